Source: an optimization exercise on an open RTL-to-GDS flow (aim: small area, a short achievable clock period and few clock cycles per item). Production flows keep margins and buffers that such runs may drop. Only simulation tests tie the RTL to the original design; equivalence was not proved. Order is by start time. A run may have started before the one above it ended, and the first run may already hold edits. Not every run is shown, and edits may drop behaviour that the tests do not exercise. Power is estimated from default activity; no workload was simulated.

==> design.v <==
module alu_exec_unit #(
    parameter  int WIDTH = 64,
    parameter  int DEPTH = 32,
    localparam int AW    = $clog2(DEPTH)
) (
    input  logic             i_clock,
    input  logic             i_reset_n,
    input  logic             i_cmd_valid,
    output logic             o_cmd_ready,
    input  logic [2:0]       i_cmd_op,
    input  logic [AW-1:0]    i_cmd_rs1,
    input  logic [AW-1:0]    i_cmd_rs2,
    input  logic [AW-1:0]    i_cmd_rd,
    input  logic             i_ld_valid,
    input  logic [AW-1:0]    i_ld_addr,
    input  logic [WIDTH-1:0] i_ld_data,
    output logic             o_rsp_valid,
    output logic [WIDTH-1:0] o_rsp_result,
    output logic             o_rsp_carry,
    output logic             o_rsp_overflow,
    output logic             o_rsp_zero,
    output logic             o_rsp_illegal
);
    typedef enum logic [1:0] {IDLE, READ, EXEC, WRITE} state_t;
    state_t             r_state;
    state_t             w_next;
    logic [WIDTH-1:0]   r_regs [DEPTH];
    logic [2:0]         r_op;
    logic [AW-1:0]      r_rs1;
    logic [AW-1:0]      r_rs2;
    logic [AW-1:0]      r_rd;
    logic [WIDTH-1:0]   r_a;
    logic [WIDTH-1:0]   r_b;
    logic [WIDTH-1:0]   r_result;
    logic               r_carry;
    logic               r_ovf;
    logic               r_zero;
    logic               r_illegal;
    logic               w_accept;
    logic               w_load;
    logic               w_wb;
    logic [WIDTH:0]     w_add;
    logic [WIDTH:0]     w_sub;
    logic               w_add_ovf;
    logic               w_sub_ovf;
    logic [WIDTH-1:0]   w_result;
    logic               w_carry;
    logic               w_ovf;
    logic               w_illegal;
    assign o_cmd_ready = (r_state == IDLE) & ~i_ld_valid;
    assign w_accept    = i_cmd_valid & o_cmd_ready;
    assign w_load      = (r_state == IDLE) & i_ld_valid & (i_ld_addr != '0);
    assign w_wb        = (r_state == WRITE) & ~r_illegal & (r_rd != '0);
    assign o_rsp_valid    = (r_state == WRITE);
    assign o_rsp_result   = r_result;
    assign o_rsp_carry    = r_carry;
    assign o_rsp_overflow = r_ovf;
    assign o_rsp_zero     = r_zero;
    assign o_rsp_illegal  = r_illegal;
    assign w_add     = {1'b0, r_a} + {1'b0, r_b};
    assign w_sub     = {1'b0, r_a} + {1'b0, ~r_b} + {{WIDTH{1'b0}}, 1'b1};
    assign w_add_ovf = (r_a[WIDTH-1] ^ r_b[WIDTH-1] ^ w_add[WIDTH-1]) ^ w_add[WIDTH];
    assign w_sub_ovf = (r_a[WIDTH-1] ^ ~r_b[WIDTH-1] ^ w_sub[WIDTH-1]) ^ w_sub[WIDTH];
    always_ff @(posedge i_clock or negedge i_reset_n) begin
        if (!i_reset_n) r_state <= IDLE;
        else            r_state <= w_next;
    end
    always_comb begin
        w_next = r_state;
        case (r_state)
            IDLE:    w_next = w_accept ? READ : IDLE;
            READ:    w_next = EXEC;
            EXEC:    w_next = WRITE;
            default: w_next = IDLE;
        endcase
    end
    always_ff @(posedge i_clock or negedge i_reset_n) begin
        if (!i_reset_n) begin
            for (int i = 0; i < DEPTH; i++) r_regs[i] <= '0;
        end else if (w_load) r_regs[i_ld_addr] <= i_ld_data;
        else if (w_wb)   r_regs[r_rd] <= r_result;
    end
    always_ff @(posedge i_clock or negedge i_reset_n) begin
        if (!i_reset_n) begin
            r_op  <= '0;
            r_rs1 <= '0;
            r_rs2 <= '0;
            r_rd  <= '0;
            r_a   <= '0;
            r_b   <= '0;
        end else begin
            if (w_accept) begin
                r_op  <= i_cmd_op;
                r_rs1 <= i_cmd_rs1;
                r_rs2 <= i_cmd_rs2;
                r_rd  <= i_cmd_rd;
            end
            if (r_state == READ) begin
                r_a <= r_regs[r_rs1];
                r_b <= r_regs[r_rs2];
            end
        end
    end
    always_comb begin
        w_result  = '0;
        w_carry   = 1'b0;
        w_ovf     = 1'b0;
        w_illegal = 1'b0;
        case (r_op)
            3'b000: w_result = r_a & r_b;
            3'b001: w_result = r_a | r_b;
            3'b010: begin
                w_result = w_add[WIDTH-1:0];
                w_carry  = w_add[WIDTH];
                w_ovf    = w_add_ovf;
            end
            3'b011: begin
                w_result = w_sub[WIDTH-1:0];
                w_carry  = w_sub[WIDTH];
                w_ovf    = w_sub_ovf;
            end
            3'b100:  w_result = {{(WIDTH-1){1'b0}}, w_sub[WIDTH-1] ^ w_sub_ovf};
            3'b101:  w_result = ~(r_a | r_b);
            default: w_illegal = 1'b1;
        endcase
    end
    always_ff @(posedge i_clock or negedge i_reset_n) begin
        if (!i_reset_n) begin
            r_result  <= '0;
            r_carry   <= 1'b0;
            r_ovf     <= 1'b0;
            r_zero    <= 1'b0;
            r_illegal <= 1'b0;
        end else if (r_state == EXEC) begin
            r_result  <= w_result;
            r_carry   <= w_carry;
            r_ovf     <= w_ovf;
            r_zero    <= (w_result == '0);
            r_illegal <= w_illegal;
        end
    end
endmodule
==> run.sh <==
#!/bin/bash
# synth_recipe.tcl (not shown) runs the flow's synth.tcl, then flattens the netlist and writes it again
# the make line also repeats each setting of config.mk as NAME=value (left out here)
make -C /OpenROAD-flow-scripts/flow DESIGN_CONFIG=/design/flow/config.mk WORK_HOME=/design/flow/orfs CLKGATE_MAP_FILE= SYNTH_SCRIPT=/design/flow/synth_recipe.tcl finish
==> config.mk <==
export PLATFORM = sky130hd
export DESIGN_NAME = alu_exec_unit
export DESIGN_NICKNAME = alu_exec_unit
export VERILOG_FILES = /design/flow/design.v
export SDC_FILE = /design/flow/constraint.sdc
export NUM_CORES = 4
export LEC_CHECK = 0
export CAP_MARGIN = 20
export CORE_MARGIN = 2
export CORE_UTILIZATION = 25
export GPL_ROUTABILITY_DRIVEN = 1
export PLACE_DENSITY = 0.35
export SLEW_MARGIN = 20
==> constraint.sdc <==
create_clock -name core_clock -period 5.0 [get_ports {i_clock}]
set_input_delay 1.0000 -clock core_clock [delete_from_list [all_inputs] [get_ports {i_clock}]]
set_output_delay 1.0000 -clock core_clock [all_outputs]
set_load 0.01 [all_outputs]
==> results.tsv, run 1 <==
metric	value	unit
ir_drop	461	uV
netlist_area	0.114	sq mm
synth_area_per_cell	9.15	sq um
clock_latency	0.97	ns
drt_first_pass_iters	9	
ios	161	
final_max_slew_viol_count	0	
placed_area	0.129	sq mm
ys_async_sr_fraction	1.00	
skew	0.0809	ns
clockBufferDepth	4	
tns	0	ns
finalInstanceArea	0.139	sq mm
clock.fmax	205	MHz
drt_iter0_markers	17000	
core-area	0.453	sq mm
synthDistinctLibCells	98	
relSlewSlack	0.0639	
cts-htree-levels	5	
die_h	679	um
critical_path_class	flip-flop to flip-flop	
worstPathRequired	5.85	ns
antenna_left	0	
critPathLaunchType	flip-flop	
nFillCells	47100	
leakage	57.6	nW
final_nets	12800	
post-route-util	0.308	
drt_wl_total	793	mm
cts-root-buf	clkbuf_16	
synthesis.nets	12700	
yosysWarnings	2	
drc	0	
rows	247	
synthCells	12400	
outcome	finished clean	
die_w	679	um
power	101	mW
grt_pass1_vias	110000	
timing_hold_violations_final	0	
synth_edf_count	0	
wl_per_cell	42.3	um
start_util	0.251	
dieArea	0.461	sq mm
power_density	722	mW/mm^2
tritoncts	done	
vias_per_cell	6.18	
clkTransAtPathRegs	0.06	ns
io_buffers	160	
synth_ff_type	dfrtp_1	
critPathArrivalTime	5.74	ns
antenna_found_initial	88	
numCtsBuffers	289	
vias	116000	
dp_slack	-0.335	ns
grt_max_degree	158	
cts.sinks	2264	
grt_usage	0.332	
fin_crit_sh	0.978	
min_path_type	flip-flop to flip-flop	
hpwl	500	mm
synth_seq_area_share	0.497	
maxCapViolCount	0	
finalSetupViolCount	0	
syn2layout_area_growth	22.4	%
grt_remaining_overflow	0	
gp_congestion	0.922	
worst_slack	0.111	ns
path_max_fanout	7	
grt_pass1_wl	1050	mm
yosys_register_bits	2264	
drive_gt1_frac	0.124	
end_kind	flip-flop	
worst_pin_slew	1.40	ns
fin_crit	4.89	ns
## cell usage in the layout (no fill, tap or decap), types with 22 or more instances in the layout
cell	Yosys	routed
clkinv_2	0	40
o22ai_1	83	65
clkdlybuf4s50_1	0	159
nand4_1	303	303
o31ai_1	30	29
a221oi_1	747	746
o221ai_1	68	65
nor3_1	116	115
xnor2_1	59	58
dfrtp_1	2264	2261
a31oi_1	34	34
nand2_1	783	778
mux2i_4	0	56
buf_4	5	583
clkbuf_8	18	55
buf_12	0	265
o211ai_1	86	86
clkbuf_1	1173	77
o21ai_0	679	672
a22o_1	679	677
a22oi_1	497	497
nor4_1	42	36
nor2b_1	31	31
a21oi_1	1818	1811
inv_1	247	245
nand2b_1	22	22
nor2_1	1852	1785
nor2_4	1	67
a222oi_1	64	64
clkbuf_16	0	298
a21o_1	25	23
diode_2	0	56
nand3_1	111	111
ha_1	200	189
## stage by stage
step	hold slack [ns]	std cells
2_1_floorplan	0.451	12400
3_3_place_gp	0.388	18100
3_5_place_dp	0.389	18200
4_1_cts	0.401	18700
5_1_grt	0.410	18700
6_report	0.403	18700
## cell usage after synthesis (18+ instances only)
library cell | count | area, sq um
a211oi_1 | 24 | 180
a21o_1 | 25 | 188
a21oi_1 | 1818 | 9100
a221oi_1 | 747 | 6540
a222oi_1 | 64 | 641
a22o_1 | 679 | 5950
a22oi_1 | 497 | 3730
a31oi_1 | 34 | 213
buf_1 | 71 | 267
clkbuf_1 | 1173 | 4400
clkbuf_8 | 18 | 248
dfrtp_1 | 2264 | 56700
ha_1 | 200 | 2500
inv_1 | 247 | 927
mux2_2 | 21 | 236
mux2i_1 | 76 | 761
nand2_1 | 783 | 2940
nand2b_1 | 22 | 138
nand3_1 | 111 | 556
nand4_1 | 303 | 1900
nor2_1 | 1852 | 6950
nor2b_1 | 31 | 194
nor3_1 | 116 | 581
nor4_1 | 42 | 263
o211ai_1 | 86 | 646
o21ai_0 | 679 | 3400
o21bai_1 | 19 | 143
o221ai_1 | 68 | 596
o22ai_1 | 83 | 519
o31ai_1 | 30 | 225
xnor2_1 | 59 | 517
## final cells by class
cell class / count / area [sq um] / area share
inverters: 249 / 940 / 0.00674
repair buffers: 1020 / 11600 / 0.0830
flip-flops and latches: 2264 / 56700 / 0.406
diodes: 56 / 140 / 0.00101
clock inverters: 81 / 963 / 0.00691
well taps: 5976 / 7480 / 0.0536
clock buffers: 430 / 8500 / 0.0610
multi-input cells: 8657 / 53100 / 0.381
## metal layers
layer	up-vias	global-route usage	routed length (um)
li1	46100	-	-
met1	59600	0.447	333000
met2	8052	0.500	341000
met3	1905	0.0862	77100
met4	38	0.148	41500
met5	-	0.00135	284
## what timing repair did
item / in CTS / in global routing
gates resized for setup: 32 / 29
setup buffers: 7 / 0
pin swaps: 10 / 5
setup endpoints to repair: 1 / 1
hold buffers: 1 / 0
hold endpoints to repair: 16 / 0
## critical path: stages (launching register included)
cell and delay [ns]:
dfrtp_1 0.38, inv_1 0.08, ha_1 0.40, buf_4 0.21, inv_1 0.09, a21o_1 0.20
a211o_1 0.30, a31oi_1 0.25, nor4b_1 0.12, buf_4 0.15, o2111ai_1 0.35, nand3_1 0.22
a311oi_1 0.70, mux2i_1 0.19, xnor2_1 0.17, a21oi_1 0.25, and4bb_1 0.26, nand4_1 0.12
o41ai_2 0.35
## registers in the layout, indices dropped and copies added, names as in the netlist
register	cells
r_a	64
r_b	64
r_carry	1
r_illegal	1
r_op	3
r_ovf	1
r_rd	5
r_regs	2048
r_result	64
r_rs1	5
r_rs2	5
r_state	2
r_zero	1
## where the power goes
group          internal (mW)  switching, mW
Sequential              26.3           8.50
Combinational           14.2           29.8
Clock                   12.6           9.20
## cell families (layout without fill, tap and decap cells)
group,Yosys count,count (layout),synth area share
flip-flops,2264,2264,0.497
XOR/XNOR,64,64,0.00492
adder cells (fa/ha/maj),202,202,0.0223
AO/OA/AOI/OAI,4956,4956,0.290
multiplexers,97,97,0.00876
other,0,56,0
buffers and inverters,1527,1780,0.0524
AND/OR/NAND/NOR,3338,3338,0.124
## path summary, 6_finish.rpt
kind	startpoint	to	slack, ns	cells after the start
worst max-delay path	r_a[25]	r_zero	0.11	18
worst min-delay path	r_regs[0][3]	r_regs[0][3]	0.40	0
worst max register to register	r_a[25]	r_zero	0.11	18
worst min register to register	r_regs[0][3]	r_regs[0][3]	0.40	0
max in group asynchronous	i_reset_n	r_regs[6][46]	2.63	4
min in group asynchronous	i_reset_n	r_rd[4]	0.62	2
Testbench counts, summed over its fixed seeds: cycles 39,888, commands 9,600.
==> run 2: changes to the inputs <==
==> design.v (replaced) <==
module alu_exec_unit #(
    parameter  int WIDTH = 64,
    parameter  int DEPTH = 32,
    localparam int AW    = $clog2(DEPTH)
) (
    input  logic             i_clock,
    input  logic             i_reset_n,
    input  logic             i_cmd_valid,
    output logic             o_cmd_ready,
    input  logic [2:0]       i_cmd_op,
    input  logic [AW-1:0]    i_cmd_rs1,
    input  logic [AW-1:0]    i_cmd_rs2,
    input  logic [AW-1:0]    i_cmd_rd,
    input  logic             i_ld_valid,
    input  logic [AW-1:0]    i_ld_addr,
    input  logic [WIDTH-1:0] i_ld_data,
    output logic             o_rsp_valid,
    output logic [WIDTH-1:0] o_rsp_result,
    output logic             o_rsp_carry,
    output logic             o_rsp_overflow,
    output logic             o_rsp_zero,
    output logic             o_rsp_illegal
);
    logic [WIDTH-1:0]   r_regs [DEPTH];
    logic [DEPTH-1:0]   r_written;
    logic               r_d_v;
    logic [2:0]         r_d_op;
    logic [AW-1:0]      r_d_rs1;
    logic [AW-1:0]      r_d_rs2;
    logic [AW-1:0]      r_d_rd;
    logic               r_e_v;
    logic               r_e_we;
    logic [AW-1:0]      r_e_rd;
    logic [WIDTH-1:0]   r_e_a;
    logic [WIDTH-1:0]   r_e_b;
    logic               r_e_fwd_a;
    logic               r_e_fwd_b;
    logic               r_e_and;
    logic               r_e_or;
    logic               r_e_nor;
    logic               r_e_arith;
    logic               r_e_slt;
    logic               r_e_sub;
    logic               r_e_illegal;
    logic               r_w_v;
    logic               r_w_we;
    logic [AW-1:0]      r_w_rd;
    logic [WIDTH-1:0]   r_result;
    logic               r_carry;
    logic               r_ovf;
    logic               r_zero;
    logic               r_illegal;
    logic               w_accept;
    logic               w_load;
    logic [WIDTH-1:0]   w_rf_a;
    logic [WIDTH-1:0]   w_rf_b;
    logic [WIDTH-1:0]   w_d_a;
    logic [WIDTH-1:0]   w_d_b;
    logic               w_d_legal;
    logic [WIDTH-1:0]   w_a;
    logic [WIDTH-1:0]   w_b;
    logic [WIDTH-1:0]   w_bx;
    logic [WIDTH+1:0]   w_sum;
    logic               w_ovf;
    logic               w_slt;
    logic [WIDTH-1:0]   w_result;
    logic               w_wen;
    logic [AW-1:0]      w_waddr;
    logic [WIDTH-1:0]   w_wdata;
    assign o_cmd_ready = ~i_ld_valid;
    assign w_accept    = i_cmd_valid & ~i_ld_valid;
    assign w_load      = i_ld_valid & (i_ld_addr != '0);
    assign o_rsp_valid    = r_w_v;
    assign o_rsp_result   = r_result;
    assign o_rsp_carry    = r_carry;
    assign o_rsp_overflow = r_ovf;
    assign o_rsp_zero     = r_zero;
    assign o_rsp_illegal  = r_illegal;
    assign w_wen   = r_w_we | w_load;
    assign w_waddr = r_w_we ? r_w_rd : i_ld_addr;
    assign w_wdata = r_w_we ? r_result : i_ld_data;
    always_ff @(posedge i_clock) begin
        for (int i = 1; i < DEPTH; i++)
            if (w_wen && w_waddr == AW'(i)) r_regs[i] <= w_wdata;
    end
    always_ff @(posedge i_clock or negedge i_reset_n) begin
        if (!i_reset_n) r_written <= '0;
        else if (w_wen && w_waddr != '0) r_written[w_waddr] <= 1'b1;
    end
    assign w_rf_a = r_written[r_d_rs1] ? r_regs[r_d_rs1] : '0;
    assign w_rf_b = r_written[r_d_rs2] ? r_regs[r_d_rs2] : '0;
    always_ff @(posedge i_clock or negedge i_reset_n) begin
        if (!i_reset_n) r_d_v <= 1'b0;
        else            r_d_v <= w_accept;
    end
    always_ff @(posedge i_clock) begin
        r_d_op  <= i_cmd_op;
        r_d_rs1 <= i_cmd_rs1;
        r_d_rs2 <= i_cmd_rs2;
        r_d_rd  <= i_cmd_rd;
    end
    assign w_d_a = (r_w_we && r_w_rd == r_d_rs1) ? r_result : w_rf_a;
    assign w_d_b = (r_w_we && r_w_rd == r_d_rs2) ? r_result : w_rf_b;
    assign w_d_legal = (r_d_op[2:1] != 2'b11);
    always_ff @(posedge i_clock or negedge i_reset_n) begin
        if (!i_reset_n) begin
            r_e_v  <= 1'b0;
            r_e_we <= 1'b0;
        end else begin
            r_e_v  <= r_d_v;
            r_e_we <= r_d_v & w_d_legal & (r_d_rd != '0);
        end
    end
    always_ff @(posedge i_clock) begin
        r_e_rd      <= r_d_rd;
        r_e_a       <= w_d_a;
        r_e_b       <= w_d_b;
        r_e_fwd_a   <= r_e_we && (r_e_rd == r_d_rs1);
        r_e_fwd_b   <= r_e_we && (r_e_rd == r_d_rs2);
        r_e_and     <= (r_d_op == 3'b000);
        r_e_or      <= (r_d_op == 3'b001);
        r_e_arith   <= (r_d_op[2:1] == 2'b01);
        r_e_slt     <= (r_d_op == 3'b100);
        r_e_nor     <= (r_d_op == 3'b101);
        r_e_sub     <= (r_d_op == 3'b011) | (r_d_op == 3'b100);
        r_e_illegal <= ~w_d_legal;
    end
    assign w_a  = r_e_fwd_a ? r_result : r_e_a;
    assign w_b  = r_e_fwd_b ? r_result : r_e_b;
    assign w_bx = w_b ^ {WIDTH{r_e_sub}};
    assign w_sum = {1'b0, w_a, 1'b1} + {1'b0, w_bx, r_e_sub};
    assign w_ovf = (w_a[WIDTH-1] == w_bx[WIDTH-1]) & (w_sum[WIDTH] != w_a[WIDTH-1]);
    assign w_slt = w_sum[WIDTH] ^ w_ovf;
    assign w_result = ({WIDTH{r_e_and}}   & (w_a & w_b))
                    | ({WIDTH{r_e_or}}    & (w_a | w_b))
                    | ({WIDTH{r_e_nor}}   & ~(w_a | w_b))
                    | ({WIDTH{r_e_arith}} & w_sum[WIDTH:1])
                    | {{(WIDTH-1){1'b0}}, r_e_slt & w_slt};
    always_ff @(posedge i_clock or negedge i_reset_n) begin
        if (!i_reset_n) begin
            r_w_v  <= 1'b0;
            r_w_we <= 1'b0;
        end else begin
            r_w_v  <= r_e_v;
            r_w_we <= r_e_we;
        end
    end
    always_ff @(posedge i_clock) begin
        r_w_rd    <= r_e_rd;
        r_result  <= w_result;
        r_carry   <= r_e_arith & w_sum[WIDTH+1];
        r_ovf     <= r_e_arith & w_ovf;
        r_zero    <= (w_result == '0);
        r_illegal <= r_e_illegal;
    end
endmodule
==> run 2 against run 1 <==
  * Now fails the layout checks on setup timing
  * Maximum frequency decreased by 3.1%
  * Count of clock-buffer cells in the layout decreased by 77
  * Total power decreased by 44%
  * Cell count decreased by 27%
  * Design area decreased by 9.0%
  * Synthesized cell count decreased by 41%
  * Critical endpoint is now r_zero
  * Largest cell class unchanged
  * Highest routed layer unchanged
==> results.tsv, run 2 <==
metric	value	unit	change
die_h	637	um	-6.2%
clkPwrFrac	0.356		+0.140
post-route-util	0.318		+0.0104
grt_usage	0.307		-0.0257
rows	232		-6.1%
leakage	41.9	nW	-27%
combPwrFrac	0.236		-0.202
dp_slack	-0.423	ns	-0.0885 ns
wl_per_cell	47.2	um	+11%
final_max_slew_viol_count	0		unchanged
finalSetupViolCount	1		+1
synth_common_cells	edfxtp_1 (1984), a22oi_1 (965), clkbuf_1 (482), a221oi_1 (359), a22o_1 (350)		
synth_seq_area_share	0.651		+0.154
critPathArrivalTime	5.88	ns	+0.14 ns
worst_slack	-0.0477	ns	-0.159 ns
rsz0062_at_grt	yes		
synthesis.nets	7507		-41%
vias_per_cell	6.41		+3.8%
clock.fmax	198	MHz	-3.1%
relSlewSlack	0.125		+0.0615
synth_comb_area_leader	compound AO/OA/AOI/OAI gates		
hpwl	400	mm	-20%
yosysWarnings	66		+64
tritoncts	done		
clock_latency	0.92	ns	-0.05 ns
drt_iter0_markers	17800		+4.5%
reg2regPathDepth	21		+3
rr_startpoint	r_e_fwd_b		
r2r_end	r_zero		
worstPathRequired	5.83	ns	-0.02 ns
netlist_area	0.100	sq mm	-12%
yosysTopAreaCellShare	0.595		+0.0978
clockBufferDepth	4		unchanged
io_buffers	160		unchanged
drc	0		unchanged
p_int	38.5	mW	-28%
synth_mux_area_frac	0.0304		+0.0216
critical_path_class	flip-flop to flip-flop		
skew	0.0387	ns	-0.0422 ns
synth.most_common_cell	edfxtp_1		
finalInstanceArea	0.127	sq mm	-9.0%
check-failures	setup timing		
antenna_left	0		unchanged
grt_pass1_vias	83800		-24%
synth_xor_area_frac	0.0162		+0.0113
whs	0.0780	ns	-0.325 ns
largest_reg_flops	1984		-3.1%
min_path_type	input port to async pin		
synth-simple-area-share	0.0730		-0.0510
p_switching	17.7	mW	-63%
placed_area	0.118	sq mm	-9.0%
synth_top_area_cell	edfxtp_1		
sw_frac_of_total	0.316		-0.156
layout_commonest_cell	edfxtp_1		
slowest_stage	dfxtp_4		
drt_first_pass_iters	10		+1
final_nets	8417		-34%
drive_gt1_frac	0.217		+0.0933
power	56.2	mW	-44%
synth_edf_count	1984		+1984
start_util	0.251		-0.000416
dieArea	0.405	sq mm	-12%
antenna_found_initial	65		-26%
ir_drop	336	uV	-27%
synth_compound_area_frac	0.197		-0.0936
ios	161		unchanged
die_w	637	um	-6.2%
cts-root-buf	clkbuf_16		
gp_congestion	0.906		-1.7%
core-area	0.399	sq mm	-12%
top_register	r_regs		
end_kind	flip-flop		
maxCapViolCount	0		unchanged
clkTransAtPathRegs	0.07	ns	about the same
drt_wl_total	649	mm	-18%
worst_pin_slew	1.30	ns	-0.0969 ns
synth_area_per_cell	13.6	sq um	+49%
yosys-top-cells-area	edfxtp_1 (60%), a22oi_1 (7.2%), dfxtp_1 (4.7%)		
power_density	443	mW/mm^2	-39%
cts.sinks	2254		-0.44%
synth_ff_type	edfxtp_1		
grt_remaining_overflow	0		unchanged
critPathLaunchType	flip-flop		
dp_cells	13200		-27%
numCtsBuffers	273		-5.5%
path_max_fanout	8		+1
rrSetupSlack	-0.05	ns	-0.16 ns
ys_async_sr_fraction	0.0164		-0.984
tns	-0.0477	ns	-0.0477 ns
cts-htree-levels	5		unchanged
path_cells	buf_8 > buf_6 > nor2b_4 > a21oi_2 > xnor2_1 > ha_1 > and3_4 > buf_4 > o31a_1 > a21bo_2 > a31oi_4 > o311ai_4 > or3b_4 > a2111oi_4 > buf_4 > nor2_1 > xnor2_1 > a211o_1 > or4_1 > or4_4 > nor4_2		
synthCells	7345		-41%
outcome	complete, but fails checks		
cp_num_buf_inv	4		unchanged
grt_max_degree	65		-59%
grt_pass1_wl	837	mm	-20%
synthAdderAreaFrac	0.00888		-0.0134
fin_crit	5.05	ns	+0.159 ns
timing_hold_violations_final	0		unchanged
yosys_register_bits	2254		-0.44%
syn2layout_area_growth	26.8	%	
pwr-share-seq	0.408		+0.062
layout.cells.most_common_list	edfxtp_1 (1984), a22oi_1 (965), buf_4 (806)		
vias	88200		-24%
fin_crit_sh	1.01		+0.0318
crit_family	simple AND/OR/NAND/NOR gates		
ctsHoldBuffers	0		-1
synthDistinctLibCells	90		-8.2%
instances_no_fill	13800		-27%
slowest_delay	0.48	ns	-0.22 ns
==> run 2: cell type report <==
class                           count  area [sq um]
Tap cell                         5265          6590
Clock buffer                      353          7440
Clock inverter                    131          1160
Inverter                           59           221
Antenna cell                       25          62.6
Multi-Input combinational cell   4465         33800
Timing Repair Buffer             1202         12400
Sequential cell                  2254         65200
Fill cell                       39400        272000
==> run 2: worst max path at each step <==
stage / startpoint / endpoint / slack, ns / depth (start not counted)
after CTS: r_e_fwd_b / r_zero / -0.15 / 21
after floorplan: r_e_fwd_b / r_zero / -0.25 / 24
after detailed placement: r_e_fwd_b / r_zero / -0.42 / 20
after global placement: r_e_fwd_b / r_zero / -0.51 / 21
final: r_e_fwd_b / r_zero / -0.05 / 21
after global routing: r_e_fwd_b / r_zero / -0.30 / 21
==> run 2: timing repair <==
action / in CTS / in global routing
setup buffers: 5 / 2
endpoints found under the setup margin: 1 / 1
pin swaps: 8 / 5
hold endpoints to repair: 0 / 0
resized for setup: 35 / 23
gates cloned: 2 / 0
==> run 2: cell families after synthesis <==
| family | Yosys count |
|---|---|
| compound gates | 2514 |
| fa+ha+maj | 71 |
| simple gates | 1434 |
| buf+inv | 626 |
| flops | 2254 |
| mux | 261 |
| xor+xnor | 185 |
==> run 2: power groups by stage <==
stage | Sequential (mW) | Clock, mW | Combinational (mW)
floorplan | 22.8 | 0 | 5.50
global placement | 23.3 | 0 | 12.9
detailed placement | 23.3 | 0 | 12.8
CTS | 22.9 | 20.2 | 13.0
global route | 23.0 | 20.8 | 13.8
finish | 22.9 | 20.0 | 13.3
==> run 2: per-layer routing <==
metal,wire length [um],vias to the layer above,GRT usage
li1,-,32700,-
met1,261000,46000,0.409
met2,279000,7593,0.463
met3,73800,1778,0.0851
met4,34500,16,0.136
met5,114,-,0
Testbench counts for the RTL of run 2, summed over its fixed seeds: cycles 11,232, commands 9,600.
==> run 3: changes to the inputs <==
==> design.v (replaced) <==
module alu_exec_unit #(
    parameter  int WIDTH = 64,
    parameter  int DEPTH = 32,
    localparam int AW    = $clog2(DEPTH)
) (
    input  logic             i_clock,
    input  logic             i_reset_n,
    input  logic             i_cmd_valid,
    output logic             o_cmd_ready,
    input  logic [2:0]       i_cmd_op,
    input  logic [AW-1:0]    i_cmd_rs1,
    input  logic [AW-1:0]    i_cmd_rs2,
    input  logic [AW-1:0]    i_cmd_rd,
    input  logic             i_ld_valid,
    input  logic [AW-1:0]    i_ld_addr,
    input  logic [WIDTH-1:0] i_ld_data,
    output logic             o_rsp_valid,
    output logic [WIDTH-1:0] o_rsp_result,
    output logic             o_rsp_carry,
    output logic             o_rsp_overflow,
    output logic             o_rsp_zero,
    output logic             o_rsp_illegal
);
    localparam int LV = $clog2(WIDTH + 1);    
    logic [WIDTH-1:0]   r_regs [DEPTH];
    logic [DEPTH-1:1]   r_written;
    logic               r_d_v;
    logic [2:0]         r_d_op;
    logic [AW-1:0]      r_d_rd;
    logic [DEPTH-1:1]   r_d_sel_a;
    logic [DEPTH-1:1]   r_d_sel_b;
    logic               r_d_wbyp_a;    
    logic               r_d_wbyp_b;
    logic               r_d_fwd_a;     
    logic               r_d_fwd_b;
    logic               r_e_v;
    logic               r_e_we;
    logic [AW-1:0]      r_e_rd;
    logic [WIDTH-1:0]   r_e_a;
    logic [WIDTH-1:0]   r_e_bx;
    logic               r_e_and;
    logic               r_e_or;
    logic               r_e_nor;
    logic               r_e_arith;
    logic               r_e_slt;
    logic               r_e_sub;
    logic               r_e_illegal;
    logic               r_w_v;
    logic               r_w_we;
    logic [DEPTH-1:1]   r_w_wsel;
    logic [WIDTH-1:0]   r_result;
    logic               r_carry;
    logic               r_ovf;
    logic               r_zero;
    logic               r_illegal;
    logic               w_accept;
    logic [DEPTH-1:1]   w_wen;
    logic [WIDTH-1:0]   w_wdata;
    logic               w_d_we;
    logic               w_d_sub;
    logic [WIDTH-1:0]   w_d_a;
    logic [WIDTH-1:0]   w_d_b;
    logic [WIDTH-1:0]   w_d_bx;
    logic [WIDTH-1:0]   w_e_a;
    logic [WIDTH-1:0]   w_e_bx;
    logic [WIDTH-1:0]   w_p;
    logic [WIDTH-1:0]   w_logic;
    logic [WIDTH-1:0]   w_res0;
    logic [WIDTH-1:0]   w_res1;
    logic [WIDTH:0]     w_c;
    logic               w_slt;
    logic [WIDTH-1:0]   w_result;
    assign o_cmd_ready = ~i_ld_valid;
    assign w_accept    = i_cmd_valid & ~i_ld_valid;
    assign o_rsp_valid    = r_w_v;
    assign o_rsp_result   = r_result;
    assign o_rsp_carry    = r_carry;
    assign o_rsp_overflow = r_ovf;
    assign o_rsp_zero     = r_zero;
    assign o_rsp_illegal  = r_illegal;
    always_comb begin
        for (int i = 1; i < DEPTH; i++)
            w_wen[i] = r_w_wsel[i] | (i_ld_valid & (i_ld_addr == AW'(i)));
    end
    assign w_wdata = r_w_we ? r_result : i_ld_data;
    always_ff @(posedge i_clock) begin
        for (int i = 1; i < DEPTH; i++)
            if (w_wen[i]) r_regs[i] <= w_wdata;
    end
    always_ff @(posedge i_clock or negedge i_reset_n) begin
        if (!i_reset_n) r_written <= '0;
        else            r_written <= r_written | w_wen;
    end
    assign w_d_we  = r_d_v & (r_d_op[2:1] != 2'b11) & (r_d_rd != '0);
    assign w_d_sub = (r_d_op == 3'b011) | (r_d_op == 3'b100);
    always_ff @(posedge i_clock or negedge i_reset_n) begin
        if (!i_reset_n) r_d_v <= 1'b0;
        else            r_d_v <= w_accept;
    end
    always_ff @(posedge i_clock) begin
        r_d_op     <= i_cmd_op;
        r_d_rd     <= i_cmd_rd;
        r_d_fwd_a  <= w_d_we & (r_d_rd == i_cmd_rs1);
        r_d_fwd_b  <= w_d_we & (r_d_rd == i_cmd_rs2);
        r_d_wbyp_a <= r_e_we & (r_e_rd == i_cmd_rs1);
        r_d_wbyp_b <= r_e_we & (r_e_rd == i_cmd_rs2);
        for (int i = 1; i < DEPTH; i++) begin
            r_d_sel_a[i] <= (i_cmd_rs1 == AW'(i)) & (r_written[i] | w_wen[i])
                          & ~(r_e_we & (r_e_rd == i_cmd_rs1));
            r_d_sel_b[i] <= (i_cmd_rs2 == AW'(i)) & (r_written[i] | w_wen[i])
                          & ~(r_e_we & (r_e_rd == i_cmd_rs2));
        end
    end
    always_comb begin
        w_d_a = {WIDTH{r_d_wbyp_a}} & r_result;
        w_d_b = {WIDTH{r_d_wbyp_b}} & r_result;
        for (int i = 1; i < DEPTH; i++) begin
            w_d_a = w_d_a | ({WIDTH{r_d_sel_a[i]}} & r_regs[i]);
            w_d_b = w_d_b | ({WIDTH{r_d_sel_b[i]}} & r_regs[i]);
        end
    end
    assign w_d_bx = w_d_b ^ {WIDTH{w_d_sub}};
    always_comb begin
        for (int i = 0; i < WIDTH; i++) begin
            w_e_a[i]    = w_result[i] ? (r_d_fwd_a | w_d_a[i]) : (~r_d_fwd_a & w_d_a[i]);
            w_e_bx[i]   = w_result[i] ? (r_d_fwd_b ? ~w_d_sub : w_d_bx[i])
                                      : (r_d_fwd_b ?  w_d_sub : w_d_bx[i]);
        end
    end
    always_ff @(posedge i_clock or negedge i_reset_n) begin
        if (!i_reset_n) begin
            r_e_v  <= 1'b0;
            r_e_we <= 1'b0;
        end else begin
            r_e_v  <= r_d_v;
            r_e_we <= w_d_we;
        end
    end
    always_ff @(posedge i_clock) begin
        r_e_rd      <= r_d_rd;
        r_e_a       <= w_e_a;
        r_e_bx      <= w_e_bx;
        r_e_and     <= (r_d_op == 3'b000);
        r_e_or      <= (r_d_op == 3'b001);
        r_e_arith   <= (r_d_op[2:1] == 2'b01);
        r_e_slt     <= (r_d_op == 3'b100);
        r_e_nor     <= (r_d_op == 3'b101);
        r_e_sub     <= w_d_sub;
        r_e_illegal <= (r_d_op[2:1] == 2'b11);
    end
    assign w_p = r_e_a ^ r_e_bx;
    logic [WIDTH:0] w_pp [LV+1];
    logic [WIDTH:0] w_vv [LV+1];
    assign w_pp[0] = {w_p, 1'b0};
    assign w_vv[0] = {r_e_a, r_e_sub};
    for (genvar l = 0; l < LV; l++) begin : g_lvl
        for (genvar j = 0; j <= WIDTH; j++) begin : g_pos
            if (j >= (1 << l)) begin : g_op
                assign w_vv[l+1][j] = w_pp[l][j] ? w_vv[l][j-(1<<l)] : w_vv[l][j];
                assign w_pp[l+1][j] = w_pp[l][j] & w_pp[l][j-(1<<l)];
            end else begin : g_cp
                assign w_vv[l+1][j] = w_vv[l][j];
                assign w_pp[l+1][j] = w_pp[l][j];
            end
        end
    end
    assign w_c = w_vv[LV];
    assign w_logic = (w_p & {WIDTH{r_e_or}})
                   | (~w_p & ((r_e_a & {WIDTH{r_e_and | r_e_or}}) | (~r_e_a & {WIDTH{r_e_nor}})));
    assign w_res0 = ({WIDTH{r_e_arith}} &  w_p) | w_logic;
    assign w_res1 = ({WIDTH{r_e_arith}} & ~w_p) | w_logic;
    assign w_slt = w_p[WIDTH-1] ^ w_c[WIDTH];
    always_comb begin
        for (int i = 0; i < WIDTH; i++) w_result[i] = w_c[i] ? w_res1[i] : w_res0[i];
        if (r_e_slt) w_result[0] = w_slt;
    end
    always_ff @(posedge i_clock or negedge i_reset_n) begin
        if (!i_reset_n) begin
            r_w_v    <= 1'b0;
            r_w_we   <= 1'b0;
            r_w_wsel <= '0;
        end else begin
            r_w_v  <= r_e_v;
            r_w_we <= r_e_we;
            for (int i = 1; i < DEPTH; i++) r_w_wsel[i] <= r_e_we & (r_e_rd == AW'(i));
        end
    end
    always_ff @(posedge i_clock) begin
        r_result  <= w_result;
        r_carry   <= r_e_arith & w_c[WIDTH];
        r_ovf     <= r_e_arith & (w_c[WIDTH] ^ w_c[WIDTH-1]);
        r_zero    <= (w_result == '0);
        r_illegal <= r_e_illegal;
    end
endmodule
--- a/config.mk
+++ b/config.mk
@@ -6,8 +6,11 @@
 export NUM_CORES = 4
 export LEC_CHECK = 0
+export ABC_AREA = 1
 export CAP_MARGIN = 20
 export CORE_MARGIN = 2
-export CORE_UTILIZATION = 25
+export CORE_UTILIZATION = 40
 export GPL_ROUTABILITY_DRIVEN = 1
-export PLACE_DENSITY = 0.35
+export GPL_TIMING_DRIVEN = 1
+export PLACE_DENSITY = 0.5
+export SETUP_SLACK_MARGIN = 2.5
 export SLEW_MARGIN = 20
==> run 3 against run 2 <==
  * Now clean on timing, DRC and antenna
  * Core utilization up 21 points
  * Synthesized cell count up 39%
  * Total power up 1.3%
  * Global-route usage up 16 points
  * Wire length up 0.16%
  * Clock power up 4%
  * Sequential power up 2%
  * Via count up 15%
  * Maximum frequency up 76%
  * Largest power group unchanged
  * Clock skew up 0.038 ns
  * Register-to-register slack better by 2.2 ns
  * Worst setup slack better by 2.2 ns
==> results.tsv, run 3 <==
metric	value	unit	change
ctsHoldBuffers	0		unchanged
numCtsBuffers	286		+4.8%
synth-simple-area-share	0.200		+0.127
grt_pass1_vias	91600		+9.3%
synthAdderAreaFrac	0		-0.00888
top_register	r_regs		
tns	0	ns	+0.0477 ns
synth_edf_count	1984		unchanged
grt_usage	0.463		+0.157
drive_gt1_frac	0.275		+0.0572
fin_crit	2.87	ns	-2.17 ns
netlist_area	0.106	sq mm	+5.6%
worstPathRequired	5.62	ns	-0.21 ns
cts.sinks	2333		+3.5%
cts-root-buf	clkbuf_16		
die_h	518	um	-19%
grt_pass1_wl	836	mm	-0.11%
synth_common_cells	nand2_1 (3294), edfxtp_1 (1984), nor2_1 (440), inv_1 (430), nand3_1 (420)		
clock.fmax	348	MHz	+76%
io_buffers	160		unchanged
final_max_slew_viol_count	0		unchanged
synth_ff_type	edfxtp_1		
outcome	finished clean		
power_density	411	mW/mm^2	-7.2%
clock_latency	1.00	ns	+0.08 ns
worst_pin_slew	1.22	ns	-0.0770 ns
synth_comb_area_leader	simple AND/OR/NAND/NOR gates		
final_nets	11200		+33%
synth_seq_area_share	0.633		-0.0179
ys_async_sr_fraction	0.0287		+0.0123
power	56.9	mW	+1.3%
rsz0062_at_grt	yes		
core-area	0.263	sq mm	-34%
critPathArrivalTime	3.50	ns	-2.38 ns
yosys-top-cells-area	edfxtp_1 (56%), nand2_1 (12%), dfxtp_1 (5.3%)		
synth_xor_area_frac	0.00638		-0.00981
wl_per_cell	43.7	um	-7.4%
synthesis.nets	10300		+37%
finalSetupViolCount	0		-1
layout_commonest_cell	nand2_1		
start_util	0.403		+0.152
yosys_register_bits	2333		+3.5%
min_path_type	input port to async pin		
antenna_left	0		unchanged
drc	0		unchanged
die_w	518	um	-19%
layout.cells.most_common_list	nand2_1 (2888), edfxtp_1 (1984), buf_4 (540)		
tritoncts	done		
antenna_found_initial	93		+43%
relSlewSlack	0.163		+0.0374
gp_congestion	1.00		+11%
vias	101000		+15%
synthDistinctLibCells	56		-38%
grt_remaining_overflow	0		unchanged
clkTransAtPathRegs	0.06	ns	about the same
vias_per_cell	6.82		+6.3%
synth.most_common_cell	nand2_1		
dp_cells	13800		+4.1%
path_max_fanout	22		+14
rows	188		-19%
synth_top_area_cell	edfxtp_1		
leakage	49.9	nW	+19%
fin_crit_sh	0.575		-0.435
instances_no_fill	14900		+8.1%
cts-htree-levels	5		unchanged
ir_drop	426	uV	+27%
drt_wl_total	650	mm	+0.16%
hpwl	390	mm	-2.5%
largest_reg_flops	1984		unchanged
maxCapViolCount	0		unchanged
yosysTopAreaCellShare	0.564		-0.0314
yosysWarnings	4		-94%
dieArea	0.268	sq mm	-34%
synthCells	10200		+39%
drt_iter0_markers	19700		+11%
synth_mux_area_frac	0.00159		-0.0288
drt_first_pass_iters	10		unchanged
end_kind	flip-flop		
synth_compound_area_frac	0.119		-0.0771
synth_area_per_cell	10.3	sq um	-24%
grt_max_degree	68		+4.6%
ios	161		unchanged
clockBufferDepth	4		unchanged
critPathLaunchType	flip-flop		
critical_path_class	flip-flop to flip-flop		
timing_hold_violations_final	0		unchanged
skew	0.0770	ns	+0.0383 ns
syn2layout_area_growth	31.1	%	
run 3: changes by cell type in the layout (fill, tap and decap cells not counted), moves of 141 or more:
cell and change:
a221oi_1 -141, a22oi_1 -965, buf_4 -266, buf_6 +146
dfxtp_1 -181, dfxtp_4 +148, inv_1 +305, inv_2 +158
nand2_1 +2637, nand2_2 +287, nand2_4 +205, nand3_1 +182
run 3: through the flow:
stage	util	area, sq um	setup WS [ns]	hold WS, ns
6_report	0.528	139000	2.13	0.244
3_3_place_gp	0.438	115000	0.657	0.310
4_1_cts	0.509	134000	2.15	0.270
5_1_grt	0.527	138000	2.16	0.318
3_5_place_dp	0.439	115000	1.03	0.326
2_1_floorplan	-	106000	1.64	0.310
run 3: power breakdown:
group | leakage [nW] | total, mW | internal [mW] | switching, mW
Sequential | 21.2 | 23.3 | 22.3 | 0.977
Combinational | 24.3 | 12.9 | 4.02 | 8.89
Clock | 4.39 | 20.8 | 12.2 | 8.62
run 3: repair_timing:
action                                  in CTS  in global routing
setup buffers                              355                142
hold endpoints to repair                     0                  0
pin swaps                                  221                337
cloned                                      12                 13
endpoints found under the setup margin    1696                606
gates resized for setup                   1807                773
run 3: critical path: stages (launching register included):
cell	delay [ns]
dfxtp_4	0.61
buf_4	0.39
nand2_1	0.11
nand4_1	0.12
nor4_1	0.73
a41oi_4	0.50
run 3: logic make-up (layout without fill, tap and decap cells):
| kind of cell | after synthesis | after routing |
|---|---|---|
| buffers and inverters | 1100 | 2151 |
| AOI/OAI and AO/OA | 1753 | 1765 |
| DFF | 2333 | 2333 |
| other | 0 | 81 |
| xor gates and xnor gates | 77 | 77 |
| and+or+nand+nor | 4937 | 4937 |
| muxes | 15 | 15 |
run 3: final timing paths:
| kind | depth (start not counted) | end | from | slack (ns) |
|---|---|---|---|---|
| worst max-delay path | 5 | r_e_a[8] | r_d_sel_a[31] | 2.13 |
| worst min-delay path | 2 | r_e_v | i_reset_n | 0.24 |
| worst max register to register | 5 | r_e_a[8] | r_d_sel_a[31] | 2.13 |
| worst min register to register | 0 | r_illegal | r_e_illegal | 0.34 |
| max in group asynchronous | 2 | r_w_we | i_reset_n | 4.05 |
| min in group core_clock | 0 | r_illegal | r_e_illegal | 0.34 |
run 3: cell type report:
| class | count | area, sq um |
|---|---|---|
| Antenna cell | 81 | 203 |
| Timing Repair inverter | 1 | 8.76 |
| Timing Repair Buffer | 1090 | 12600 |
| Sequential cell | 2333 | 67600 |
| Fill cell | 23000 | 124000 |
| Inverter | 564 | 2280 |
| Clock buffer | 376 | 7760 |
| Clock inverter | 120 | 1260 |
| Tap cell | 3515 | 4400 |
| Multi-Input combinational cell | 6794 | 42400 |
run 3: metal layers:
| layer | track usage | share of wire | vias up |
|---|---|---|---|
| met2 | 0.641 | 0.40 | 10000 |
| met5 | 0.00889 | 0.0012 | - |
| met3 | 0.212 | 0.17 | 2699 |
| met1 | 0.576 | 0.35 | 49800 |
| li1 | - | - | 38700 |
| met4 | 0.310 | 0.086 | 70 |
Testbench counts for the RTL of run 3, summed over its fixed seeds: cycles 11,232, commands 9,600.
==> run 4: changes to the inputs <==
--- a/config.mk
+++ b/config.mk
@@ -9,8 +9,11 @@
 export CAP_MARGIN = 20
 export CORE_MARGIN = 2
-export CORE_UTILIZATION = 40
+export CORE_UTILIZATION = 45
+export CTS_CLUSTER_DIAMETER = 60
+export CTS_CLUSTER_SIZE = 24
 export GPL_ROUTABILITY_DRIVEN = 1
 export GPL_TIMING_DRIVEN = 1
-export PLACE_DENSITY = 0.5
+export PLACE_DENSITY = 0.55
 export SETUP_SLACK_MARGIN = 2.5
 export SLEW_MARGIN = 20
+export TNS_END_PERCENT = 10
==> run 4 against run 3 <==
  * First-iteration DRC count up 11%
  * Synthesized cell count unchanged
  * Total power shrank 8.8%
  * Sequential power about the same
  * Worst setup slack got worse by 0.16 ns
  * Critical path depth is 5 higher
  * Register-to-register slack worse by 0.16 ns
  * Maximum frequency shrank 5.2%
  * Count of clock-buffer cells in the layout shrank 187
  * Clock power is 21% lower
  * Highest routed layer unchanged
  * Combinational power decreased by 5%
==> results.tsv, run 4 <==
metric	value	unit	change
synth_area_per_cell	10.3	sq um	unchanged
slowest_stage	nand4_1		
path_cells	buf_12 > buf_12 > a22o_1 > a21oi_2 > nand4_1 > a2111oi_4 > nand4_1 > o21ai_4 > buf_6 > xor2_1		
reg2regPathDepth	10		+5
ir_drop	366	uV	-14%
slowest_delay	0.78	ns	+0.05 ns
synthDistinctLibCells	56		unchanged
final_nets	11000		-1.7%
drt_iter0_markers	21900		+11%
cts-htree-levels	4		-1
layout_commonest_cell	nand2_1		
top_layer_used	met5		
yosys-top-cells-area	edfxtp_1 (56%), nand2_1 (12%), dfxtp_1 (5.3%)		
synth_common_cells	nand2_1 (3294), edfxtp_1 (1984), nor2_1 (440), inv_1 (430), nand3_1 (420)		
relSlewSlack	0.217		+0.0537
clock.fmax	330	MHz	-5.2%
cp_num_buf_inv	3		+2
drt_first_pass_iters	9		-1
synth_edf_count	1984		unchanged
grt_pass1_wl	806	mm	-3.6%
outcome	finished clean		
fin_crit_sh	0.606		+0.0313
tritoncts	done		
rrSetupSlack	1.97	ns	-0.16 ns
wl_per_cell	43.8	um	+0.21%
worst_slack	1.97	ns	-0.156 ns
drt_wl_total	625	mm	-3.9%
ios	161		unchanged
gp_congestion	1.03		+2.2%
timing_hold_violations_final	0		unchanged
cts-root-buf	clkbuf_16		
worst_pin_slew	1.17	ns	-0.0533 ns
multi_input_area	0.0421	sq mm	-0.61%
wirelength_met1	211	mm	-6.4%
io_buffers	160		unchanged
syn2layout_area_growth	26.9	%	
start_util	0.454		+0.0510
regArea	0.0675	sq mm	-0.11%
critPathLaunchType	flip-flop		
dp_slack	1.00	ns	-0.0274 ns
dieArea	0.239	sq mm	-11%
grt_pass1_vias	90000		-1.8%
core-area	0.233	sq mm	-11%
synth_top_area_cell	edfxtp_1		
numCtsBuffers	177		-38%
drive_gt1_frac	0.258		-0.0164
layout.cells.most_common_list	nand2_1 (2954), edfxtp_1 (1984), buf_4 (524)		
nFillCells	19500		-15%
top_register	r_regs		
clockBufferDepth	3		-1
cts.sinks	2333		unchanged
synth_ff_type	edfxtp_1		
hpwl	370	mm	-5.2%
rr_startpoint	r_d_sel_b[13]		
antenna_left	0		unchanged
end_kind	flip-flop		
synth.most_common_cell	nand2_1		
netlist_area	0.106	sq mm	unchanged
synthCells	10200		unchanged
critPathArrivalTime	3.86	ns	+0.36 ns
rows	177		-5.9%
vias_per_cell	7.09		+4.0%
maxCapViolCount	0		unchanged
clock_latency	0.93	ns	-0.07 ns
grt_remaining_overflow	0		unchanged
final_max_slew_viol_count	0		unchanged
clkTransAtPathRegs	0.08	ns	+0.02 ns
hold_path_depth	0		
wl_met3	115	mm	+5.2%
fin_crit	3.03	ns	+0.156 ns
finalSetupViolCount	0		unchanged
skew	0.0519	ns	-0.0250 ns
r2r_end	r_e_bx[40]		
path_max_fanout	4		-82%
yosysWarnings	4		unchanged
synth_seq_area_share	0.633		unchanged
dr_wl_met2	243	mm	-6.1%
min_path_type	flip-flop to flip-flop		
drc	0		unchanged
yosys_register_bits	2333		unchanged
worstPathRequired	5.83	ns	+0.21 ns
die_w	489	um	-5.7%
whs	0.341	ns	+0.0969 ns
crit_family	compound AO/OA/AOI/OAI gates		
min_to	r_illegal		
largest_reg_flops	1984		unchanged
leakage	48.3	nW	-3.1%
rsz0062_at_grt	yes		
grt_max_degree	66		-2.9%
grt_usage	0.507		+0.0439
antenna_found_initial	112		+20%
die_h	489	um	-5.7%
power_density	387	mW/mm^2	-5.8%
ys_async_sr_fraction	0.0287		unchanged
min-delay-start	r_e_illegal		
critical_path_class	flip-flop to flip-flop		
yosysTopAreaCellShare	0.564		unchanged
vias	101000		-0.23%
tns	0	ns	unchanged
synthesis.nets	10300		unchanged
run 4: power by group:
part	internal (mW)	switching (mW)
clock	7.98	8.42
combinational	3.71	8.60
sequential	22.2	0.956
run 4: routing by layer:
metal	up-vias	GRT usage
met5	-	0.0184
met4	104	0.350
met3	2818	0.265
met2	10900	0.676
met1	49000	0.627
li1	38300	-
run 4: kinds of logic after synthesis:
kind of cell | count (synthesis) | synth area share
muxes | 15 | 0.00159
AOI/OAI and AO/OA | 1753 | 0.119
xor gates and xnor gates | 77 | 0.00638
and+or+nand+nor | 4937 | 0.200
buffers and inverters | 1100 | 0.0391
DFF | 2333 | 0.633
run 4: what timing repair did:
| action | in CTS | in global routing |
|---|---|---|
| endpoints found under the setup margin | 1687 | 1109 |
| pin swaps | 215 | 282 |
| setup buffers | 325 | 139 |
| resized for setup | 1584 | 722 |
| hold endpoints to repair | 8 | 0 |
| hold buffers | 1 | 0 |
| cloned | 13 | 2 |
run 4: how the worst max path moves through the flow:
stage / from / to / slack, ns / depth (start not counted)
final: r_d_sel_b[13] / r_e_bx[40] / 1.97 / 10
after global placement: r_d_sel_a[17] / r_e_a[0] / 0.54 / 6
after global routing: r_d_sel_b[18] / r_e_bx[40] / 2.06 / 8
after CTS: r_w_we / r_regs[26][39] / 2.14 / 3
after floorplan: i_ld_addr[2] / r_d_sel_a[16] / 1.64 / 7
after detailed placement: i_cmd_rs2[4] / r_d_sel_b[13] / 1.00 / 9
run 4: worst register-to-register path: stages, from the launching register on:
cell	delay, ns
dfxtp_4	0.39
buf_12	0.15
buf_12	0.13
a22o_1	0.19
a21oi_2	0.13
nand4_1	0.16
a2111oi_4	0.38
nand4_1	0.78
o21ai_4	0.38
buf_6	0.14
xor2_1	0.14
run 4: final cells by class:
type                    count  share of cell area
flip-flops and latches   2333               0.503
multi-input cells        6782               0.314
repair buffers           1026              0.0859
clock buffers             189              0.0342
well taps                3132              0.0292
inverters                 564              0.0170
clock inverters           146              0.0144
diodes                     92             0.00172
run 4: through the flow:
step,instances,utilization,area (sq um),total power [mW]
finish,14300,0.576,134000,51.9
detailed placement,13400,0.490,114000,32.1
CTS,14000,0.556,130000,49.9
global route,14200,0.575,134000,52.7
floorplan,10200,-,106000,27.3
global placement,13400,0.489,114000,32.1
==> run 5: changes to the inputs <==
--- a/design.v
+++ b/design.v
@@ -38,5 +38,5 @@
     logic [AW-1:0]      r_e_rd;
     logic [WIDTH-1:0]   r_e_a;
-    logic [WIDTH-1:0]   r_e_bx;
+    logic [WIDTH-1:0]   r_e_p;
     logic               r_e_and;
     logic               r_e_or;
@@ -47,6 +47,6 @@
     logic               r_e_illegal;
     logic               r_w_v;
-    logic               r_w_we;
-    logic [DEPTH-1:1]   r_w_wsel;
+    logic [DEPTH-1:1]   r_wsel;
+    logic [WIDTH-1:0]   r_wdata;
     logic [WIDTH-1:0]   r_result;
     logic               r_carry;
@@ -56,5 +56,4 @@
     logic               w_accept;
     logic [DEPTH-1:1]   w_wen;
-    logic [WIDTH-1:0]   w_wdata;
     logic               w_d_we;
     logic               w_d_sub;
@@ -63,5 +62,5 @@
     logic [WIDTH-1:0]   w_d_bx;
     logic [WIDTH-1:0]   w_e_a;
-    logic [WIDTH-1:0]   w_e_bx;
+    logic [WIDTH-1:0]   w_e_p;
     logic [WIDTH-1:0]   w_p;
     logic [WIDTH-1:0]   w_logic;
@@ -70,4 +69,7 @@
     logic [WIDTH:0]     w_c;
     logic               w_slt;
+    logic [WIDTH-1:0]   w_k;
+    logic [WIDTH-1:0]   w_zbit;
+    logic               w_zero;
     logic [WIDTH-1:0]   w_result;
     assign o_cmd_ready = ~i_ld_valid;
@@ -79,12 +81,8 @@
     assign o_rsp_zero     = r_zero;
     assign o_rsp_illegal  = r_illegal;
-    always_comb begin
-        for (int i = 1; i < DEPTH; i++)
-            w_wen[i] = r_w_wsel[i] | (i_ld_valid & (i_ld_addr == AW'(i)));
-    end
-    assign w_wdata = r_w_we ? r_result : i_ld_data;
+    assign w_wen = r_wsel;
     always_ff @(posedge i_clock) begin
         for (int i = 1; i < DEPTH; i++)
-            if (w_wen[i]) r_regs[i] <= w_wdata;
+            if (w_wen[i]) r_regs[i] <= r_wdata;
     end
     always_ff @(posedge i_clock or negedge i_reset_n) begin
@@ -113,6 +111,6 @@
     end
     always_comb begin
-        w_d_a = {WIDTH{r_d_wbyp_a}} & r_result;
-        w_d_b = {WIDTH{r_d_wbyp_b}} & r_result;
+        w_d_a = {WIDTH{r_d_wbyp_a}} & r_wdata;
+        w_d_b = {WIDTH{r_d_wbyp_b}} & r_wdata;
         for (int i = 1; i < DEPTH; i++) begin
             w_d_a = w_d_a | ({WIDTH{r_d_sel_a[i]}} & r_regs[i]);
@@ -123,7 +121,8 @@
     always_comb begin
         for (int i = 0; i < WIDTH; i++) begin
-            w_e_a[i]    = w_result[i] ? (r_d_fwd_a | w_d_a[i]) : (~r_d_fwd_a & w_d_a[i]);
-            w_e_bx[i]   = w_result[i] ? (r_d_fwd_b ? ~w_d_sub : w_d_bx[i])
-                                      : (r_d_fwd_b ?  w_d_sub : w_d_bx[i]);
+            w_e_a[i] = w_result[i] ? (r_d_fwd_a | w_d_a[i]) : (~r_d_fwd_a & w_d_a[i]);
+            w_e_p[i] = w_result[i]
+                ? ((r_d_fwd_a | w_d_a[i]) ^ (r_d_fwd_b ? ~w_d_sub : w_d_bx[i]))
+                : ((~r_d_fwd_a & w_d_a[i]) ^ (r_d_fwd_b ? w_d_sub : w_d_bx[i]));
         end
     end
@@ -140,5 +139,5 @@
         r_e_rd      <= r_d_rd;
         r_e_a       <= w_e_a;
-        r_e_bx      <= w_e_bx;
+        r_e_p       <= w_e_p;
         r_e_and     <= (r_d_op == 3'b000);
         r_e_or      <= (r_d_op == 3'b001);
@@ -149,5 +148,5 @@
         r_e_illegal <= (r_d_op[2:1] == 2'b11);
     end
-    assign w_p = r_e_a ^ r_e_bx;
+    assign w_p = r_e_p;
     logic [WIDTH:0] w_pp [LV+1];
     logic [WIDTH:0] w_vv [LV+1];
@@ -175,20 +174,23 @@
         if (r_e_slt) w_result[0] = w_slt;
     end
+    assign w_k    = {r_e_a[WIDTH-2:0] | w_p[WIDTH-2:0], r_e_sub};
+    assign w_zbit = r_e_arith ? ~(w_p ^ w_k) : ~w_logic;
+    assign w_zero = (&w_zbit) & ~(r_e_slt & w_slt);
     always_ff @(posedge i_clock or negedge i_reset_n) begin
         if (!i_reset_n) begin
-            r_w_v    <= 1'b0;
-            r_w_we   <= 1'b0;
-            r_w_wsel <= '0;
+            r_w_v  <= 1'b0;
+            r_wsel <= '0;
         end else begin
-            r_w_v  <= r_e_v;
-            r_w_we <= r_e_we;
-            for (int i = 1; i < DEPTH; i++) r_w_wsel[i] <= r_e_we & (r_e_rd == AW'(i));
+            r_w_v <= r_e_v;
+            for (int i = 1; i < DEPTH; i++)
+                r_wsel[i] <= r_e_we ? (r_e_rd == AW'(i)) : (i_ld_valid & (i_ld_addr == AW'(i)));
         end
     end
     always_ff @(posedge i_clock) begin
+        r_wdata   <= r_e_we ? w_result : i_ld_data;
         r_result  <= w_result;
         r_carry   <= r_e_arith & w_c[WIDTH];
         r_ovf     <= r_e_arith & (w_c[WIDTH] ^ w_c[WIDTH-1]);
-        r_zero    <= (w_result == '0);
+        r_zero    <= w_zero;
         r_illegal <= r_e_illegal;
     end
--- a/config.mk
+++ b/config.mk
@@ -9,11 +9,11 @@
 export CAP_MARGIN = 20
 export CORE_MARGIN = 2
-export CORE_UTILIZATION = 45
+export CORE_UTILIZATION = 40
 export CTS_CLUSTER_DIAMETER = 60
 export CTS_CLUSTER_SIZE = 24
 export GPL_ROUTABILITY_DRIVEN = 1
 export GPL_TIMING_DRIVEN = 1
-export PLACE_DENSITY = 0.55
+export PLACE_DENSITY = 0.5
 export SETUP_SLACK_MARGIN = 2.5
 export SLEW_MARGIN = 20
-export TNS_END_PERCENT = 10
+export TNS_END_PERCENT = 5
==> run 5 against run 4 <==
  * Via count is 7.5% higher
  * Worst setup slack improved by 0.34 ns
  * Total power increased by 9.8%
  * Sequential power up 8%
  * Clock power is 14% higher
  * Combinational power grew 7%
  * Worst hold slack got worse by 0.31 ns
  * Critical path type unchanged
==> results.tsv, run 5 <==
metric	value	unit	change
netlist_area	0.112	sq mm	+6.0%
ios	161		unchanged
synth.most_common_cell	nand2_1		
tns	0	ns	unchanged
synth_top_area_cell	edfxtp_1		
synthCells	12000		+18%
synthesis.nets	12100		+18%
hpwl	392	mm	+6.1%
final_max_slew_viol_count	0		unchanged
ctsHoldBuffers	0		-1
path_max_fanout	37		+33
final_nets	12500		+14%
slowest_delay	0.65	ns	-0.13 ns
synth-simple-area-share	0.251		+0.0509
ys_async_sr_fraction	0.0275		-0.00117
numCtsBuffers	214		+21%
min_path_type	input port to async pin		
worstPathRequired	5.83	ns	about the same
layout.cells.most_common_list	nand2_1 (5060), edfxtp_1 (1984), inv_1 (719)		
largest_reg_flops	1984		unchanged
finalInstanceArea	0.134	sq mm	about the same
synthDistinctLibCells	56		unchanged
slowest_stage	dfxtp_4		
finalSetupViolCount	0		unchanged
placed_area	0.119	sq mm	+4.4%
drive_gt1_frac	0.144		-0.114
antenna_found_initial	64		-43%
drt_iter0_markers	21800		-0.28%
yosysWarnings	4		unchanged
timing_hold_violations_final	0		unchanged
combPwrFrac	0.232		-0.005
grt_max_degree	67		+1.5%
worst_pin_slew	1.30	ns	+0.131 ns
synth_xor_area_frac	0.00461		-0.00177
drt_first_pass_iters	9		unchanged
synth_area_per_cell	9.30	sq um	-10%
fin_crit	2.69	ns	-0.342 ns
outcome	finished clean		
synth_mux_area_frac	0.000268		-0.00132
die_h	533	um	+9.1%
rows	194		+9.6%
path_cells	buf_12 > nand2_1 > nand2_1 > nor2_1 > nand4_1 > nor2_1 > nand3_1 > nand3_2 > nand3_1 > nand2_1 > nand2_1 > nand2_1		
relSlewSlack	0.132		-0.0844
synth_common_cells	nand2_1 (5159), edfxtp_1 (1984), inv_1 (741), nor2_1 (588), a221oi_1 (564)		
fin_crit_sh	0.538		-0.0683
io_buffers	160		unchanged
cts-root-buf	clkbuf_16		
reg2regPathDepth	12		+2
vias	109000		+7.5%
rsz0062_at_grt	yes		
p_int	36.2	mW	+6.8%
power_density	425	mW/mm^2	+9.7%
clkPwrFrac	0.329		+0.013
skew	0.0579	ns	+0.00593 ns
critPathLaunchType	flip-flop		
top_register	r_regs		
drc	0		unchanged
grt_remaining_overflow	0		unchanged
clkTransAtPathRegs	0.09	ns	about the same
vias_per_cell	6.62		-6.7%
synth_compound_area_frac	0.0874		-0.0321
maxCapViolCount	0		unchanged
cts.sinks	2396		+2.7%
synth_comb_area_leader	simple AND/OR/NAND/NOR gates		
synthAdderAreaFrac	0		unchanged
start_util	0.402		-0.0519
whs	0.0353	ns	-0.306 ns
die_w	533	um	+9.1%
cpMostUsedCell	nand2_1		
wl_per_cell	42.1	um	-3.8%
grt_pass1_wl	890	mm	+10%
yosys-top-cells-area	edfxtp_1 (53%), nand2_1 (17%), dfxtp_1 (6.2%)		
clock.fmax	372	MHz	+13%
clock_latency	0.97	ns	+0.04 ns
grt_usage	0.467		-0.0402
pwr-share-seq	0.440		-0.007
grt_pass1_vias	97300		+8.2%
cts-htree-levels	4		unchanged
layout_commonest_cell	nand2_1		
gp_congestion	1.05		+2.7%
tritoncts	done		
p_switching	20.7	mW	+15%
synth_edf_count	1984		unchanged
antenna_left	0		unchanged
ir_drop	263	uV	-28%
leakage	53.0	nW	+9.8%
drt_wl_total	692	mm	+11%
core-area	0.279	sq mm	+20%
synth_ff_type	edfxtp_1		
yosysTopAreaCellShare	0.532		-0.0320
end_kind	flip-flop		
clockBufferDepth	4		+1
sw_frac_of_total	0.364		+0.0175
synth_seq_area_share	0.608		-0.0247
yosys_register_bits	2396		+2.7%
critical_path_class	flip-flop to flip-flop		
dieArea	0.284	sq mm	+19%
critPathArrivalTime	3.52	ns	-0.34 ns
syn2layout_area_growth	19.7	%	
[run 5: logic make-up (layout without fill, tap and decap cells)]
kind of cell | count (synthesis) | in the layout
and+or+nand+nor | 6882 | 6883
DFF | 2396 | 2396
buffers and inverters | 1379 | 1964
AOI/OAI and AO/OA | 1321 | 1321
xor gates and xnor gates | 59 | 59
muxes | 3 | 3
other | 0 | 85
[run 5: metal layers]
layer / global-route usage / up-vias / routed length (um)
met5: 0 / - / 590
met3: 0.215 / 2486 / 119000
met2: 0.643 / 10700 / 276000
li1: - / 42400 / -
met1: 0.583 / 53100 / 240000
met4: 0.310 / 46 / 56100
[run 5: worst max-delay path, delay by kind of cell, from the launching register on]
| kind | cells | cell delay (ns) |
|---|---|---|
| buf+inv | 1 | 0.42 |
| flops | 1 | 0.65 |
| simple gates | 11 | 1.33 |
[run 5: path summary, 6_finish.rpt]
kind	from	endpoint	slack [ns]
max in group asynchronous	i_reset_n	r_wsel[20]	3.84
min reg2reg	r_e_illegal	r_illegal	0.33
max	r_d_sel_b[24]	r_e_p[38]	2.31
min	i_reset_n	r_wsel[2]	0.04
min in group core_clock	r_e_illegal	r_illegal	0.33
max reg2reg	r_d_sel_b[24]	r_e_p[38]	2.31
[run 5: power groups by stage]
stage / registers [mW] / clock network, mW / logic, mW
2_1_floorplan: 24.5 / 0 / 6.08
3_5_place_dp: 25.4 / 0 / 11.5
3_3_place_gp: 25.5 / 0 / 11.6
4_1_cts: 24.9 / 18.6 / 12.1
5_1_grt: 25.1 / 19.3 / 13.7
6_report: 25.0 / 18.7 / 13.2
[run 5: per-stage QoR]
stage | setup WS, ns | utilization | instances | power (mW)
global route | 2.38 | 0.480 | 16400 | 58.1
detailed placement | 1.07 | 0.427 | 15600 | 36.9
CTS | 2.38 | 0.470 | 16300 | 55.5
floorplan | 2.82 | - | 12000 | 30.6
finish | 2.31 | 0.481 | 16400 | 57.0
global placement | 0.454 | 0.427 | 15600 | 37.0
[run 5: final cells by class]
type	count	area [sq um]
tap	3724	4660
timing repair inverter	2	15.0
fill	26000	145000
clock buffer	227	5480
timing repair buffer	783	9110
clock inverter	174	2170
sequential	2396	68700
inverter	778	3010
multi-input combinational	8266	40800
antenna	85	213
[run 5: what timing repair did]
| item | in CTS | in global routing |
|---|---|---|
| gates cloned | 6 | 10 |
| endpoints found under the setup margin | 344 | 336 |
| setup buffers | 237 | 73 |
| pin swaps | 14 | 52 |
| resized for setup | 521 | 428 |
Testbench counts for the RTL of run 5, summed over its fixed seeds: cycles 11,232, commands 9,600.
==> run 6: changes to the inputs <==
--- a/config.mk
+++ b/config.mk
@@ -10,10 +10,10 @@
 export CORE_MARGIN = 2
 export CORE_UTILIZATION = 40
-export CTS_CLUSTER_DIAMETER = 60
-export CTS_CLUSTER_SIZE = 24
+export CTS_CLUSTER_DIAMETER = 50
+export CTS_CLUSTER_SIZE = 20
 export GPL_ROUTABILITY_DRIVEN = 1
 export GPL_TIMING_DRIVEN = 1
 export PLACE_DENSITY = 0.5
-export SETUP_SLACK_MARGIN = 2.5
+export SETUP_SLACK_MARGIN = 2.6
 export SLEW_MARGIN = 20
-export TNS_END_PERCENT = 5
+export TNS_END_PERCENT = 100
==> run 6 against run 5 <==
  * Worst setup slack gained 0.072 ns
  * Wire length increased by 3.3%
  * Via count is 2.5% higher
  * Cell count rose by 2.0%
  * Critical path type unchanged
==> results.tsv, run 6 <==
metric	value	unit	change
maxCapViolCount	0		unchanged
layout.cells.most_common_list	nand2_1 (4887), edfxtp_1 (1984), inv_1 (705)		
worst_pin_slew	1.32	ns	+0.0196 ns
leakage	56.7	nW	+7.0%
vias_per_cell	6.65		+0.45%
skew	0.0682	ns	+0.0103 ns
critPathArrivalTime	3.51	ns	about the same
rsz0062_at_grt	yes		
start_util	0.402		unchanged
synthCells	12000		unchanged
r2r_end	r_e_p[61]		
drt_wl_total	715	mm	+3.3%
rows	194		unchanged
synthAdderAreaFrac	0		unchanged
grt_remaining_overflow	0		unchanged
drive_gt1_frac	0.209		+0.0647
gp_congestion	1.05		unchanged
outcome	finished clean		
rr_startpoint	r_d_sel_b[2]		
clkTransAtPathRegs	0.07	ns	-0.02 ns
drt_iter0_markers	22700		+4.4%
synth_ff_type	edfxtp_1		
synthesis.nets	12100		unchanged
synth_mux_area_frac	0.000268		unchanged
min_path_type	input port to async pin		
critical_path_class	flip-flop to flip-flop		
die_h	533	um	unchanged
io_buffers	160		unchanged
power	63.0	mW	+11%
cts-htree-levels	5		+1
largest_reg_flops	1984		unchanged
yosysWarnings	4		unchanged
synthDistinctLibCells	56		unchanged
grt_max_degree	67		unchanged
synth-simple-area-share	0.251		unchanged
synth_compound_area_frac	0.0874		unchanged
yosys-top-cells-area	edfxtp_1 (53%), nand2_1 (17%), dfxtp_1 (6.2%)		
drt_first_pass_iters	9		unchanged
antenna_found_initial	62		-3.1%
synth_edf_count	1984		unchanged
tritoncts	done		
cts-root-buf	clkbuf_16		
fin_crit	2.62	ns	-0.0720 ns
netlist_area	0.112	sq mm	unchanged
slowest_delay	0.45	ns	-0.20 ns
wl_per_cell	42.7	um	+1.3%
hpwl	392	mm	unchanged
rrSetupSlack	2.38	ns	+0.07 ns
syn2layout_area_growth	27.5	%	
clockBufferDepth	4		unchanged
power_density	441	mW/mm^2	+3.9%
clock.fmax	382	MHz	+2.7%
synth_seq_area_share	0.608		unchanged
path_max_fanout	9		-76%
worstPathRequired	5.89	ns	+0.06 ns
grt_pass1_vias	99300		+2.0%
synth_comb_area_leader	simple AND/OR/NAND/NOR gates		
layout_commonest_cell	nand2_1		
drc	0		unchanged
core-area	0.279	sq mm	unchanged
worst_slack	2.38	ns	+0.0720 ns
top_register	r_regs		
yosysTopAreaCellShare	0.532		unchanged
final_nets	12800		+2.3%
end_kind	flip-flop		
grt_pass1_wl	911	mm	+2.4%
path_cells	buf_8 > buf_12 > buf_16 > nand2_1 > nand4_1 > nor3_1 > nand2_1 > nand2_1 > nand3_2 > nand2_1 > xor2_1 > nand2_1 > nand2_1		
dieArea	0.284	sq mm	unchanged
ios	161		unchanged
clock_latency	0.97	ns	about the same
vias	111000		+2.5%
numCtsBuffers	308		+44%
yosys_register_bits	2396		unchanged
finalSetupViolCount	0		unchanged
post-route-util	0.512		+0.0311
cpMostUsedCell	nand2_1		
tns	0	ns	unchanged
synth_common_cells	nand2_1 (5159), edfxtp_1 (1984), inv_1 (741), nor2_1 (588), a221oi_1 (564)		
final_max_slew_viol_count	0		unchanged
die_w	533	um	unchanged
ys_async_sr_fraction	0.0275		unchanged
synth_top_area_cell	edfxtp_1		
synth.most_common_cell	nand2_1		
antenna_left	0		unchanged
grt_usage	0.479		+0.0121
cts.sinks	2396		unchanged
timing_hold_violations_final	0		unchanged
ir_drop	308	uV	+17%
slowest_stage	dfxtp_4		
fin_crit_sh	0.523		-0.0144
synth_area_per_cell	9.30	sq um	unchanged
reg2regPathDepth	13		+1
relSlewSlack	0.119		-0.0131
dp_slack	1.07	ns	unchanged
critPathLaunchType	flip-flop		
synth_xor_area_frac	0.00461		unchanged
## run 6: cell counts after synthesis
No cell type changed its count.
## run 6: worst max-delay path by stage
stage,endpoint,startpoint,depth (start not counted)
after floorplan,r_d_sel_b[11],i_cmd_rs2[4],9
after global placement,r_zero,r_e_and,11
after detailed placement,r_zero,r_e_and,11
after CTS,r_zero,r_e_and,12
after global routing,r_zero,r_e_and,11
final,r_e_p[61],r_d_sel_b[2],13
## run 6: area by class of cell
cell class	count	area, sq um
timing repair buffer	970	12100
clock buffer	332	7890
clock inverter	234	2650
multi-input combinational	8269	43400
timing repair inverter	3	26.3
inverter	778	3040
antenna	61	153
fill	25300	136000
sequential	2396	68800
tap	3724	4660
## run 6: logic make-up after synthesis
family | after synthesis
multiplexers | 3
AO/OA/AOI/OAI | 1321
AND/OR/NAND/NOR | 6882
buffers and inverters | 1379
XOR/XNOR | 59
flip-flops | 2396
## run 6: layer usage
layer,part of all wire,vias to the layer above,wire length (um),GRT usage
li1,-,43000,-,-
met1,0.34,54200,244000,0.592
met2,0.39,11400,280000,0.655
met3,0.18,2756,126000,0.229
met4,0.090,42,64100,0.332
met5,0.0010,-,733,0
## run 6: worst max-delay path, delay by kind of cell, from the launching register on
family | cells | cell delay, ns
DFF | 1 | 0.45
xor gates and xnor gates | 1 | 0.18
buffers and inverters | 3 | 0.53
and+or+nand+nor | 9 | 1.37
## run 6: where the power goes
part	switching (mW)	internal [mW]	leakage, nW
clock	10.3	13.1	5.08
sequential	1.91	23.3	21.6
combinational	10.3	4.16	30.1
total	22.5	40.5	56.7
## run 6: through the flow
stage	cell area (sq um)	std cells	hold slack, ns
detailed placement	119000	15600	0.314
CTS	137000	16500	0.0183
global route	143000	16700	0.0796
global placement	119000	15600	0.311
finish	143000	16800	0.0397
floorplan	112000	12000	0.310
## run 6: what timing repair did
| action | in CTS | in global routing |
|---|---|---|
| resized for setup | 1146 | 879 |
| hold buffers | 0 | 0 |
| gates cloned | 18 | 23 |
| pin swaps | 66 | 274 |
| endpoints found under the setup margin | 355 | 285 |
| setup buffers | 317 | 159 |
| hold endpoints to repair | 0 | 0 |
==> run 7: changes to the inputs <==
==> flow/run.sh (new file) <==
#!/bin/bash
set -euo pipefail
sed 's|"\${@:-finish}"|BUFFER_PORTS_ARGS="-buffer_cell sky130_fd_sc_hd__buf_4" "${@:-finish}"|' standard.sh > standard_buf.sh
grep -q 'BUFFER_PORTS_ARGS=' standard_buf.sh
bash standard_buf.sh > flow_make.log 2>&1
==> standard.sh (new file) <==
#!/bin/bash
# synth_recipe.tcl (not shown) runs the flow's synth.tcl, then flattens the netlist and writes it again
# the make line also repeats each setting of config.mk as NAME=value (left out here)
make -C /OpenROAD-flow-scripts/flow DESIGN_CONFIG=/design/flow/config.mk WORK_HOME=/design/flow/orfs CLKGATE_MAP_FILE= SYNTH_SCRIPT=/design/flow/synth_recipe.tcl "${@:-finish}"
--- a/config.mk
+++ b/config.mk
@@ -10,10 +10,10 @@
 export CORE_MARGIN = 2
 export CORE_UTILIZATION = 40
-export CTS_CLUSTER_DIAMETER = 50
-export CTS_CLUSTER_SIZE = 20
+export CTS_CLUSTER_DIAMETER = 60
+export CTS_CLUSTER_SIZE = 24
 export GPL_ROUTABILITY_DRIVEN = 1
 export GPL_TIMING_DRIVEN = 1
 export PLACE_DENSITY = 0.5
-export SETUP_SLACK_MARGIN = 2.6
+export SETUP_SLACK_MARGIN = 2.5
 export SLEW_MARGIN = 20
-export TNS_END_PERCENT = 100
+export TNS_END_PERCENT = 5
removed: run.sh
==> run 7 against run 6 <==
  * Sequential power fell by 2%
  * Global-route usage fell by 0.48 points
  * Maximum frequency fell by 6.3%
  * Synthesized area did not move
  * Die area did not move
  * Total power fell by 8.4%
  * Combinational power barely moved
  * Worst setup slack got worse by 0.17 ns
  * Clock power fell by about 20%
  * Via count fell by 1.9%
  * Core utilization fell by 3.1 points
  * Synthesized cell count did not move
==> results.tsv, run 7 <==
metric	value	unit	change
drt_iter0_markers	21600		-5.1%
slowest_delay	0.79	ns	+0.34 ns
yosys-top-cells-area	edfxtp_1 (53%), nand2_1 (17%), dfxtp_1 (6.2%)		
cpMostUsedCell	nand2_1		
clock.fmax	358	MHz	-6.3%
drive_gt1_frac	0.154		-0.0554
cts.sinks	2396		unchanged
ir_drop	286	uV	-7.2%
io_buffers	160		unchanged
power_density	430	mW/mm^2	-2.5%
antenna_found_initial	79		+27%
ios	161		unchanged
maxCapViolCount	0		unchanged
relSlewSlack	0.0663		-0.0528
die_h	533	um	unchanged
worst_pin_slew	1.40	ns	+0.0792 ns
start_util	0.402		unchanged
largest_reg_flops	1984		unchanged
netlist_area	0.112	sq mm	unchanged
path_max_fanout	36		+27
crit_family	simple AND/OR/NAND/NOR gates		
tns	0	ns	unchanged
timing_hold_violations_final	0		unchanged
leakage	53.4	nW	-5.9%
power	57.7	mW	-8.4%
critPathLaunchType	flip-flop		
combPwrFrac	0.245		+0.016
fin_crit_sh	0.558		+0.0349
synthesis.nets	12100		unchanged
drc	0		unchanged
clock_latency	0.99	ns	+0.02 ns
layout.cells.most_common_list	nand2_1 (5061), edfxtp_1 (1984), inv_1 (717)		
ys_async_sr_fraction	0.0275		unchanged
core-area	0.279	sq mm	unchanged
wl_per_cell	42.4	um	-0.48%
yosys_register_bits	2396		unchanged
clockBufferDepth	4		unchanged
grt_pass1_wl	903	mm	-0.87%
synth_seq_area_share	0.608		unchanged
worstPathRequired	5.84	ns	-0.05 ns
syn2layout_area_growth	19.7	%	
synth_common_cells	nand2_1 (5159), edfxtp_1 (1984), inv_1 (741), nor2_1 (588), a221oi_1 (564)		
dieArea	0.284	sq mm	unchanged
synth_top_area_cell	edfxtp_1		
die_w	533	um	unchanged
synth_edf_count	1984		unchanged
p_switching	21.6	mW	-3.7%
p_int	36.0	mW	-11%
skew	0.0664	ns	-0.00181 ns
synthDistinctLibCells	56		unchanged
numCtsBuffers	217		-30%
end_kind	flip-flop		
path_cells	buf_12 > a221oi_1 > nand2_1 > nor2_1 > nand2_1 > nand2_1 > nand3_1 > nand2_1 > nand3_1 > nand2_1		
pwr-share-seq	0.429		+0.029
outcome	finished clean		
synth_ff_type	edfxtp_1		
synth_area_per_cell	9.30	sq um	unchanged
min_path_type	input port to flip-flop		
synthCells	12000		unchanged
tritoncts	done		
rsz0062_at_grt	yes		
cts-htree-levels	4		-1
cts-root-buf	clkbuf_16		
ctsHoldBuffers	0		unchanged
nFillCells	26100		+3.2%
drt_wl_total	698	mm	-2.3%
yosysTopAreaCellShare	0.532		unchanged
slowest_stage	dfxtp_4		
rows	194		unchanged
gp_congestion	1.08		+2.8%
drt_first_pass_iters	9		unchanged
final_max_slew_viol_count	0		unchanged
top_register	r_regs		
grt_pass1_vias	97800		-1.5%
vias_per_cell	6.64		about the same
sw_frac_of_total	0.375		+0.0185
yosysWarnings	4		unchanged
critical_path_class	flip-flop to flip-flop		
clkPwrFrac	0.325		-0.046
grt_remaining_overflow	0		unchanged
layout_commonest_cell	nand2_1		
grt_usage	0.474		-0.00484
finalSetupViolCount	0		unchanged
cp_num_buf_inv	1		-2
fin_crit	2.79	ns	+0.174 ns
critPathArrivalTime	3.63	ns	+0.12 ns
synth.most_common_cell	nand2_1		
final_nets	12600		-2.0%
clkTransAtPathRegs	0.08	ns	about the same
antenna_left	0		unchanged
grt_max_degree	81		+21%
vias	109000		-1.9%
hpwl	395	mm	+0.70%
==> run 7: cells by family after synthesis <==
kind of cell	after synthesis	synth area share
AO/OA/AOI/OAI	1321	0.0874
AND/OR/NAND/NOR	6882	0.251
XOR/XNOR	59	0.00461
buffers and inverters	1379	0.0482
flip-flops	2396	0.608
multiplexers	3	0.000268
==> run 7: metrics by stage <==
step	util	cell area [sq um]	setup WS (ns)	hold slack [ns]	instances
floorplan	-	112000	2.82	0.310	12000
global placement	0.425	119000	0.367	0.318	15600
detailed placement	0.426	119000	0.837	0.323	15600
CTS	0.472	132000	2.33	0.115	16300
global route	0.480	134000	2.34	0.151	16400
finish	0.481	134000	2.21	0.141	16500
==> run 7: worst paths after layout <==
kind | slack, ns | start | to | depth (start not counted)
max | 2.21 | r_d_sel_a[4] | r_e_p[54] | 10
max in group asynchronous | 4.11 | i_reset_n | r_wsel[13] | 1
max reg2reg | 2.21 | r_d_sel_a[4] | r_e_p[54] | 10
min in group asynchronous | 0.17 | i_reset_n | r_wsel[19] | 1
min reg2reg | 0.33 | r_e_illegal | r_illegal | 0
min | 0.14 | i_cmd_rd[2] | r_d_rd[2] | 1
==> run 7: worst reg2reg max path: cells and delay by family, from the launching register on <==
kind	cells	cell delay [ns]
AND/OR/NAND/NOR	8	1.21
flip-flops	1	0.79
buffers and inverters	1	0.49
AO/OA/AOI/OAI	1	0.18
==> run 7: timing repair <==
action | CTS | global route
setup buffers | 272 | 59
pin swaps | 24 | 56
cloned | 9 | 5
endpoints found under the setup margin | 263 | 291
gates resized for setup | 376 | 390
==> run 7: area by class of cell <==
| type | count | area [sq um] | share of cell area |
|---|---|---|---|
| Antenna cell | 76 | 190 | 0.00142 |
| Clock buffer | 234 | 5690 | 0.0424 |
| Clock inverter | 169 | 2060 | 0.0154 |
| Inverter | 778 | 3000 | 0.0224 |
| Multi-Input combinational cell | 8267 | 40700 | 0.304 |
| Sequential cell | 2396 | 68700 | 0.512 |
| Tap cell | 3724 | 4660 | 0.0347 |
| Timing Repair Buffer | 810 | 9150 | 0.0682 |
==> run 7: metal layers <==
layer | GRT usage | part of all wire
met5 | 0.00133 | 0.0011
met4 | 0.330 | 0.086
met3 | 0.206 | 0.17
met2 | 0.657 | 0.40
met1 | 0.591 | 0.35
==> run 7: power by group through the flow <==
| stage | Clock, mW | Combinational (mW) | Sequential (mW) |
|---|---|---|---|
| after CTS | 18.7 | 13.0 | 24.6 |
| after global routing | 19.4 | 14.7 | 24.8 |
| final | 18.8 | 14.2 | 24.8 |
| after detailed placement | 0 | 12.2 | 25.1 |
| after floorplan | 0 | 6.08 | 24.5 |
| after global placement | 0 | 12.2 | 25.2 |
==> run 8: changes to the inputs <==
==> run.sh (new file) <==
#!/bin/bash
# synth_recipe.tcl (not shown) runs the flow's synth.tcl, then flattens the netlist and writes it again
# the make line also repeats each setting of config.mk as NAME=value (left out here)
make -C /OpenROAD-flow-scripts/flow DESIGN_CONFIG=/design/flow/config.mk WORK_HOME=/design/flow/orfs CLKGATE_MAP_FILE= SYNTH_SCRIPT=/design/flow/synth_recipe.tcl finish
--- a/config.mk
+++ b/config.mk
@@ -15,5 +15,5 @@
 export GPL_TIMING_DRIVEN = 1
 export PLACE_DENSITY = 0.5
-export SETUP_SLACK_MARGIN = 2.5
+export SETUP_SLACK_MARGIN = 2.35
 export SLEW_MARGIN = 20
 export TNS_END_PERCENT = 5
removed: flow/run.sh
removed: standard.sh
==> run 8 against run 7 <==
  * Sequential share of layout area is 1.3 points higher
  * Design area down 2.5%
  * Critical path type unchanged
  * Still clean
  * Critical path depth up 1
  * Worst setup slack worse by 0.28 ns
  * Total power fell by 2.4%
  * Synthesized area unchanged
  * Synthesized cell count is the same
  * Combinational power is 11% lower
==> results.tsv, run 8 <==
metric	value	unit	change
yosysTopAreaCellShare	0.532		unchanged
synthCells	12000		unchanged
worstPathRequired	5.82	ns	-0.02 ns
clkTransAtPathRegs	0.09	ns	about the same
largest_reg_flops	1984		unchanged
skew	0.0607	ns	-0.00571 ns
top_register	r_regs		
synthDistinctLibCells	56		unchanged
rows	194		unchanged
drt_wl_total	681	mm	-2.5%
grt_usage	0.457		-0.0169
ir_drop	265	uV	-7.4%
cts-root-buf	clkbuf_16		
wl_per_cell	41.8	um	-1.4%
use_met1	0.576		-0.0149
synth_edf_count	1984		unchanged
syn2layout_area_growth	16.7	%	
layout_commonest_cell	nand2_1		
antenna_left	0		unchanged
antenna_found_initial	69		-13%
maxCapViolCount	0		unchanged
grt_util_met3	0.204		-0.00236
path_cells	buf_4 > nand2_1 > nand2_1 > a221oi_1 > nand4_1 > nor2_1 > nand2_1 > nand2_1 > nand2_1 > nand3_1 > nand2_1		
outcome	finished clean		
final_nets	12400		-1.2%
drive_gt1_frac	0.111		-0.0428
cp_num_buf_inv	1		unchanged
synthesis.nets	12100		unchanged
grt_pass1_vias	96400		-1.4%
reg2regPathDepth	11		+1
vias	107000		-2.0%
final_max_slew_viol_count	0		unchanged
cts-htree-levels	4		unchanged
tns	0	ns	unchanged
drt_first_pass_iters	7		-2
die_w	533	um	unchanged
cp.depth	11		+1
slowest_stage	buf_4		
gp_congestion	1.05		-2.7%
synth_ff_type	edfxtp_1		
numCtsBuffers	214		-1.4%
tritoncts	done		
nFillCells	26400		+1.2%
rsz0062_at_grt	yes		
grt_max_degree	67		-17%
yosysWarnings	4		unchanged
dieArea	0.284	sq mm	unchanged
start_util	0.402		unchanged
die_h	533	um	unchanged
timing_hold_violations_final	0		unchanged
netlist_area	0.112	sq mm	unchanged
drt_iter0_markers	22400		+3.6%
synth_common_cells	nand2_1 (5159), edfxtp_1 (1984), inv_1 (741), nor2_1 (588), a221oi_1 (564)		
critical_path_class	flip-flop to flip-flop		
vias_per_cell	6.58		-0.93%
synth_seq_area_share	0.608		unchanged
layout.cells.most_common_list	nand2_1 (5130), edfxtp_1 (1984), inv_1 (733)		
yosys_register_bits	2396		unchanged
grt_remaining_overflow	0		unchanged
clock.fmax	325	MHz	-9.3%
end_kind	flip-flop		
cpMostUsedCell	nand2_1		
hpwl	392	mm	-0.70%
leakage	51.7	nW	-3.1%
whs	0.0283	ns	-0.113 ns
placed_area	0.119	sq mm	+0.42%
cts.sinks	2396		unchanged
clockBufferDepth	4		unchanged
grt_pass1_wl	875	mm	-3.2%
slowest_delay	0.67	ns	-0.12 ns
use_met2	0.634		-0.0228
critPathArrivalTime	3.89	ns	+0.26 ns
core-area	0.279	sq mm	unchanged
critPathLaunchType	flip-flop		
synth.most_common_cell	nand2_1		
power_density	430	mW/mm^2	+0.11%
yosys-top-cells-area	edfxtp_1 (53%), nand2_1 (17%), dfxtp_1 (6.2%)		
clock_latency	0.97	ns	-0.02 ns
crit_family	simple AND/OR/NAND/NOR gates		
min_path_type	input port to async pin		
fin_crit	3.08	ns	+0.285 ns
synth_area_per_cell	9.30	sq um	unchanged
power	56.3	mW	-2.4%
ys_async_sr_fraction	0.0275		unchanged
relSlewSlack	0.136		+0.0699
ios	161		unchanged
synth_top_area_cell	edfxtp_1		
finalSetupViolCount	0		unchanged
worst_pin_slew	1.30	ns	-0.105 ns
grt_most_used_layer	met2		
finalInstanceArea	0.131	sq mm	-2.5%
drc	0		unchanged
io_buffers	160		unchanged
fin_crit_sh	0.615		+0.0570
path_max_fanout	23		-36%
[run 8: repair_timing]
action	in CTS	in global routing
pin swaps	6	9
gates cloned	1	6
resized for setup	164	199
hold buffers	0	0
setup buffers	116	80
endpoints found under the setup margin	299	291
endpoints found under the hold margin	0	0
[run 8: where the power goes]
part	total [mW]	switching [mW]	internal [mW]
clock network	18.7	9.20	9.52
logic	12.6	9.32	3.25
registers	25.0	1.84	23.1
[run 8: layout make-up]
type,instances,area (sq um),share of cell area
tap,3724,4660,0.0356
sequential,2396,68600,0.525
clock buffer,227,5480,0.0419
inverter,778,2970,0.0227
clock inverter,174,2170,0.0166
timing repair buffer,660,7350,0.0562
multi-input combinational,8267,39300,0.301
antenna,52,130,0.000995
timing repair inverter,1,8.76,0.0000670
[run 8: path summary, 6_finish.rpt]
path,start,slack (ns),to
worst max-delay path,r_d_sel_a[17],1.92,r_e_p[11]
worst min-delay path,i_reset_n,0.03,r_wsel[2]
worst max register to register,r_d_sel_a[17],1.92,r_e_p[11]
worst min register to register,r_e_illegal,0.33,r_illegal
max in group asynchronous,i_reset_n,3.87,r_wsel[20]
min in group core_clock,i_ld_valid,0.29,r_d_v
[run 8: per-layer routing]
metal  wire (um)  vias to the layer above  part of all wire
li1            -                    42100                 -
met1      236000                    52100              0.35
met2      271000                    10500              0.40
met3      119000                     2430              0.17
met4       54400                       58             0.080
met5         716                        -            0.0011
[run 8: per-stage QoR]
stage / utilization / std cells / worst slack [ns]
6_report: 0.469 / 16300 / 1.92
5_1_grt: 0.468 / 16200 / 2.08
4_1_cts: 0.462 / 16100 / 2.10
3_5_place_dp: 0.427 / 15600 / 1.07
3_3_place_gp: 0.427 / 15600 / 0.454
2_1_floorplan: - / 12000 / 2.82
[run 8: cell families after synthesis]
| logic type | synth area share |
|---|---|
| multiplexers | 0.000268 |
| XOR/XNOR | 0.00461 |
| flip-flops | 0.608 |
| AO/OA/AOI/OAI | 0.0874 |
| buffers and inverters | 0.0482 |
| AND/OR/NAND/NOR | 0.251 |
==> run 9: changes to the inputs <==
--- a/config.mk
+++ b/config.mk
@@ -14,6 +14,6 @@
 export GPL_ROUTABILITY_DRIVEN = 1
 export GPL_TIMING_DRIVEN = 1
-export PLACE_DENSITY = 0.5
-export SETUP_SLACK_MARGIN = 2.35
+export PLACE_DENSITY = 0.6
+export SETUP_SLACK_MARGIN = 2.5
 export SLEW_MARGIN = 20
 export TNS_END_PERCENT = 5
==> run 9 against run 8 <==
  * Total power shrank 5.8%
  * Worst setup slack better by 0.25 ns
  * Synthesized cell count did not move
  * Core utilization down 0.27 points
  * Cell count down 0.47%
  * Global-route usage is 3.0 points lower
  * Register-to-register slack better by 0.25 ns
  * Design area shrank 0.57%
  * Sequential cell count is the same
  * Die area stayed put
  * Clock skew increased by 0.028 ns
  * Clock power is 13% lower
  * Largest cell class unchanged
  * Highest routed layer unchanged
==> results.tsv, run 9 <==
metric	value	unit	change
die_w	533	um	unchanged
use_met2	0.608		-0.0262
fin_crit	2.82	ns	-0.252 ns
whs	0.0175	ns	-0.0108 ns
worst_slack	2.18	ns	+0.252 ns
cts.sinks	2396		unchanged
rows	194		unchanged
synth_ff_type	edfxtp_1		
start_util	0.402		unchanged
cts-root-buf	clkbuf_16		
numCtsBuffers	180		-16%
finalInstanceArea	0.130	sq mm	-0.57%
ios	161		unchanged
multi_input_area	0.0397	sq mm	+0.80%
yosysTopAreaCellShare	0.532		unchanged
netlist_area	0.112	sq mm	unchanged
placed_area	0.118	sq mm	-0.65%
nFillCells	25900		-1.6%
synth_common_cells	nand2_1 (5159), edfxtp_1 (1984), inv_1 (741), nor2_1 (588), a221oi_1 (564)		
wl_per_cell	38.9	um	-7.0%
yosys-top-cells-area	edfxtp_1 (53%), nand2_1 (17%), dfxtp_1 (6.2%)		
final_nets	12400		-0.28%
io_buffers	160		unchanged
worstPathRequired	5.78	ns	-0.04 ns
final_max_slew_viol_count	0		unchanged
grt_most_used_layer	met2		
dieArea	0.284	sq mm	unchanged
clkTransAtPathRegs	0.09	ns	about the same
grt_usage	0.427		-0.0301
synth_edf_count	1984		unchanged
layout_commonest_cell	nand2_1		
timing_hold_violations_final	0		unchanged
clockBufferDepth	4		unchanged
grt_util_met3	0.194		-0.00985
clock_latency	0.97	ns	about the same
critPathArrivalTime	3.61	ns	-0.28 ns
drt_first_pass_iters	10		+3
worst_pin_slew	1.37	ns	+0.0696 ns
min_path_type	input port to async pin		
use_met1	0.514		-0.0618
ctsHoldBuffers	0		unchanged
power_density	408	mW/mm^2	-5.3%
yosysWarnings	4		unchanged
grt_remaining_overflow	0		unchanged
relSlewSlack	0.0898		-0.0464
layout.cells.most_common_list	nand2_1 (5097), edfxtp_1 (1984), inv_1 (727)		
vias	107000		-0.33%
synth_seq_area_share	0.608		unchanged
drt_wl_total	631	mm	-7.4%
regArea	0.0686	sq mm	about the same
antenna_found_initial	58		-16%
hpwl	346	mm	-12%
drc	0		unchanged
path_max_fanout	11		-52%
grt_pass1_wl	826	mm	-5.6%
gp_congestion	1.03		-2.6%
cts-htree-levels	4		unchanged
synth_area_per_cell	9.30	sq um	unchanged
synth_top_area_cell	edfxtp_1		
dp_slack	1.50	ns	+0.435 ns
outcome	finished clean		
post-route-util	0.466		-0.00268
critPathLaunchType	flip-flop		
syn2layout_area_growth	16.0	%	
critical_path_class	flip-flop to flip-flop		
grt_max_degree	133		+99%
finalSetupViolCount	0		unchanged
leakage	51.3	nW	-0.78%
end_kind	flip-flop		
tns	0	ns	unchanged
grt_pass1_vias	95300		-1.2%
fin_crit_sh	0.565		-0.0505
clock.fmax	354	MHz	+8.9%
skew	0.0885	ns	+0.0278 ns
antenna_left	0		unchanged
largest_reg_flops	1984		unchanged
tritoncts	done		
synthesis.nets	12100		unchanged
top_register	r_regs		
drive_gt1_frac	0.111		+0.000123
vias_per_cell	6.59		+0.14%
drt_iter0_markers	22000		-1.7%
die_h	533	um	unchanged
synthCells	12000		unchanged
maxCapViolCount	0		unchanged
synthDistinctLibCells	56		unchanged
core-area	0.279	sq mm	unchanged
synth.most_common_cell	nand2_1		
yosys_register_bits	2396		unchanged
ys_async_sr_fraction	0.0275		unchanged
ir_drop	346	uV	+31%
rsz0062_at_grt	yes		
## run 9: cell counts after synthesis
No cell type changed its count.
## run 9: final cells by class
type,instances,area share
sequential,2396,0.528
clock buffer,203,0.0363
timing repair buffer,660,0.0584
tap,3724,0.0358
timing repair inverter,1,0.0000578
multi-input combinational,8266,0.305
antenna,52,0.00100
clock inverter,122,0.0125
inverter,778,0.0229
## run 9: per-stage QoR
step,total power [mW],instances
2_1_floorplan,30.6,12000
3_3_place_gp,36.1,15600
5_1_grt,54.3,16200
4_1_cts,52.1,16100
3_5_place_dp,36.0,15600
6_report,53.0,16200
## run 9: where the power goes
| part | switching, mW | internal, mW |
|---|---|---|
| Sequential | 1.74 | 23.2 |
| Combinational | 8.63 | 3.16 |
| Clock | 8.47 | 7.86 |
## run 9: what timing repair did
action / 4_1_cts / 5_1_grt
setup buffers: 201 / 53
pin swaps: 10 / 27
endpoints found under the hold margin: 0 / 0
gates cloned: 9 / 2
endpoints found under the setup margin: 341 / 306
gates resized for setup: 343 / 203
## run 9: kinds of logic after synthesis
family / Yosys count / synth area share
xor+xnor: 59 / 0.00461
compound gates: 1321 / 0.0874
simple gates: 6882 / 0.251
flops: 2396 / 0.608
buf+inv: 1379 / 0.0482
mux: 3 / 0.000268
## run 9: path summary, 6_finish.rpt
check	start	endpoint	slack, ns	cells after the start
worst min-delay path	i_reset_n	r_wsel[26]	0.02	1
worst min register to register	r_e_illegal	r_illegal	0.34	0
max in group asynchronous	i_reset_n	r_wsel[19]	3.86	2
worst max-delay path	r_d_sel_a[16]	r_e_p[34]	2.18	10
worst max register to register	r_d_sel_a[16]	r_e_p[34]	2.18	10
min in group core_clock	r_e_illegal	r_illegal	0.34	0
## run 9: critical path, cell delays in order, from the launching register on
cell	delay [ns]
dfxtp_4	0.47
inv_1	0.55
o22ai_1	0.21
nor4_1	0.50
nand3_2	0.39
nand2_1	0.23
inv_1	0.07
nand2_1	0.06
nand2_1	0.08
nand3_1	0.08
nand2_1	0.05
## run 9: metal layers
layer	wire length [um]	share of wire
met5	808	0.0013
met2	254000	0.40
met3	112000	0.18
met4	58200	0.092
met1	206000	0.33
==> run 10: changes to the inputs <==
--- a/config.mk
+++ b/config.mk
@@ -14,6 +14,6 @@
 export GPL_ROUTABILITY_DRIVEN = 1
 export GPL_TIMING_DRIVEN = 1
-export PLACE_DENSITY = 0.6
+export PLACE_DENSITY = 0.5
 export SETUP_SLACK_MARGIN = 2.5
 export SLEW_MARGIN = 20
-export TNS_END_PERCENT = 5
+export TNS_END_PERCENT = 0
==> run 10 against run 9 <==
  * Via count increased by 1.2%
  * Cell count increased by 0.94%
  * Still clean on timing, DRC and antenna
  * Largest cell class unchanged
  * Clock power increased by 15%
  * Count of clock-buffer cells in the layout increased by 24
  * Sequential cell count unchanged
  * Worst setup slack improved by 0.040 ns
  * Total power increased by 6.7%
  * First-iteration DRC count increased by 2.3%
  * Critical path type unchanged
==> results.tsv, run 10 <==
metric	value	unit	change
outcome	finished clean		
finalSetupViolCount	0		unchanged
worst_pin_slew	1.32	ns	-0.0459 ns
yosys_register_bits	2396		unchanged
cpMostUsedCell	nand2_1		
drc	0		unchanged
syn2layout_area_growth	18.4	%	
tns	0	ns	unchanged
dp_slack	1.07	ns	-0.435 ns
synthesis.nets	12100		unchanged
largest_reg_flops	1984		unchanged
rr_startpoint	r_d_sel_a[17]		
die_w	533	um	unchanged
critical_path_class	flip-flop to flip-flop		
vias_per_cell	6.61		+0.21%
synth_compound_area_frac	0.0874		unchanged
grt_pass1_vias	97200		+2.0%
layout_commonest_cell	nand2_1		
synth_xor_area_frac	0.00461		unchanged
dieArea	0.284	sq mm	unchanged
grt_pass1_wl	890	mm	+7.8%
grt_remaining_overflow	0		unchanged
numCtsBuffers	214		+19%
io_buffers	160		unchanged
path_max_fanout	23		+12
clock.fmax	359	MHz	+1.4%
path_cells	buf_6 > nand2_1 > nand2_1 > a221oi_1 > nand4_1 > nor2_2 > nand2_1 > nand2_1 > nand2_1 > nand3_1 > nand2_1		
maxCapViolCount	0		unchanged
layout.cells.most_common_list	nand2_1 (5095), edfxtp_1 (1984), inv_1 (722)		
ir_drop	260	uV	-25%
startpoint	r_d_sel_a[17]		
vias	108000		+1.2%
fin_crit_sh	0.557		-0.00793
clock_latency	0.97	ns	about the same
synth_area_per_cell	9.30	sq um	unchanged
ctsHoldBuffers	0		unchanged
drt_wl_total	689	mm	+9.2%
final_max_slew_viol_count	0		unchanged
top_register	r_regs		
grt_usage	0.467		+0.0397
worstPathRequired	5.79	ns	about the same
yosysTopAreaCellShare	0.532		unchanged
synthCells	12000		unchanged
synth_common_cells	nand2_1 (5159), edfxtp_1 (1984), inv_1 (741), nor2_1 (588), a221oi_1 (564)		
r2r_end	r_e_p[11]		
antenna_found_initial	66		+14%
cts-root-buf	clkbuf_16		
ios	161		unchanged
grt_max_degree	67		-50%
drt_iter0_markers	22500		+2.3%
nFillCells	26200		+0.93%
start_util	0.402		unchanged
clkTransAtPathRegs	0.09	ns	about the same
critPathArrivalTime	3.58	ns	-0.03 ns
hpwl	392	mm	+13%
synth-simple-area-share	0.251		unchanged
synthDistinctLibCells	56		unchanged
gp_congestion	1.05		+2.7%
die_h	533	um	unchanged
rsz0062_at_grt	yes		
timing_hold_violations_final	0		unchanged
slowest_delay	0.65	ns	+0.10 ns
instances_no_fill	16400		+0.94%
dp_cells	15600		+0.40%
wl_per_cell	42.1	um	+8.2%
final_nets	12500		+0.95%
synth_ff_type	edfxtp_1		
synthAdderAreaFrac	0		unchanged
synth.most_common_cell	nand2_1		
min_path_type	input port to async pin		
antenna_left	0		unchanged
power	56.6	mW	+6.7%
drive_gt1_frac	0.131		+0.0204
skew	0.0544	ns	-0.0340 ns
fin_crit	2.78	ns	-0.0397 ns
rrSetupSlack	2.22	ns	+0.04 ns
yosysWarnings	4		unchanged
ys_async_sr_fraction	0.0275		unchanged
drt_first_pass_iters	10		unchanged
cts-htree-levels	4		unchanged
end_kind	flip-flop		
slowest_stage	dfxtp_4		
core-area	0.279	sq mm	unchanged
power_density	427	mW/mm^2	+4.6%
clockBufferDepth	4		unchanged
synth_seq_area_share	0.608		unchanged
critPathLaunchType	flip-flop		
synth_top_area_cell	edfxtp_1		
synth_comb_area_leader	simple AND/OR/NAND/NOR gates		
whs	0.0409	ns	+0.0234 ns
relSlewSlack	0.120		+0.0306
rows	194		unchanged
leakage	52.5	nW	+2.3%
netlist_area	0.112	sq mm	unchanged
synth_mux_area_frac	0.000268		unchanged
worst_slack	2.22	ns	+0.0397 ns
reg2regPathDepth	11		+1
tritoncts	done		
worstSetupEndpoint	r_e_p[11]		
yosys-top-cells-area	edfxtp_1 (53%), nand2_1 (17%), dfxtp_1 (6.2%)		
synth_edf_count	1984		unchanged
cts.sinks	2396		unchanged
==> run 10: per-stage QoR <==
stage	cell area [sq um]	utilization
CTS	131000	0.469
global route	133000	0.475
finish	133000	0.475
detailed placement	119000	0.427
global placement	119000	0.427
floorplan	112000	-
==> run 10: where the power goes <==
| part | internal (mW) | switching (mW) | leakage (nW) | total (mW) |
|---|---|---|---|---|
| Combinational | 3.33 | 9.50 | 27.2 | 12.8 |
| Sequential | 23.2 | 1.84 | 21.6 | 25.0 |
| Clock | 9.53 | 9.18 | 3.67 | 18.7 |
==> run 10: critical path: cells and delay by family, from the launching register on <==
kind / cells / cell delay, ns
flip-flops: 1 / 0.65
buffers and inverters: 1 / 0.50
AO/OA/AOI/OAI: 1 / 0.05
AND/OR/NAND/NOR: 9 / 1.30
==> run 10: how the worst min path moves through the flow <==
stage | startpoint | to | slack, ns | cells after the start
floorplan | r_e_illegal | r_illegal | 0.31 | 0
global placement | r_e_illegal | r_illegal | 0.31 | 0
detailed placement | r_e_illegal | r_illegal | 0.31 | 0
CTS | i_reset_n | r_wsel[2] | 0.03 | 1
global route | i_reset_n | r_wsel[2] | 0.08 | 1
finish | i_reset_n | r_wsel[2] | 0.04 | 1
==> run 10: cells by family after synthesis <==
logic type	Yosys count
multiplexers	3
AND/OR/NAND/NOR	6882
XOR/XNOR	59
AO/OA/AOI/OAI	1321
flip-flops	2396
buffers and inverters	1379
==> run 10: metal layers <==
| layer | GRT usage | up-vias | part of all wire | wire (um) |
|---|---|---|---|---|
| met2 | 0.645 | 10600 | 0.40 | 275000 |
| met3 | 0.218 | 2419 | 0.17 | 121000 |
| li1 | - | 42300 | - | - |
| met1 | 0.581 | 52700 | 0.35 | 238000 |
| met5 | 0.00233 | - | 0.00095 | 656 |
| met4 | 0.305 | 54 | 0.080 | 55100 |
==> run 10: timing repair <==
action                                  in CTS  in global routing
gates resized for setup                    497                230
cloned                                       6                  4
endpoints found under the setup margin     344                338
pin swaps                                   13                 18
setup buffers                              215                 60
==> run 10: area by class of cell <==
type                       instances  area (sq um)  share of cell area
tap                             3724          4660              0.0351
timing repair buffer             742          8390              0.0633
timing repair inverter             2          15.0            0.000113
clock buffer                     227          5480              0.0413
antenna                           45           113            0.000849
clock inverter                   174          2170              0.0164
sequential                      2396         68700               0.518
multi-input combinational       8266         40100               0.302
inverter                         778          3020              0.0227
==> run 11: changes to the inputs <==
--- a/config.mk
+++ b/config.mk
@@ -15,5 +15,5 @@
 export GPL_TIMING_DRIVEN = 1
 export PLACE_DENSITY = 0.5
-export SETUP_SLACK_MARGIN = 2.5
+export SETUP_SLACK_MARGIN = 2.65
 export SLEW_MARGIN = 20
-export TNS_END_PERCENT = 0
+export TNS_END_PERCENT = 5
==> run 11 against run 10 <==
  * Synthesized area did not move
  * Non-clock buffer count rose by 149
  * Via count rose by 1.3%
  * Worst setup slack improved by 0.17 ns
  * Cell count rose by 0.93%
  * Sequential cell count did not move
  * Clock power barely moved
  * Design area rose by 3.3%
  * Clock skew fell by 0.0026 ns
  * Count of clock-buffer cells in the layout did not move
  * First-iteration DRC count fell by 1.0%
  * Sequential share of layout area fell by 1.6 points
  * Critical path type unchanged
  * Critical endpoint is now r_e_a[28]
  * Highest routed layer unchanged
==> results.tsv, run 11 <==
metric	value	unit	change
synth_ff_type	edfxtp_1		
synth-simple-area-share	0.251		unchanged
synth_xor_area_frac	0.00461		unchanged
wl_per_cell	42.5	um	+0.91%
synth_seq_area_share	0.608		unchanged
cts-htree-levels	4		unchanged
drt_first_pass_iters	9		-1
min_path_type	input port to async pin		
ir_drop	260	uV	about the same
tns	0	ns	unchanged
dieArea	0.284	sq mm	unchanged
ios	161		unchanged
path_cells	clkinvlp_4 > buf_12 > o211ai_1 > o21ai_0 > o21ai_2 > nand3_1 > nand2_2 > inv_1 > o21ai_0		
leakage	54.2	nW	+3.2%
yosys-top-cells-area	edfxtp_1 (53%), nand2_1 (17%), dfxtp_1 (6.2%)		
grt_pass1_vias	97800		+0.57%
largest_reg_flops	1984		unchanged
tritoncts	done		
rsz0062_at_grt	yes		
synthesis.nets	12100		unchanged
fin_crit	2.62	ns	-0.166 ns
worstPathRequired	5.83	ns	+0.04 ns
synthDistinctLibCells	56		unchanged
gp_congestion	1.05		unchanged
critPathArrivalTime	3.45	ns	-0.13 ns
yosys_register_bits	2396		unchanged
start_util	0.402		unchanged
hpwl	392	mm	unchanged
syn2layout_area_growth	22.3	%	
ctsHoldBuffers	0		unchanged
clkTransAtPathRegs	0.08	ns	about the same
fin_crit_sh	0.524		-0.0333
clockBufferDepth	4		unchanged
rows	194		unchanged
maxCapViolCount	0		unchanged
critPathLaunchType	flip-flop		
ys_async_sr_fraction	0.0275		unchanged
antenna_found_initial	60		-9.1%
layout.cells.most_common_list	nand2_1 (4971), edfxtp_1 (1984), inv_1 (712)		
worst_pin_slew	1.30	ns	-0.0238 ns
numCtsBuffers	214		unchanged
io_buffers	160		unchanged
crit_family	compound AO/OA/AOI/OAI gates		
yosysTopAreaCellShare	0.532		unchanged
top_register	r_regs		
grt_pass1_wl	896	mm	+0.65%
cp_num_buf_inv	3		+2
nFillCells	25800		-1.4%
antenna_left	0		unchanged
finalSetupViolCount	0		unchanged
whs	0.0440	ns	+0.00311 ns
clock_latency	0.97	ns	about the same
vias	109000		+1.3%
end_kind	flip-flop		
synth_top_area_cell	edfxtp_1		
final_max_slew_viol_count	0		unchanged
power_density	420	mW/mm^2	-1.5%
synth_area_per_cell	9.30	sq um	unchanged
slowest_delay	0.50	ns	-0.15 ns
synth.most_common_cell	nand2_1		
slowest_stage	dfxtp_4		
synth_common_cells	nand2_1 (5159), edfxtp_1 (1984), inv_1 (741), nor2_1 (588), a221oi_1 (564)		
synth_mux_area_frac	0.000268		unchanged
die_h	533	um	unchanged
grt_max_degree	67		unchanged
cts.sinks	2396		unchanged
relSlewSlack	0.136		+0.0159
netlist_area	0.112	sq mm	unchanged
synthAdderAreaFrac	0		unchanged
drt_wl_total	702	mm	+1.9%
timing_hold_violations_final	0		unchanged
core-area	0.279	sq mm	unchanged
cp.depth	9		-2
synth_compound_area_frac	0.0874		unchanged
clock.fmax	382	MHz	+6.4%
layout_commonest_cell	nand2_1		
cts-root-buf	clkbuf_16		
yosysWarnings	4		unchanged
cpMostUsedCell	o21ai_0		
die_w	533	um	unchanged
synth_comb_area_leader	simple AND/OR/NAND/NOR gates		
drt_iter0_markers	22200		-1.0%
skew	0.0519	ns	-0.00256 ns
synth_edf_count	1984		unchanged
critical_path_class	flip-flop to flip-flop		
reg2regPathDepth	9		-2
outcome	finished clean		
vias_per_cell	6.63		+0.40%
grt_usage	0.470		+0.00320
synthCells	12000		unchanged
path_max_fanout	19		-17%
drc	0		unchanged
final_nets	12600		+1.2%
drive_gt1_frac	0.174		+0.0427
grt_remaining_overflow	0		unchanged
-- run 11: cell counts after synthesis --
Identical to the previous run, type by type.
-- run 11: kinds of logic (layout without fill, tap and decap cells) --
family | after synthesis | in the layout
AOI/OAI and AO/OA | 1321 | 1321
xor gates and xnor gates | 59 | 59
buffers and inverters | 1379 | 2072
DFF | 2396 | 2396
muxes | 3 | 3
other | 0 | 48
and+or+nand+nor | 6882 | 6883
-- run 11: report_power, final --
| part | internal [mW] | switching [mW] | total (mW) |
|---|---|---|---|
| Sequential | 23.2 | 1.85 | 25.1 |
| Combinational | 3.78 | 10.0 | 13.8 |
| Clock | 9.53 | 9.17 | 18.7 |
| Total | 36.6 | 21.0 | 57.6 |
-- run 11: worst paths after layout --
path	slack, ns	from	to
worst max-delay path	2.38	r_e_and	r_e_a[28]
worst min-delay path	0.04	i_reset_n	r_wsel[2]
worst max register to register	2.38	r_e_and	r_e_a[28]
worst min register to register	0.33	r_e_illegal	r_illegal
max in group asynchronous	3.84	i_reset_n	r_wsel[20]
min in group core_clock	0.33	r_e_illegal	r_illegal
-- run 11: layout make-up --
type	instances	area [sq um]	share of cell area
Antenna cell	48	120	0.000877
Clock buffer	227	5480	0.0400
Clock inverter	174	2170	0.0158
Inverter	778	3020	0.0220
Multi-Input combinational cell	8266	42100	0.307
Sequential cell	2396	68800	0.502
Tap cell	3724	4660	0.0340
Timing Repair Buffer	891	10700	0.0778
Timing Repair inverter	2	15.0	0.000110
-- run 11: timing repair --
item                                    CTS  global route
endpoints found under the setup margin  371           371
setup buffers                           283           124
hold endpoints to repair                  0             0
gates resized for setup                 790           727
pin swaps                                32           145
cloned                                    9            18
-- run 11: worst reg2reg max path, cell delays in order (launching register included) --
cell	delay, ns
dfxtp_4	0.50
clkinvlp_4	0.24
buf_12	0.21
o211ai_1	0.26
o21ai_0	0.24
o21ai_2	0.32
nand3_1	0.20
nand2_2	0.25
inv_1	0.11
o21ai_0	0.20
-- run 11: layer usage --
metal	part of all wire	global-route usage	up-vias
li1	-	-	42600
met2	0.40	0.645	10900
met3	0.18	0.216	2682
met5	0.00087	0	-
met1	0.34	0.586	53300
met4	0.086	0.320	46
-- run 11: per-stage QoR --
stage	total power [mW]	cells	setup slack [ns]	cell area (sq um)	util
6_report	57.6	16500	2.38	137000	0.491
5_1_grt	58.8	16500	2.44	137000	0.491
4_1_cts	55.8	16300	2.46	132000	0.474
3_5_place_dp	36.9	15600	1.07	119000	0.427
3_3_place_gp	37.0	15600	0.454	119000	0.427
2_1_floorplan	30.6	12000	2.82	112000	-

-- afterwards: timing with drivers on the ports --
Ports are ideal in the flow. The routed layouts listed here were re-timed in OpenROAD. Step 1 (the two cells are an assumption about what drives the block):
set clk [get_ports {i_clock}]
set_driving_cell -lib_cell sky130_fd_sc_hd__clkbuf_16 $clk
set_driving_cell -lib_cell sky130_fd_sc_hd__buf_2 [delete_from_list [all_inputs] $clk]
Step 2 also shifts input and output timing later by t, the mid clock arrival at the registers, as if the neighbouring blocks saw the same clock. a / b / c = ideal / step 1 / step 2; a / b = the first two.
run	t, ns	setup WS [ns]	hold slack, ns	worst setup path at the end	slew at the worst register clock pin (ns)
run 1	1.054	0.111 / 0.111 / 0.111	0.403 / 0.403 / 0.403	register to register	0.07 / 0.07
run 2	1.022	-0.048 / -0.048 / -0.048	0.078 / -0.012 / 0.325	register to register	0.07 / 0.07
run 3	1.067	2.125 / 2.125 / 1.335	0.244 / 0.174 / 0.336	input to register	0.07 / 0.07
run 4	0.990	1.969 / 1.969 / 1.162	0.341 / 0.341 / 0.341	input to register	0.11 / 0.11
run 5	1.053	2.311 / 2.285 / 1.511	0.035 / -0.063 / 0.327	input to register	0.10 / 0.10
run 6	1.055	2.383 / 2.383 / 1.698	0.040 / -0.060 / 0.325	input to register	0.08 / 0.08
run 7	1.066	2.208 / 2.208 / 1.489	0.141 / 0.058 / 0.335	input to register	0.10 / 0.10
run 8	1.056	1.923 / 1.923 / 1.287	0.028 / -0.065 / 0.327	input to register	0.10 / 0.10
run 9	1.038	2.176 / 2.151 / 1.634	0.017 / -0.020 / 0.340	input to register	0.10 / 0.10
run 10	1.046	2.216 / 2.216 / 1.486	0.041 / -0.050 / 0.327	input to register	0.10 / 0.10
run 11	1.050	2.382 / 2.382 / 1.609	0.044 / -0.048 / 0.327	input to register	0.10 / 0.10
For run 4, which loses most, drivers alone change the setup slack by 0.000 ns; drivers and shift together by -0.807 ns.
